From an optimization exercise on the open Yosys and OpenROAD flow, aimed at a short achievable clock period and few clock cycles; shortcuts taken in it are not production practice.
RTL that was checked went through simulation tests only; none was proved equivalent to the original.
Runs are listed by start time; runs that overlapped did not see each other's results, and the first one shown may already differ from the original design.
Not every run is shown, and edits may drop behaviour that the tests do not exercise.
For run 2, only the layout was checked, not whether the RTL still works.

## design/flow/design.v

```verilog
`default_nettype none
package cpuPkg;
    localparam int DATA_W     = 32;
    localparam int REG_ADDR_W = 5;
    localparam int NUM_REGS   = 32;
    localparam logic [DATA_W-1:0] HALT_WORD = '1;
    typedef enum logic [5:0] {
        RTYPE = 6'd0,
        J     = 6'd2,
        BEQ   = 6'd4,
        ADDI  = 6'd8,
        LW    = 6'd35,
        SW    = 6'd43
    } opcodeE;
    typedef enum logic [5:0] {
        ADD = 6'd32,
        SUB = 6'd34,
        AND = 6'd36,
        OR  = 6'd37,
        SLT = 6'd42
    } funcE;
    typedef enum logic [2:0] {
        ALU_ADD = 3'd0,
        ALU_SUB = 3'd1,
        ALU_AND = 3'd2,
        ALU_OR  = 3'd3,
        ALU_SLT = 3'd4
    } aluOpE;
    typedef enum logic [1:0] {
        FWD_REG   = 2'd0,
        FWD_EXMEM = 2'd1,
        FWD_MEMWB = 2'd2
    } fwdSelE;
    typedef struct packed {
        logic  regWrite;
        logic  memRead;
        logic  memWrite;
        logic  memToReg;
        logic  aluSrcImm;
        logic  branch;
        logic  jump;
        logic  halt;
        aluOpE aluOp;
    } ctrlT;
    typedef struct packed {
        ctrlT                  ctrl;
        logic [DATA_W-1:0]     pcNext;
        logic [DATA_W-1:0]     rsVal;
        logic [DATA_W-1:0]     rtVal;
        logic [DATA_W-1:0]     immExt;
        logic [DATA_W-1:0]     jumpTarget;
        logic [REG_ADDR_W-1:0] rsIdx;
        logic [REG_ADDR_W-1:0] rtIdx;
        logic [REG_ADDR_W-1:0] destIdx;
    } idExT;
    typedef struct packed {
        logic                  regWrite;
        logic                  memRead;
        logic                  memWrite;
        logic                  memToReg;
        logic                  halt;
        logic [DATA_W-1:0]     aluResult;
        logic [DATA_W-1:0]     storeData;
        logic [REG_ADDR_W-1:0] destIdx;
    } exMemT;
    typedef struct packed {
        logic                  regWrite;
        logic [REG_ADDR_W-1:0] destIdx;
        logic [DATA_W-1:0]     data;
    } wbT;
    typedef struct packed {
        logic              taken;
        logic [DATA_W-1:0] target;
    } redirectT;
endpackage
`default_nettype wire
`timescale 1ns/1ps
`default_nettype none
import cpuPkg::*;
module regFile (
    input  wire                              clk,
    input  wire                              arstN,
    input  wire  [cpuPkg::REG_ADDR_W-1:0]    rsIdx,
    input  wire  [cpuPkg::REG_ADDR_W-1:0]    rtIdx,
    output logic [cpuPkg::DATA_W-1:0]        rsVal,
    output logic [cpuPkg::DATA_W-1:0]        rtVal,
    input  wire cpuPkg::wbT                  wb
);
    logic [DATA_W-1:0] regs [NUM_REGS];
    logic              wbLive;
    assign wbLive = wb.regWrite && (wb.destIdx != '0);
    always_ff @(posedge clk or negedge arstN) begin
        if (!arstN) begin
            for (int i = 0; i < NUM_REGS; i++) begin
                regs[i] <= '0;
            end
        end else if (wbLive) begin
            regs[wb.destIdx] <= wb.data;
        end
    end
    assign rsVal = (wbLive && wb.destIdx == rsIdx) ? wb.data : regs[rsIdx];
    assign rtVal = (wbLive && wb.destIdx == rtIdx) ? wb.data : regs[rtIdx];
endmodule
`default_nettype wire
`timescale 1ns/1ps
`default_nettype none
import cpuPkg::*;
module fetchStage (
    input  wire                             clk,
    input  wire                             arstN,
    input  wire                             hold,
    input  wire cpuPkg::redirectT           redirect,
    output logic [cpuPkg::DATA_W-1:0]       imemAddr,
    input  wire  [cpuPkg::DATA_W-1:0]       imemData,
    output logic [cpuPkg::DATA_W-1:0]       ifInstr,
    output logic [cpuPkg::DATA_W-1:0]       ifPcNext
);
    logic [DATA_W-1:0] pc;
    logic [DATA_W-1:0] pcPlusOne;
    logic [DATA_W-1:0] pcSel;
    assign pcPlusOne = pc + 1'b1;
    assign imemAddr  = pc;
    always_comb begin
        if (redirect.taken) begin
            pcSel = redirect.target;
        end else if (hold) begin
            pcSel = pc;
        end else begin
            pcSel = pcPlusOne;
        end
    end
    always_ff @(posedge clk or negedge arstN) begin
        if (!arstN) begin
            pc       <= '0;
            ifInstr  <= '0;
            ifPcNext <= '0;
        end else begin
            pc <= pcSel;
            if (redirect.taken) begin
                ifInstr  <= '0;
                ifPcNext <= '0;
            end else if (!hold) begin
                ifInstr  <= imemData;
                ifPcNext <= pcPlusOne;
            end
        end
    end
endmodule
`default_nettype wire
`timescale 1ns/1ps
`default_nettype none
import cpuPkg::*;
module decodeStage (
    input  wire                              clk,
    input  wire                              arstN,
    input  wire  [cpuPkg::DATA_W-1:0]        ifInstr,
    input  wire  [cpuPkg::DATA_W-1:0]        ifPcNext,
    input  wire                              stall,
    input  wire cpuPkg::redirectT            redirect,
    input  wire cpuPkg::wbT                  wb,
    output cpuPkg::idExT                     idEx,
    output logic [cpuPkg::REG_ADDR_W-1:0]    ifRsIdx,
    output logic [cpuPkg::REG_ADDR_W-1:0]    ifRtIdx,
    output logic                             halting
);
    logic [5:0]            opField;
    logic [5:0]            fnField;
    logic [REG_ADDR_W-1:0] rdIdx;
    logic [15:0]           imm16;
    logic [DATA_W-1:0]     rsVal;
    logic [DATA_W-1:0]     rtVal;
    logic                  issueBubble;
    cpuPkg::ctrlT                  ctrl;
    cpuPkg::idExT                  idExNext;
    assign opField = ifInstr[31:26];
    assign ifRsIdx = ifInstr[25:21];
    assign ifRtIdx = ifInstr[20:16];
    assign rdIdx   = ifInstr[15:11];
    assign fnField = ifInstr[5:0];
    assign imm16   = ifInstr[15:0];
    regFile uRegFile (
        .clk   (clk),
        .arstN (arstN),
        .rsIdx (ifRsIdx),
        .rtIdx (ifRtIdx),
        .rsVal (rsVal),
        .rtVal (rtVal),
        .wb    (wb)
    );
    always_comb begin
        ctrl = '0;
        if (ifInstr == HALT_WORD) begin
            ctrl.halt = 1'b1;
        end else begin
            case (opField)
                RTYPE: begin
                    ctrl.regWrite = 1'b1;
                    case (fnField)
                        ADD:     ctrl.aluOp = ALU_ADD;
                        SUB:     ctrl.aluOp = ALU_SUB;
                        AND:     ctrl.aluOp = ALU_AND;
                        OR:      ctrl.aluOp = ALU_OR;
                        SLT:     ctrl.aluOp = ALU_SLT;
                        default: ctrl.regWrite = 1'b0;
                    endcase
                end
                ADDI: begin
                    ctrl.regWrite  = 1'b1;
                    ctrl.aluSrcImm = 1'b1;
                end
                LW: begin
                    ctrl.regWrite  = 1'b1;
                    ctrl.memRead   = 1'b1;
                    ctrl.memToReg  = 1'b1;
                    ctrl.aluSrcImm = 1'b1;
                end
                SW: begin
                    ctrl.memWrite  = 1'b1;
                    ctrl.aluSrcImm = 1'b1;
                end
                BEQ: begin
                    ctrl.branch = 1'b1;
                    ctrl.aluOp  = ALU_SUB;
                end
                J:       ctrl.jump = 1'b1;
                default: ctrl = '0;
            endcase
        end
    end
    always_comb begin
        idExNext.ctrl       = ctrl;
        idExNext.pcNext     = ifPcNext;
        idExNext.rsVal      = rsVal;
        idExNext.rtVal      = rtVal;
        idExNext.immExt     = {{(DATA_W-16){imm16[15]}}, imm16};
        idExNext.jumpTarget = {{(DATA_W-26){1'b0}}, ifInstr[25:0]};
        idExNext.rsIdx      = ifRsIdx;
        idExNext.rtIdx      = ifRtIdx;
        if (!ctrl.regWrite) begin
            idExNext.destIdx = '0;
        end else if (opField == RTYPE) begin
            idExNext.destIdx = rdIdx;
        end else begin
            idExNext.destIdx = ifRtIdx;
        end
    end
    assign issueBubble = redirect.taken | stall | halting;
    always_ff @(posedge clk or negedge arstN) begin
        if (!arstN) begin
            idEx    <= '0;
            halting <= 1'b0;
        end else begin
            idEx <= issueBubble ? '0 : idExNext;
            if (redirect.taken) begin
                halting <= 1'b0;
            end else if (!issueBubble && ctrl.halt) begin
                halting <= 1'b1;
            end
        end
    end
endmodule
`default_nettype wire
`timescale 1ns/1ps
`default_nettype none
import cpuPkg::*;
module hazardUnit (
    input  wire cpuPkg::idExT                idEx,
    input  wire cpuPkg::exMemT               exMem,
    input  wire cpuPkg::wbT                  wb,
    input  wire  [cpuPkg::REG_ADDR_W-1:0]    ifRsIdx,
    input  wire  [cpuPkg::REG_ADDR_W-1:0]    ifRtIdx,
    input  wire                              halting,
    output cpuPkg::fwdSelE                   fwdA,
    output cpuPkg::fwdSelE                   fwdB,
    output logic                             stall,
    output logic                             hold
);
    always_comb begin
        if (exMem.regWrite && exMem.destIdx != '0 && exMem.destIdx == idEx.rsIdx) begin
            fwdA = FWD_EXMEM;
        end else if (wb.regWrite && wb.destIdx != '0 && wb.destIdx == idEx.rsIdx) begin
            fwdA = FWD_MEMWB;
        end else begin
            fwdA = FWD_REG;
        end
    end
    always_comb begin
        if (exMem.regWrite && exMem.destIdx != '0 && exMem.destIdx == idEx.rtIdx) begin
            fwdB = FWD_EXMEM;
        end else if (wb.regWrite && wb.destIdx != '0 && wb.destIdx == idEx.rtIdx) begin
            fwdB = FWD_MEMWB;
        end else begin
            fwdB = FWD_REG;
        end
    end
    assign stall = idEx.ctrl.memRead && (idEx.destIdx != '0) &&
                   ((idEx.destIdx == ifRsIdx) || (idEx.destIdx == ifRtIdx));
    assign hold = stall | halting;
endmodule
`default_nettype wire
`timescale 1ns/1ps
`default_nettype none
import cpuPkg::*;
module executeStage (
    input  wire                     clk,
    input  wire                     arstN,
    input  wire cpuPkg::idExT       idEx,
    output cpuPkg::exMemT           exMem,
    input  wire cpuPkg::fwdSelE     fwdA,
    input  wire cpuPkg::fwdSelE     fwdB,
    input  wire cpuPkg::wbT         wb,
    output cpuPkg::redirectT        redirect
);
    logic [DATA_W-1:0] opA;
    logic [DATA_W-1:0] rtFwd;
    logic [DATA_W-1:0] opB;
    logic [DATA_W-1:0] aluResult;
    logic              takeNext;
    logic [DATA_W-1:0] targetNext;
    cpuPkg::exMemT             exMemNext;
    always_comb begin
        case (fwdA)
            FWD_EXMEM: opA = exMem.aluResult;
            FWD_MEMWB: opA = wb.data;
            default:   opA = idEx.rsVal;
        endcase
    end
    always_comb begin
        case (fwdB)
            FWD_EXMEM: rtFwd = exMem.aluResult;
            FWD_MEMWB: rtFwd = wb.data;
            default:   rtFwd = idEx.rtVal;
        endcase
    end
    assign opB = idEx.ctrl.aluSrcImm ? idEx.immExt : rtFwd;
    always_comb begin
        case (idEx.ctrl.aluOp)
            ALU_SUB: aluResult = opA - opB;
            ALU_AND: aluResult = opA & opB;
            ALU_OR:  aluResult = opA | opB;
            ALU_SLT: aluResult = {{(DATA_W-1){1'b0}}, $signed(opA) < $signed(opB)};
            default: aluResult = opA + opB;
        endcase
    end
    assign takeNext   = !redirect.taken &&
                        ((idEx.ctrl.branch && aluResult == '0) || idEx.ctrl.jump);
    assign targetNext = idEx.ctrl.jump ? idEx.jumpTarget : idEx.pcNext + idEx.immExt;
    always_comb begin
        exMemNext.regWrite  = idEx.ctrl.regWrite;
        exMemNext.memRead   = idEx.ctrl.memRead;
        exMemNext.memWrite  = idEx.ctrl.memWrite;
        exMemNext.memToReg  = idEx.ctrl.memToReg;
        exMemNext.halt      = idEx.ctrl.halt;
        exMemNext.aluResult = aluResult;
        exMemNext.storeData = rtFwd;
        exMemNext.destIdx   = idEx.destIdx;
    end
    always_ff @(posedge clk or negedge arstN) begin
        if (!arstN) begin
            redirect <= '0;
            exMem    <= '0;
        end else begin
            redirect.taken  <= takeNext;
            redirect.target <= targetNext;
            exMem <= redirect.taken ? '0 : exMemNext;
        end
    end
endmodule
`default_nettype wire
`timescale 1ns/1ps
`default_nettype none
import cpuPkg::*;
module memWbStage (
    input  wire                         clk,
    input  wire                         arstN,
    input  wire cpuPkg::exMemT          exMem,
    output logic [cpuPkg::DATA_W-1:0]   dmemAddr,
    output logic [cpuPkg::DATA_W-1:0]   dmemWdata,
    output logic                        dmemRe,
    output logic                        dmemWe,
    input  wire  [cpuPkg::DATA_W-1:0]   dmemRdata,
    output cpuPkg::wbT                  wb,
    output logic                        halted
);
    assign dmemAddr  = exMem.aluResult;
    assign dmemWdata = exMem.storeData;
    assign dmemRe    = exMem.memRead;
    assign dmemWe    = exMem.memWrite;
    always_ff @(posedge clk or negedge arstN) begin
        if (!arstN) begin
            wb     <= '0;
            halted <= 1'b0;
        end else begin
            wb.regWrite <= exMem.regWrite;
            wb.destIdx  <= exMem.destIdx;
            wb.data     <= exMem.memToReg ? dmemRdata : exMem.aluResult;
            if (exMem.halt) begin
                halted <= 1'b1;
            end
        end
    end
endmodule
`default_nettype wire
`timescale 1ns/1ps
`default_nettype none
import cpuPkg::*;
module cpuCore (
    input  wire                         clk,
    input  wire                         arstN,
    output logic [cpuPkg::DATA_W-1:0]   imemAddr,
    input  wire  [cpuPkg::DATA_W-1:0]   imemData,
    output logic [cpuPkg::DATA_W-1:0]   dmemAddr,
    output logic [cpuPkg::DATA_W-1:0]   dmemWdata,
    output logic                        dmemRe,
    output logic                        dmemWe,
    input  wire  [cpuPkg::DATA_W-1:0]   dmemRdata,
    output logic                        halted
);
    logic [DATA_W-1:0]     ifInstr;
    logic [DATA_W-1:0]     ifPcNext;
    logic [REG_ADDR_W-1:0] ifRsIdx;
    logic [REG_ADDR_W-1:0] ifRtIdx;
    cpuPkg::idExT                  idEx;
    cpuPkg::exMemT                 exMem;
    cpuPkg::wbT                    wb;
    cpuPkg::redirectT              redirect;
    cpuPkg::fwdSelE                fwdA;
    cpuPkg::fwdSelE                fwdB;
    logic                  stall;
    logic                  hold;
    logic                  halting;
    fetchStage uFetch (
        .clk(clk), .arstN(arstN), .hold(hold), .redirect(redirect),
        .imemAddr(imemAddr), .imemData(imemData),
        .ifInstr(ifInstr), .ifPcNext(ifPcNext)
    );
    decodeStage uDecode (
        .clk(clk), .arstN(arstN), .ifInstr(ifInstr), .ifPcNext(ifPcNext),
        .stall(stall), .redirect(redirect), .wb(wb), .idEx(idEx),
        .ifRsIdx(ifRsIdx), .ifRtIdx(ifRtIdx), .halting(halting)
    );
    hazardUnit uHazard (
        .idEx(idEx), .exMem(exMem), .wb(wb), .ifRsIdx(ifRsIdx), .ifRtIdx(ifRtIdx),
        .halting(halting), .fwdA(fwdA), .fwdB(fwdB), .stall(stall), .hold(hold)
    );
    executeStage uExecute (
        .clk(clk), .arstN(arstN), .idEx(idEx), .exMem(exMem),
        .fwdA(fwdA), .fwdB(fwdB), .wb(wb), .redirect(redirect)
    );
    memWbStage uMemWb (
        .clk(clk), .arstN(arstN), .exMem(exMem),
        .dmemAddr(dmemAddr), .dmemWdata(dmemWdata), .dmemRe(dmemRe), .dmemWe(dmemWe),
        .dmemRdata(dmemRdata), .wb(wb), .halted(halted)
    );
endmodule
`default_nettype wire
```

## design/flow/run.sh

```bash
#!/bin/bash
# synth_recipe.tcl (not shown) runs the flow's synth.tcl, then flattens the netlist and writes it again
# the make line also repeats each setting of config.mk as NAME=value (left out here)
make -C /OpenROAD-flow-scripts/flow DESIGN_CONFIG=/design/flow/config.mk WORK_HOME=/design/flow/orfs CLKGATE_MAP_FILE= SYNTH_SCRIPT=/design/flow/synth_recipe.tcl finish
```

## design/flow/config.mk

```make
export PLATFORM = sky130hd
export DESIGN_NAME = cpuCore
export DESIGN_NICKNAME = cpuCore
export VERILOG_FILES = /design/flow/design.v
export SDC_FILE = /design/flow/constraint.sdc
export NUM_CORES = 4
export LEC_CHECK = 0
export CAP_MARGIN = 20
export CORE_MARGIN = 2
export CORE_UTILIZATION = 40
export SLEW_MARGIN = 20
```

## design/flow/constraint.sdc

```tcl
create_clock -name core_clock -period 6.0 [get_ports {clk}]
set_input_delay 1.2000 -clock core_clock [delete_from_list [all_inputs] [get_ports {clk}]]
set_output_delay 1.2000 -clock core_clock [all_outputs]
set_load 0.01 [all_outputs]
```

==> results of run 1 <==
[repair_timing]
item | in CTS | in global routing
setup endpoints to repair | 0 | 3
hold endpoints to repair | 0 | 0
hold buffers | 0 | 0
resized for setup | 0 | 20
[Yosys cell counts, types with 7 or more instances]
cell	number
sky130_fd_sc_hd__a211o_1	7
sky130_fd_sc_hd__a211oi_1	51
sky130_fd_sc_hd__a21o_1	31
sky130_fd_sc_hd__a21oi_1	272
sky130_fd_sc_hd__a221o_1	9
sky130_fd_sc_hd__a221oi_1	330
sky130_fd_sc_hd__a22o_1	320
sky130_fd_sc_hd__a22oi_1	325
sky130_fd_sc_hd__a31oi_1	16
sky130_fd_sc_hd__and2_1	84
sky130_fd_sc_hd__and3_1	13
sky130_fd_sc_hd__buf_1	77
sky130_fd_sc_hd__buf_2	20
sky130_fd_sc_hd__buf_4	66
sky130_fd_sc_hd__clkbuf_1	495
sky130_fd_sc_hd__dfrtp_1	1403
sky130_fd_sc_hd__ha_1	128
sky130_fd_sc_hd__inv_1	135
sky130_fd_sc_hd__mux2_2	1042
sky130_fd_sc_hd__mux2i_1	106
sky130_fd_sc_hd__nand2_1	208
sky130_fd_sc_hd__nand2b_1	23
sky130_fd_sc_hd__nand3_1	113
sky130_fd_sc_hd__nand3b_1	9
sky130_fd_sc_hd__nand4_1	155
sky130_fd_sc_hd__nor2_1	463
sky130_fd_sc_hd__nor2b_1	24
sky130_fd_sc_hd__nor3_1	46
sky130_fd_sc_hd__nor4_1	21
sky130_fd_sc_hd__nor4b_1	7
sky130_fd_sc_hd__o211ai_1	18
sky130_fd_sc_hd__o21a_1	19
sky130_fd_sc_hd__o21ai_0	179
sky130_fd_sc_hd__o21bai_1	11
sky130_fd_sc_hd__o221ai_1	10
sky130_fd_sc_hd__o22ai_1	9
sky130_fd_sc_hd__o31ai_1	13
sky130_fd_sc_hd__o32ai_1	66
sky130_fd_sc_hd__or2_2	10
sky130_fd_sc_hd__or3_1	9
sky130_fd_sc_hd__xnor2_1	61
sky130_fd_sc_hd__xor2_1	70
[flip-flops by register name, indices dropped and copies added, names as in the netlist]
register,cells
uDecode.halting,1
uMemWb.halted,1
uFetch.pc,32
uMemWb.wb,38
uFetch.ifInstr,32
uDecode.idEx,137
uExecute.exMem,73
uExecute.redirect,33
uDecode.uRegFile.regs,1024
uFetch.ifPcNext,32
[metrics by stage]
| step | cells | worst slack [ns] | hold slack [ns] | utilization, % |
|---|---|---|---|---|
| after floorplan | 6588 | 0.5628 | 0.3478 | - |
| after global placement | 8802 | 0.1908 | 0.3582 | 43.36 |
| after detailed placement | 8805 | 0.1020 | 0.3685 | 43.39 |
| after CTS | 9088 | 0.1036 | 0.2683 | 46.38 |
| after global routing | 9093 | 0.03106 | 0.2808 | 46.48 |
| final | 9105 | 0.2950 | 0.2303 | 46.50 |
[cells by family (layout without fill, tap and decap cells)]
family                     Yosys count  after routing  synth area share [%]
DFF                               1403           1403                 48.11
buffers and inverters              796            929                 4.478
AOI/OAI and AO/OA                 1758           1758                 17.99
and+or+nand+nor                   1220           1220                 8.017
muxes                             1149           1149                 17.55
xor gates and xnor gates           131            131                 1.572
adders and majority gates          131            131                 2.277
other                                0             14                     0
[worst reg2reg max path: cells and delay by family (launching register included)]
kind / cells / cell delay (ns)
flip-flops: 1 / 0.41
buffers and inverters: 2 / 0.35
adder cells (fa/ha/maj): 2 / 0.77
multiplexers: 2 / 0.49
AND/OR/NAND/NOR: 5 / 1.04
AO/OA/AOI/OAI: 10 / 2.62
[worst max path at each step]
| stage | startpoint | endpoint | depth (start not counted) | slack [ns] |
|---|---|---|---|---|
| 2_1_floorplan | uMemWb.wb[35] | uExecute.redirect[32] | 21 | 0.56 |
| 3_3_place_gp | uExecute.exMem[1] | uExecute.redirect[32] | 22 | 0.19 |
| 3_5_place_dp | uMemWb.wb[35] | uExecute.redirect[32] | 21 | 0.10 |
| 4_1_cts | uMemWb.wb[35] | uExecute.redirect[32] | 21 | 0.10 |
| 5_1_grt | uMemWb.wb[35] | uExecute.redirect[32] | 21 | 0.03 |
| 6_report | uMemWb.wb[35] | uExecute.redirect[32] | 21 | 0.29 |
[layer usage]
layer	track usage, %	up-vias	part of all wire (%)
met4	22.32	26	8.0
met3	14.25	1743	14
li1	-	24740	-
met5	1.613	-	0.23
met1	44.62	31850	37
met2	49.70	5389	41
[area by class of cell]
class,count,area (µm²),share of cell area (%)
diodes,14,35.03,0.04164
clock buffers,208,4320,5.135
clock inverters,75,1077,1.280
inverters,137,518.0,0.6157
multi-input cells,4389,35460,42.15
flip-flops and latches,1403,35120,41.74
well taps,2370,2965,3.524
repair buffers,509,4644,5.520
==> results.cfg, run 1 <==
[yosys]
synth_cell_types = 97
yosysSeqAreaShare_pct = 48.11
synth_area_leaders = sky130_fd_sc_hd__dfrtp_1 48%, sky130_fd_sc_hd__mux2_2 16%, sky130_fd_sc_hd__a221oi_1 4.0%
netlist_area_before_placement_um2 = 72980
synth_top_area_share_pct = 48.11
yosys_most_used_dff = sky130_fd_sc_hd__dfrtp_1
yosys_register_bits = 1403
syn_area_per_cell_um2 = 11.08
ys_async_sr_fraction_pct = 100.0
synth.yosys.warnings = 7
synth.net_count = 6785
synth-edff-count = 0
netlist_instances = 6588
post-synth-top-area-cell = sky130_fd_sc_hd__dfrtp_1

[run_status]
status = finished clean

[setup_path]
worstReg2RegStart = uMemWb.wb[35]
critical_path.cell_chain = or2_1 > o41ai_1 > nor4_2 > buf_12 > mux2i_1 > a21oi_1 > mux2_2 > ha_1 > fa_1 > a211oi_2 > o211ai_1 > a211oi_1 > buf_4 > nor2_1 > a221oi_2 > o31ai_1 > a221o_1 > a22oi_1 > nor4b_2 > and4_1 > a32o_2
startpoint_type = register
worst-setup-path-type = reg2reg
critical_path_peak_fanout = 8
worst_path_dominant_cell_family = compound AO/OA/AOI/OAI gates
critPathCaptureType = register
data_arrival_critical_path_ns = 6.50
worstPathRequired_ns = 6.79
worst_r2r_path_depth = 21
r2r_setup_slack_ns = 0.29
timing.critical_path.slowest_stage_cell = sky130_fd_sc_hd__fa_1
critical_path.reg2reg.endpoint = uExecute.redirect[32]
crit_buf_inv = 2
cp_slowest_stage_delay_ns = 0.51

[global_route]
global_route_wire_length_before_repair_um = 469600
grt_start_max_net_pins = 166
grt_resource_usage_total_pct = 35.28
global_route.overflow_total = 0
grt_pass1_vias = 61090
initial_antenna_violation_count = 15

[clock_network]
cts.root.buffer_cell = sky130_fd_sc_hd__clkbuf_16
cts.clk_slew.worst_paths_ns = 0.06
clkLatencyLatePin_ns = 0.83
cts_post_setup_buffers_inserted = 0
cts_tree = built
numCtsBuffers = 154
cts_num_sinks = 1403
cts.path.max_buffers = 3
htreeDepth = 4

[drt]
routed_wirelength_normalized_by_instance_count_um = 36.91
postRouteAntennaNets = 0
drt-initial-drc-count = 11060
route.vias.total = 63750
routed_wirelength_um = 336000
via_per_inst = 7.001
firstDrtPassIters = 10
detail_route.drc_violations = 0

[layout]
areaGrowthSynthToFinish_pct = 15.29
finish.instance_area_um2 = 84140
ratio_of_cells_with_drive_above_1_in_the_final_layout_pct = 26.99
layout_filler_cell_count = 16490
commonest_non_fill_non_tap_cells_in_the_layout = 1399 x sky130_fd_sc_hd__dfrtp_1, 1042 x sky130_fd_sc_hd__mux2_2, 382 x sky130_fd_sc_hd__nor2_1, 329 x sky130_fd_sc_hd__a221oi_1, 325 x sky130_fd_sc_hd__a22oi_1
finalNetCount = 6791
layout_commonest_cell = sky130_fd_sc_hd__dfrtp_1

[timing]
final-setup-viol-count = 0
max_freq_mhz = 175.3
grt_setup_unrepaired = no
fin_worst_skew_ns = 0.05960
tns_ns = 0
worst-slew-pin-transition_ns = 1.300
final_period_minus_worst_setup_slack_ns = 5.705
final_min_period_over_clock_period_pct = 95.08
report.final.hold_viol_count = 0
max-slew-margin-rel_pct = 13.37
number_of_pins_with_negative_max_slew_slack_in_the_final_report = 0

[floorplan]
top_level_ports = 165
die-width_um = 431.1
fp.dieArea_um2 = 185900
die-height_um = 431.1
fp-row-count = 156
core_region_area_um2 = 180900
floorplan.initialDensity_pct = 40.33

[placement]
place_hpwl_um = 206000
buffer_ports.inserted = 164
place_congestion = 1.014
placement.cell_area_um2 = 78520

[job]
maxCapViolations = 0

[min_path]
hold_path.class = in2async
Testbench counts, summed over its fixed seeds: cycles 40,115.
Power of run 1 is not shown: the default activity estimate is doubtful for this run.
==> run 2, diff against run 1 <==
==> design/flow/design.v (replaced) <==
`timescale 1ns/1ps
`default_nettype none
module cpuCore (
    input  wire         clk,
    input  wire         arstN,
    output logic [31:0] imemAddr,
    input  wire  [31:0] imemData,
    output logic [31:0] dmemAddr,
    output logic [31:0] dmemWdata,
    output logic        dmemRe,
    output logic        dmemWe,
    input  wire  [31:0] dmemRdata,
    output logic        halted
);
    logic [31:0] pc;
    logic        halting;
    logic [31:0] rf [1:31];
    logic [31:0] xA, xB, xS, xAlt;
    logic        xFwdSL;
    logic        xAdd, xSub, xAnd, xOr, xSlt;
    logic [4:0]  xDst;
    logic        xWr, xLoad, xStore, xBr, xHalt;
    logic [31:0] mRes, mSt;
    logic [4:0]  mDst;
    logic        mWr, mLoad, mStore;
    wire [31:0] ins = imemData;
    wire [5:0]  op  = ins[31:26];
    wire [5:0]  fn  = ins[5:0];
    wire [4:0]  rsI = ins[25:21];
    wire [4:0]  rtI = ins[20:16];
    wire [4:0]  rdI = ins[15:11];
    wire [31:0] immExt = {{16{ins[15]}}, ins[15:0]};
    wire isHaltW = &ins;
    wire isR     = (op == 6'd0);
    wire rAdd    = isR & (fn == 6'd32);
    wire rSub    = isR & (fn == 6'd34);
    wire rAnd    = isR & (fn == 6'd36);
    wire rOr     = isR & (fn == 6'd37);
    wire rSlt    = isR & (fn == 6'd42);
    wire rValid  = rAdd | rSub | rAnd | rOr | rSlt;
    wire isJ     = (op == 6'd2);
    wire isBeq   = (op == 6'd4);
    wire isAddi  = (op == 6'd8);
    wire isLw    = (op == 6'd35);
    wire isSw    = (op == 6'd43);
    wire beqSame = isBeq & (rsI == rtI);
    wire beqCond = isBeq & ~beqSame;
    wire immOp   = isAddi | isLw | isSw;
    wire [4:0] dst   = rValid ? rdI : rtI;
    wire       wr    = (rValid | isAddi | isLw) & (dst != 5'd0);
    wire       useRs = rValid | immOp | beqCond;
    wire       useRt = rValid | beqCond;
    wire hitXs = xWr & (xDst == rsI);
    wire hitXt = xWr & (xDst == rtI);
    wire loadUse = xLoad & ((useRs & hitXs) | (useRt & hitXt));
    wire [31:0] mVal = mLoad ? dmemRdata : mRes;
    wire [31:0] rsRf = (rsI == 5'd0) ? 32'd0 : rf[rsI];
    wire [31:0] rtRf = (rtI == 5'd0) ? 32'd0 : rf[rtI];
    wire [31:0] rsV  = (mWr & (mDst == rsI)) ? mVal : rsRf;
    wire [31:0] rtV  = (mWr & (mDst == rtI)) ? mVal : rtRf;
    wire [31:0] pcInc = pc + 32'd1;
    wire [31:0] bTgt  = pcInc + immExt;
    logic mispredict;
    logic [31:0] res;
    wire fire = ~mispredict & ~halting & ~loadUse;
    logic [31:0] pcNext;
    always_comb begin
        if (mispredict)
            pcNext = xAlt;
        else if (halting | loadUse | isHaltW)
            pcNext = pc;
        else if (isJ)
            pcNext = {6'd0, ins[25:0]};
        else if (beqSame)
            pcNext = bTgt;
        else
            pcNext = pcInc;
    end
    assign imemAddr = pc;
    always_ff @(posedge clk or negedge arstN) begin
        if (!arstN) begin
            pc      <= 32'd0;
            halting <= 1'b0;
        end else begin
            pc <= pcNext;
            if (fire & isHaltW)
                halting <= 1'b1;
        end
    end
    always_ff @(posedge clk) begin
        xA     <= hitXs ? res : rsV;
        xB     <= immOp ? immExt : (hitXt ? res : rtV);
        xS     <= hitXt ? res : rtV;
        xFwdSL <= hitXt & xLoad;
        xAlt   <= bTgt;
        xAdd   <= rAdd | immOp;
        xSub   <= rSub;
        xAnd   <= rAnd;
        xOr    <= rOr;
        xSlt   <= rSlt;
        xDst   <= dst;
    end
    always_ff @(posedge clk or negedge arstN) begin
        if (!arstN) begin
            xWr <= 1'b0; xLoad <= 1'b0; xStore <= 1'b0; xBr <= 1'b0; xHalt <= 1'b0;
        end else begin
            xWr    <= fire & wr;
            xLoad  <= fire & isLw;
            xStore <= fire & isSw;
            xBr    <= fire & beqCond;
            xHalt  <= fire & isHaltW;
        end
    end
    wire [31:0] sum  = xA + xB;
    wire [31:0] diff = xA - xB;
    wire        lt   = (xA[31] ^ xB[31]) ? xA[31] : diff[31];
    assign res = ({32{xAdd}} & sum) | ({32{xSub}} & diff) |
                 ({32{xAnd}} & (xA & xB)) | ({32{xOr}} & (xA | xB)) |
                 {31'd0, xSlt & lt};
    assign mispredict = xBr & (xA == xB);
    wire [31:0] st = xFwdSL ? dmemRdata : xS;
    always_ff @(posedge clk) begin
        mRes <= res;
        mSt  <= st;
        mDst <= xDst;
    end
    always_ff @(posedge clk or negedge arstN) begin
        if (!arstN) begin
            mWr <= 1'b0; mLoad <= 1'b0; mStore <= 1'b0;
            halted <= 1'b0;
        end else begin
            mWr    <= xWr;
            mLoad  <= xLoad;
            mStore <= xStore;
            if (xHalt)
                halted <= 1'b1;
        end
    end
    assign dmemAddr  = mRes;
    assign dmemWdata = mSt;
    assign dmemRe    = mLoad;
    assign dmemWe    = mStore;
    always_ff @(posedge clk or negedge arstN) begin
        if (!arstN) begin
            for (int i = 1; i < 32; i++)
                rf[i] <= '0;
        end else if (mWr) begin
            rf[mDst] <= mVal;
        end
    end
endmodule
`default_nettype wire
--- a/design/flow/config.mk
+++ b/design/flow/config.mk
@@ -7,2 +7,3 @@
 export LEC_CHECK = 0
+export ABC_CLOCK_PERIOD_IN_PS = 2500
 export CAP_MARGIN = 20
@@ -10,2 +11,4 @@
 export CORE_UTILIZATION = 40
+export SETUP_SLACK_MARGIN = 3.2
 export SLEW_MARGIN = 20
+export TNS_END_PERCENT = 100
==> results.cfg, run 2 <==
[timing]
final-setup-viol-count = 0
final_period_minus_worst_setup_slack_ns = 4.155
max-slew-margin-rel_pct = 19.12
worst-slew-pin-transition_ns = 1.213
tns_ns = 0
number_of_pins_with_negative_max_slew_slack_in_the_final_report = 0
fin_worst_skew_ns = 0.04441
grt_setup_unrepaired = yes
report.final.hold_viol_count = 0
max_freq_mhz = 240.7
final_min_period_over_clock_period_pct = 69.26

[layout]
final_core_utilization_pct = 52.36
finalNetCount = 7939
ratio_of_cells_with_drive_above_1_in_the_final_layout_pct = 24.20
commonest_non_fill_non_tap_cells_in_the_layout = 1005 x sky130_fd_sc_hd__dfrtp_1, 796 x sky130_fd_sc_hd__a21oi_1, 773 x sky130_fd_sc_hd__nor2_1, 743 x sky130_fd_sc_hd__a22oi_1, 697 x sky130_fd_sc_hd__nand2_1
flip_flop_count_of_the_largest_register_after_layout = 992
layout_commonest_cell = sky130_fd_sc_hd__dfrtp_1
areaGrowthSynthToFinish_pct = 30.25
largest_register = rf

[global_route]
grt_pass1_vias = 63940
initial_antenna_violation_count = 18
grt_resource_usage_total_pct = 42.55
global_route.overflow_total = 0
global_route_wire_length_before_repair_um = 490900
grt_start_max_net_pins = 167

[setup_path]
worst-setup-path-type = reg2reg
r2r_setup_slack_ns = 1.84
worst_r2r_path_depth = 18
worstPathRequired_ns = 6.71
worstReg2RegStart = xA[1]
critical_path_peak_fanout = 2
critical_path.reg2reg.endpoint = xA[31]
startpoint_type = register
critPathCaptureType = register
data_arrival_critical_path_ns = 4.87

[floorplan]
top_level_ports = 165
floorplan.initialDensity_pct = 40.20
die-height_um = 402.5
fp.dieArea_um2 = 162000
die-width_um = 402.5
fp-row-count = 146
core_region_area_um2 = 158000

[drt]
detail_route.drc_violations = 0
routed_wirelength_normalized_by_instance_count_um = 35.97
firstDrtPassIters = 19
postRouteAntennaNets = 0
via_per_inst = 6.870
routed_wirelength_um = 357300
route.vias.total = 68250
drt-initial-drc-count = 13400

[yosys]
synth.net_count = 7428
post-synth-top-area-cell = sky130_fd_sc_hd__dfrtp_1
synth.top_cells.by_count = 1034 x sky130_fd_sc_hd__dfrtp_1, 869 x sky130_fd_sc_hd__nor2_1, 854 x sky130_fd_sc_hd__a21oi_1
ys_async_sr_fraction_pct = 83.25
synth_cell_types = 108
yosysSeqAreaShare_pct = 47.28
synth_top_area_share_pct = 40.73
synth_most_common_cell = sky130_fd_sc_hd__dfrtp_1
yosys_most_used_dff = sky130_fd_sc_hd__dfrtp_1
syn_area_per_cell_um2 = 8.795
synth_area_leaders = sky130_fd_sc_hd__dfrtp_1 41%, sky130_fd_sc_hd__a22oi_1 9.7%, sky130_fd_sc_hd__a21oi_1 6.7%
synth.yosys.warnings = 2
netlist_area_before_placement_um2 = 63530
yosys_register_bits = 1242
synth-edff-count = 0
netlist_instances = 7223

[min_path]
timing.hold.worst_path_depth = 0
hold_path.class = reg2reg
hold_end = mStore
worst_hold_startpoint = xStore

[clock_network]
cts.root.buffer_cell = sky130_fd_sc_hd__clkbuf_16
cts_tree = built
holdBufCountCts = 0
cts.clk_slew.worst_paths_ns = 0.06
cts.path.max_buffers = 3
numCtsBuffers = 137
cts_num_sinks = 1242
htreeDepth = 4
clkLatencyLatePin_ns = 0.86

[placement]
place_congestion = 1.043
buffer_ports.inserted = 164
place_hpwl_um = 217400

[run_status]
status = finished clean

[job]
maxCapViolations = 0
run 2: area by class of cell:
| cell class | instances | area (µm²) |
|---|---|---|
| Timing Repair Buffer | 987 | 9773 |
| Tap cell | 2072 | 2592 |
| Inverter | 146 | 558.0 |
| Clock buffer | 193 | 3940 |
| Multi-Input combinational cell | 5220 | 35150 |
| Fill cell | 14200 | 75270 |
| Sequential cell | 1242 | 30130 |
| Antenna cell | 22 | 55.05 |
| Clock inverter | 52 | 548.0 |
run 2: routing by layer:
| layer | share of wire [%] | global-route usage (%) | up-vias |
|---|---|---|---|
| met5 | 0.087 | 1.130 | - |
| met4 | 9.5 | 30.11 | 21 |
| met3 | 15 | 17.82 | 2021 |
| met2 | 39 | 58.50 | 5906 |
| met1 | 37 | 53.44 | 32970 |
| li1 | - | - | 27330 |
run 2: worst max path at each step:
stage / from / endpoint / slack, ns / cells past startpoint
after detailed placement: imemData[24] / xA[29] / 0.49 / 11
after global routing: xA[1] / xA[31] / 1.74 / 18
after floorplan: imemData[0] / pc[26] / 2.44 / 11
after global placement: imemData[23] / xA[14] / 0.08 / 11
after CTS: xA[1] / xA[31] / 1.86 / 18
final: xA[1] / xA[31] / 1.84 / 18
run 2: logic make-up after synthesis:
group                    count (synthesis)  share of synthesized area [%]
AO/OA/AOI/OAI                         2699                          26.88
XOR/XNOR                                86                          1.186
flip-flops                            1242                          47.28
multiplexers                           110                          1.853
buffers and inverters                  764                          4.816
adder cells (fa/ha/maj)                139                          2.785
AND/OR/NAND/NOR                       2183                          15.19
run 2: critical path: stages (launching register included):
cell,delay (ns)
sky130_fd_sc_hd__dfxtp_4,0.39
sky130_fd_sc_hd__inv_4,0.04
sky130_fd_sc_hd__ha_4,0.24
sky130_fd_sc_hd__o21ba_4,0.20
sky130_fd_sc_hd__or4_4,0.46
sky130_fd_sc_hd__a211oi_4,0.34
sky130_fd_sc_hd__nor4_4,0.06
sky130_fd_sc_hd__buf_6,0.16
sky130_fd_sc_hd__o21ai_4,0.22
sky130_fd_sc_hd__a31oi_4,0.13
sky130_fd_sc_hd__nor3_2,0.16
sky130_fd_sc_hd__nor2_2,0.08
sky130_fd_sc_hd__o21bai_2,0.17
sky130_fd_sc_hd__fa_2,0.44
sky130_fd_sc_hd__nand2_1,0.07
sky130_fd_sc_hd__o21ai_1,0.07
sky130_fd_sc_hd__a221o_1,0.30
sky130_fd_sc_hd__or2_4,0.24
sky130_fd_sc_hd__mux2_2,0.26
run 2: repair_timing:
| action | 4_1_cts | 5_1_grt |
|---|---|---|
| cloned | 5 | 3 |
| setup buffers | 393 | 120 |
| resized for setup | 752 | 287 |
| endpoints found under the hold margin | 0 | 0 |
| pin swaps | 184 | 154 |
| endpoints found under the setup margin | 654 | 380 |
run 2: stage by stage:
| step | hold WS [ns] | setup slack [ns] | instances | area, µm² |
|---|---|---|---|---|
| finish | 0.3827 | 1.845 | 9934 | 82740 |
| global route | 0.3870 | 1.741 | 9915 | 82700 |
| CTS | 0.3695 | 1.859 | 9785 | 80160 |
| detailed placement | 0.3567 | 0.4888 | 9142 | 69760 |
| global placement | 0.3481 | 0.08265 | 9138 | 69670 |
| floorplan | 0.3312 | 2.438 | 7223 | 65850 |
Power of run 2 is not shown: the default activity estimate is doubtful for this run.
==> run 3, diff against run 2 <==
--- a/design/flow/design.v
+++ b/design/flow/design.v
@@ -17,4 +17,4 @@
     logic [31:0] rf [1:31];
-    logic [31:0] xA, xB, xS, xAlt;
-    logic        xFwdSL;
+    logic [31:0] xA, xB, xBn, xS, xAlt;
+    logic        xFwdSL, xFwdLA, xFwdLB;
     logic        xAdd, xSub, xAnd, xOr, xSlt;
@@ -50,7 +50,13 @@
     wire       wr    = (rValid | isAddi | isLw) & (dst != 5'd0);
-    wire       useRs = rValid | immOp | beqCond;
-    wire       useRt = rValid | beqCond;
+    wire       aluRs = rAdd | rSub | rSlt | immOp;
+    wire       aluRt = rAdd | rSub | rSlt;
     wire hitXs = xWr & (xDst == rsI);
     wire hitXt = xWr & (xDst == rtI);
-    wire loadUse = xLoad & ((useRs & hitXs) | (useRt & hitXt));
+    wire loadUse = xLoad & ((aluRs & hitXs) | (aluRt & hitXt));
+    logic sumZero;
+    wire xAddW = xWr & xAdd & ~xLoad;
+    wire beqZ  = beqCond & xAddW &
+                 (((rsI == 5'd0) & (xDst == rtI)) | ((rtI == 5'd0) & (xDst == rsI)));
+    wire beqX  = beqCond & ~beqZ;
+    wire takenF = beqSame | (beqZ & sumZero);
     wire [31:0] mVal = mLoad ? dmemRdata : mRes;
@@ -61,19 +67,22 @@
     wire [31:0] pcInc = pc + 32'd1;
-    wire [31:0] bTgt  = pcInc + immExt;
+    wire [16:0] tgtLo = {1'b0, pc[15:0]} + {1'b0, ins[15:0]} + 17'd1;
+    wire [15:0] pcHi   = pc[31:16];
+    wire [15:0] pcHiP1 = pc[31:16] + 16'd1;
+    wire [15:0] pcHiM1 = pc[31:16] - 16'd1;
+    wire [15:0] tgtHi  = ins[15] ? (tgtLo[16] ? pcHi : pcHiM1)
+                                 : (tgtLo[16] ? pcHiP1 : pcHi);
+    wire [31:0] bTgt   = {tgtHi, tgtLo[15:0]};
     logic mispredict;
     logic [31:0] res;
+    logic [31:0] nextA, nextB, nextS;
     wire fire = ~mispredict & ~halting & ~loadUse;
-    logic [31:0] pcNext;
-    always_comb begin
-        if (mispredict)
-            pcNext = xAlt;
-        else if (halting | loadUse | isHaltW)
-            pcNext = pc;
-        else if (isJ)
-            pcNext = {6'd0, ins[25:0]};
-        else if (beqSame)
-            pcNext = bTgt;
-        else
-            pcNext = pcInc;
-    end
+    wire hold   = halting | loadUse | isHaltW;
+    wire selMis = mispredict;
+    wire selHld = ~mispredict & hold;
+    wire selJ   = ~mispredict & ~hold & isJ;
+    wire selT   = ~mispredict & ~hold & ~isJ & takenF;
+    wire selInc = ~mispredict & ~hold & ~isJ & ~takenF;
+    wire [31:0] pcNext = ({32{selMis}} & xAlt) | ({32{selHld}} & pc) |
+                         ({32{selJ}} & {6'd0, ins[25:0]}) |
+                         ({32{selT}} & bTgt) | ({32{selInc}} & pcInc);
     assign imemAddr = pc;
@@ -90,6 +99,9 @@
     always_ff @(posedge clk) begin
-        xA     <= hitXs ? res : rsV;
-        xB     <= immOp ? immExt : (hitXt ? res : rtV);
-        xS     <= hitXt ? res : rtV;
+        xA     <= nextA;
+        xB     <= nextB;
+        xBn    <= ~nextB;
+        xS     <= nextS;
         xFwdSL <= hitXt & xLoad;
+        xFwdLA <= hitXs & xLoad;
+        xFwdLB <= hitXt & xLoad & ~immOp;
         xAlt   <= bTgt;
@@ -109,3 +121,3 @@
             xStore <= fire & isSw;
-            xBr    <= fire & beqCond;
+            xBr    <= fire & beqX;
             xHalt  <= fire & isHaltW;
@@ -114,9 +126,24 @@
     wire [31:0] sum  = xA + xB;
-    wire [31:0] diff = xA - xB;
+    wire [31:0] diff = xA + xBn + 32'd1;
+    wire [31:0] orPrev = {xA[30:0] | xB[30:0], 1'b0};
+    assign sumZero = &(~(xA ^ xB ^ orPrev));
     wire        lt   = (xA[31] ^ xB[31]) ? xA[31] : diff[31];
+    wire [31:0] lA = xFwdLA ? dmemRdata : xA;
+    wire [31:0] lB = xFwdLB ? dmemRdata : xB;
     assign res = ({32{xAdd}} & sum) | ({32{xSub}} & diff) |
-                 ({32{xAnd}} & (xA & xB)) | ({32{xOr}} & (xA | xB)) |
+                 ({32{xAnd}} & (lA & lB)) | ({32{xOr}} & (lA | lB)) |
                  {31'd0, xSlt & lt};
-    assign mispredict = xBr & (xA == xB);
+    assign mispredict = xBr & (lA == lB);
     wire [31:0] st = xFwdSL ? dmemRdata : xS;
+    wire        fA = hitXs;
+    wire        fB = hitXt & ~immOp;
+    wire        fS = hitXt;
+    wire [31:0] logicRes = ({32{xAnd}} & (lA & lB)) | ({32{xOr}} & (lA | lB)) |
+                           {31'd0, xSlt & lt};
+    wire [31:0] earlyA = fA ? logicRes : rsV;
+    wire [31:0] earlyB = immOp ? immExt : (fB ? logicRes : rtV);
+    wire [31:0] earlyS = fS ? logicRes : rtV;
+    assign nextA = ({32{fA & xAdd}} & sum) | ({32{fA & xSub}} & diff) | earlyA;
+    assign nextB = ({32{fB & xAdd}} & sum) | ({32{fB & xSub}} & diff) | earlyB;
+    assign nextS = ({32{fS & xAdd}} & sum) | ({32{fS & xSub}} & diff) | earlyS;
     always_ff @(posedge clk) begin
--- a/design/flow/config.mk
+++ b/design/flow/config.mk
@@ -7,6 +7,6 @@
 export LEC_CHECK = 0
-export ABC_CLOCK_PERIOD_IN_PS = 2500
 export CAP_MARGIN = 20
 export CORE_MARGIN = 2
-export CORE_UTILIZATION = 40
+export CORE_UTILIZATION = 35
+export PLACE_DENSITY = 0.5
 export SETUP_SLACK_MARGIN = 3.2
==> results.cfg, run 3 <==
[setup_path]
data_arrival_critical_path_ns = 4.24
worst-setup-path-type = in2reg
critical_path_peak_fanout = 8
critPathCaptureType = register
startpoint_type = primary input
timing.critical_path.slowest_stage_cell = sky130_fd_sc_hd__a2111o_2
worstPathRequired_ns = 6.71
critical_path.cell_chain = buf_12 > inv_12 > ha_4 > inv_2 > fa_2 > a211oi_2 > o21a_1 > o31ai_4 > o21a_1 > a2111o_2 > buf_12 > nor4_4 > a31oi_2 > mux2i_1 > mux2i_1 > nand2_1
worst_path_dominant_cell_family = compound AO/OA/AOI/OAI gates
crit_buf_inv = 4
cp_slowest_stage_delay_ns = 0.63

[clock_network]
clkLatencyLatePin_ns = 0.86
htreeDepth = 4
cts.root.buffer_cell = sky130_fd_sc_hd__clkbuf_16
cts_tree = built
cts_num_sinks = 1276
cts.path.max_buffers = 3
cts.clk_slew.worst_paths_ns = 0.06
numCtsBuffers = 153
holdBufCountCts = 0

[global_route]
initial_antenna_violation_count = 27
global_route.peak_usage_layer = met2
global_route.overflow_total = 0
global_route_wire_length_before_repair_um = 535400
grt_use_met3_pct = 14.72
grt_util_met1_pct = 50.16
globalRouteMet2Util_pct = 56.54
grt_resource_usage_total_pct = 39.85
grt_pass1_vias = 65280
grt_start_max_net_pins = 168

[yosys]
synth.top_cells.by_count = 1034 x sky130_fd_sc_hd__dfrtp_1, 836 x sky130_fd_sc_hd__nor2_1, 821 x sky130_fd_sc_hd__a21oi_1
synth_area_leaders = sky130_fd_sc_hd__dfrtp_1 40%, sky130_fd_sc_hd__dfxtp_1 7.4%, sky130_fd_sc_hd__a22oi_1 7.0%
yosys_register_bits = 1276
yosys_most_used_dff = sky130_fd_sc_hd__dfrtp_1
yosysSeqAreaShare_pct = 47.17
synth_top_area_share_pct = 39.73
syn_area_per_cell_um2 = 8.903
synth_most_common_cell = sky130_fd_sc_hd__dfrtp_1
synth.yosys.warnings = 2
synth_cell_types = 83
synth.net_count = 7560
ys_async_sr_fraction_pct = 81.03
post-synth-top-area-cell = sky130_fd_sc_hd__dfrtp_1
netlist_area_before_placement_um2 = 65120
synth-edff-count = 0
netlist_instances = 7315

[placement]
buffer_ports.inserted = 164
place_hpwl_um = 235100
place_congestion = 0.9878

[run_status]
status = finished clean

[drt]
postRouteAntennaNets = 0
detail_route.drc_violations = 0
route.vias.total = 70100
via_per_inst = 6.549
routed_wirelength_normalized_by_instance_count_um = 36.78
routed_wirelength_um = 393700
drt-initial-drc-count = 12330
firstDrtPassIters = 10

[layout]
largest_register = rf
layout_commonest_cell = sky130_fd_sc_hd__dfrtp_1
finalNetCount = 8330
ratio_of_cells_with_drive_above_1_in_the_final_layout_pct = 28.91
layout_filler_cell_count = 17160
areaGrowthSynthToFinish_pct = 39.49
flip_flop_count_of_the_largest_register_after_layout = 992
commonest_non_fill_non_tap_cells_in_the_layout = 1000 x sky130_fd_sc_hd__dfrtp_1, 743 x sky130_fd_sc_hd__a21oi_1, 742 x sky130_fd_sc_hd__nor2_1, 653 x sky130_fd_sc_hd__buf_4, 645 x sky130_fd_sc_hd__nand2_1

[timing]
max-slew-margin-rel_pct = 17.31
final-setup-viol-count = 0
report.final.hold_viol_count = 0
tns_ns = 0
worst-slew-pin-transition_ns = 1.240
final_period_minus_worst_setup_slack_ns = 3.531
fin_worst_skew_ns = 0.04376
final_min_period_over_clock_period_pct = 58.85
grt_setup_unrepaired = yes
number_of_pins_with_negative_max_slew_slack_in_the_final_report = 0
max_freq_mhz = 283.2

[floorplan]
core_region_area_um2 = 185200
floorplan.initialDensity_pct = 35.16
fp.dieArea_um2 = 189500
die-height_um = 435.4
die-width_um = 435.4
top_level_ports = 165
fp-row-count = 158

[min_path]
hold_path.class = in2async

[job]
maxCapViolations = 0
run 3: changes by cell type after synthesis, moves of 34 or more:
| cell | previous run | this run |
|---|---|---|
| sky130_fd_sc_hd__nand2_1 | 731 | 685 |
| sky130_fd_sc_hd__o21a_1 | 19 | 99 |
| sky130_fd_sc_hd__a22o_1 | 11 | 135 |
| sky130_fd_sc_hd__a221oi_1 | 26 | 139 |
| sky130_fd_sc_hd__dfxtp_1 | 208 | 242 |
| sky130_fd_sc_hd__nor3_1 | 73 | 119 |
| sky130_fd_sc_hd__inv_1 | 141 | 195 |
| sky130_fd_sc_hd__a22oi_1 | 818 | 607 |
| sky130_fd_sc_hd__ha_1 | 135 | 176 |
run 3: through the flow:
step	std cells	setup WS (ns)	hold slack, ns	area, µm²	utilization [%]
finish	10700	2.469	0.3551	90840	49.04
global route	10690	2.389	0.3781	90810	49.03
CTS	10500	2.641	0.3507	87250	47.10
detailed placement	9666	0.4673	0.3389	72620	39.20
global placement	9654	0.4562	0.3406	72320	39.04
floorplan	7315	2.111	0.3312	67350	-
run 3: cells by family (layout without fill, tap and decap cells):
| logic type | count (synthesis) | count (layout) | synth area share [%] |
|---|---|---|---|
| xor+xnor | 139 | 139 | 1.869 |
| other cells | 0 | 14 | 0 |
| flops | 1276 | 1276 | 47.17 |
| buf+inv | 823 | 1708 | 4.945 |
| mux | 114 | 115 | 1.842 |
| fa+ha+maj | 179 | 179 | 3.474 |
| simple gates | 2115 | 2122 | 14.23 |
| compound gates | 2669 | 2670 | 26.46 |
run 3: area by class of cell:
cell class,instances,area [µm²],share of cell area (%)
Multi-Input combinational cell,5225,37440,41.22
Timing Repair Buffer,1234,13330,14.67
Antenna cell,14,35.03,0.03857
Tap cell,2480,3103,3.416
Clock inverter,66,803.3,0.8843
Sequential cell,1276,30920,34.04
Inverter,195,772.0,0.8498
Clock buffer,213,4434,4.881
run 3: per-layer routing:
| metal | up-vias | wire, µm |
|---|---|---|
| li1 | 28240 | - |
| met1 | 34260 | 146200 |
| met2 | 5811 | 160800 |
| met3 | 1757 | 52450 |
| met5 | - | 238 |
| met4 | 28 | 34030 |
run 3: worst paths after layout:
kind | from | to | slack [ns] | cells past startpoint
hold / removal | arstN | rf[13][20] | 0.36 | 1
setup / recovery | imemData[0] | pc[31] | 2.47 | 16
max in group asynchronous | arstN | rf[31][6] | 4.07 | 3
setup reg to reg | pc[0] | pc[31] | 2.51 | 15
hold reg to reg | xStore | mStore | 0.36 | 0
min in group core_clock | xStore | mStore | 0.36 | 0
run 3: what timing repair did:
action	in CTS	in global routing
gates resized for setup	1177	376
endpoints found under the hold margin	0	0
pin swaps	339	253
endpoints found under the setup margin	863	291
setup buffers	524	179
gates cloned	29	8
Testbench counts for the RTL of run 3, summed over its fixed seeds: cycles 28,070.
Power of run 3 is not shown: the default activity estimate is doubtful for this run.
==> run 4, diff against run 3 <==
--- a/design/flow/design.v
+++ b/design/flow/design.v
@@ -17,3 +17,6 @@
     logic [31:0] rf [1:31];
-    logic [31:0] xA, xB, xBn, xS, xAlt;
+    logic [31:0] xA, xB, xBn, xS;
+    logic [15:0] xLo, xPcHi;
+    logic [31:0] xAlt;
+    logic        xCross, xDown;
     logic        xFwdSL, xFwdLA, xFwdLB;
@@ -21,3 +24,3 @@
     logic [4:0]  xDst;
-    logic        xWr, xLoad, xStore, xBr, xHalt;
+    logic        xWr, xLoad, xStore, xBr, xFix, xHalt;
     logic [31:0] mRes, mSt;
@@ -68,8 +71,4 @@
     wire [16:0] tgtLo = {1'b0, pc[15:0]} + {1'b0, ins[15:0]} + 17'd1;
-    wire [15:0] pcHi   = pc[31:16];
-    wire [15:0] pcHiP1 = pc[31:16] + 16'd1;
-    wire [15:0] pcHiM1 = pc[31:16] - 16'd1;
-    wire [15:0] tgtHi  = ins[15] ? (tgtLo[16] ? pcHi : pcHiM1)
-                                 : (tgtLo[16] ? pcHiP1 : pcHi);
-    wire [31:0] bTgt   = {tgtHi, tgtLo[15:0]};
+    wire        tgtCross = tgtLo[16] ^ ins[15];
+    wire [31:0] tgtF  = {pc[31:16], tgtLo[15:0]};
     logic mispredict;
@@ -86,3 +85,3 @@
                          ({32{selJ}} & {6'd0, ins[25:0]}) |
-                         ({32{selT}} & bTgt) | ({32{selInc}} & pcInc);
+                         ({32{selT}} & tgtF) | ({32{selInc}} & pcInc);
     assign imemAddr = pc;
@@ -106,3 +105,6 @@
         xFwdLB <= hitXt & xLoad & ~immOp;
-        xAlt   <= bTgt;
+        xLo    <= tgtLo[15:0];
+        xPcHi  <= pc[31:16];
+        xCross <= tgtCross;
+        xDown  <= ins[15];
         xAdd   <= rAdd | immOp;
@@ -116,3 +118,4 @@
         if (!arstN) begin
-            xWr <= 1'b0; xLoad <= 1'b0; xStore <= 1'b0; xBr <= 1'b0; xHalt <= 1'b0;
+            xWr <= 1'b0; xLoad <= 1'b0; xStore <= 1'b0; xBr <= 1'b0; xFix <= 1'b0;
+            xHalt <= 1'b0;
         end else begin
@@ -122,2 +125,3 @@
             xBr    <= fire & beqX;
+            xFix   <= fire & takenF & tgtCross;
             xHalt  <= fire & isHaltW;
@@ -135,3 +139,5 @@
                  {31'd0, xSlt & lt};
-    assign mispredict = xBr & (lA == lB);
+    assign mispredict = (xBr & (lA == lB)) | xFix;
+    wire [15:0] altHi = ~xCross ? xPcHi : (xDown ? xPcHi - 16'd1 : xPcHi + 16'd1);
+    assign xAlt = {altHi, xLo};
     wire [31:0] st = xFwdSL ? dmemRdata : xS;
@@ -140,4 +146,3 @@
     wire        fS = hitXt;
-    wire [31:0] logicRes = ({32{xAnd}} & (lA & lB)) | ({32{xOr}} & (lA | lB)) |
-                           {31'd0, xSlt & lt};
+    wire [31:0] logicRes = ({32{xAnd}} & (lA & lB)) | ({32{xOr}} & (lA | lB));
     wire [31:0] earlyA = fA ? logicRes : rsV;
@@ -145,5 +150,8 @@
     wire [31:0] earlyS = fS ? logicRes : rtV;
-    assign nextA = ({32{fA & xAdd}} & sum) | ({32{fA & xSub}} & diff) | earlyA;
-    assign nextB = ({32{fB & xAdd}} & sum) | ({32{fB & xSub}} & diff) | earlyB;
-    assign nextS = ({32{fS & xAdd}} & sum) | ({32{fS & xSub}} & diff) | earlyS;
+    assign nextA = ({32{fA & xAdd}} & sum) | ({32{fA & xSub}} & diff) |
+                   {31'd0, fA & xSlt & lt} | earlyA;
+    assign nextB = ({32{fB & xAdd}} & sum) | ({32{fB & xSub}} & diff) |
+                   {31'd0, fB & xSlt & lt} | earlyB;
+    assign nextS = ({32{fS & xAdd}} & sum) | ({32{fS & xSub}} & diff) |
+                   {31'd0, fS & xSlt & lt} | earlyS;
     always_ff @(posedge clk) begin
--- a/design/flow/config.mk
+++ b/design/flow/config.mk
@@ -9,6 +9,5 @@
 export CORE_MARGIN = 2
-export CORE_UTILIZATION = 35
-export PLACE_DENSITY = 0.5
-export SETUP_SLACK_MARGIN = 3.2
+export CORE_UTILIZATION = 40
+export SETUP_SLACK_MARGIN = 3.3
 export SLEW_MARGIN = 20
-export TNS_END_PERCENT = 100
+export TNS_END_PERCENT = 10
==> results.cfg, run 4 <==
[run_status]
status = finished clean

[placement]
buffer_ports.inserted = 164
post-place-cells = 9486
place_hpwl_um = 219900
place_congestion = 1.037

[clock_network]
numCtsBuffers = 145
cts.path.max_buffers = 3
htreeDepth = 4
cts.root.buffer_cell = sky130_fd_sc_hd__clkbuf_16
cts_tree = built
clkLatencyLatePin_ns = 0.85
cts_num_sinks = 1279
cts.clk_slew.worst_paths_ns = 0.06

[global_route]
grt_pass1_vias = 64770
grt_resource_usage_total_pct = 42.70
grt_start_max_net_pins = 173
global_route.overflow_total = 0
initial_antenna_violation_count = 18
global_route_wire_length_before_repair_um = 507700

[layout]
layout_commonest_cell = sky130_fd_sc_hd__dfrtp_1
areaGrowthSynthToFinish_pct = 28.75
layoutNonFillerInstCount = 10190
flip_flop_count_of_the_largest_register_after_layout = 992
ratio_of_cells_with_drive_above_1_in_the_final_layout_pct = 20.22
finalNetCount = 8126
largest_register = rf
commonest_non_fill_non_tap_cells_in_the_layout = 1034 x sky130_fd_sc_hd__dfrtp_1, 815 x sky130_fd_sc_hd__nand2_1, 786 x sky130_fd_sc_hd__a22oi_1, 728 x sky130_fd_sc_hd__a21oi_1, 684 x sky130_fd_sc_hd__nor2_1

[setup_path]
worst-setup-path-type = reg2reg
startpoint_type = register
critPathCaptureType = register
worstReg2RegStart = xFwdLB
critical_path_peak_fanout = 6
data_arrival_critical_path_ns = 4.06
worstPathRequired_ns = 6.72
cp-startpoint = xFwdLB

[timing]
grt_setup_unrepaired = yes
number_of_pins_with_negative_max_slew_slack_in_the_final_report = 0
worst-slew-pin-transition_ns = 1.318
max_freq_mhz = 299.4
final_min_period_over_clock_period_pct = 55.66
max-slew-margin-rel_pct = 12.14
final_period_minus_worst_setup_slack_ns = 3.339
final-setup-viol-count = 0
fin_worst_skew_ns = 0.02857
report.final.hold_viol_count = 0
tns_ns = 0

[drt]
routed_wirelength_um = 368300
drt-initial-drc-count = 12300
firstDrtPassIters = 13
postRouteAntennaNets = 0
detail_route.drc_violations = 0
via_per_inst = 6.761
route.vias.total = 68880
routed_wirelength_normalized_by_instance_count_um = 36.15

[min_path]
hold_path.class = in2async

[yosys]
synth_top_area_share_pct = 39.30
synth_cell_types = 96
synth_most_common_cell = sky130_fd_sc_hd__dfrtp_1
yosys_most_used_dff = sky130_fd_sc_hd__dfrtp_1
synth_area_leaders = sky130_fd_sc_hd__dfrtp_1 39%, sky130_fd_sc_hd__a22oi_1 9.1%, sky130_fd_sc_hd__dfxtp_1 7.4%
post-synth-top-area-cell = sky130_fd_sc_hd__dfrtp_1
synth.top_cells.by_count = 1035 x sky130_fd_sc_hd__dfrtp_1, 839 x sky130_fd_sc_hd__nand2_1, 802 x sky130_fd_sc_hd__a22oi_1
synth.yosys.warnings = 2
yosysSeqAreaShare_pct = 46.71
syn_area_per_cell_um2 = 8.816
ys_async_sr_fraction_pct = 80.92
synth.net_count = 7733
netlist_instances = 7475
synth-edff-count = 0
netlist_area_before_placement_um2 = 65900
yosys_register_bits = 1279

[floorplan]
core_region_area_um2 = 163100
fp-row-count = 148
die-height_um = 409.9
top_level_ports = 165
floorplan.initialDensity_pct = 40.39
fp.dieArea_um2 = 168000
die-width_um = 409.9

[job]
maxCapViolations = 0
## run 4: final timing paths
| check | cells past startpoint | endpoint | slack, ns |
|---|---|---|---|
| max | 15 | pc[25] | 2.66 |
| min reg2reg | 0 | mStore | 0.36 |
| min in group core_clock | 0 | mStore | 0.36 |
| max in group asynchronous | 2 | rf[25][22] | 4.08 |
| max reg2reg | 15 | pc[25] | 2.66 |
| min | 1 | rf[14][26] | 0.32 |
## run 4: worst max-delay path, cell delays in order (launching register included)
cell	delay (ns)
sky130_fd_sc_hd__dfxtp_4	0.44
sky130_fd_sc_hd__buf_6	0.14
sky130_fd_sc_hd__buf_12	0.13
sky130_fd_sc_hd__nand2_1	0.07
sky130_fd_sc_hd__o21a_1	0.15
sky130_fd_sc_hd__ha_4	0.23
sky130_fd_sc_hd__nor4_4	0.49
sky130_fd_sc_hd__nand4_1	0.18
sky130_fd_sc_hd__nor2_2	0.16
sky130_fd_sc_hd__a21o_1	0.19
sky130_fd_sc_hd__buf_6	0.12
sky130_fd_sc_hd__a31oi_4	0.04
sky130_fd_sc_hd__buf_6	0.16
sky130_fd_sc_hd__a21o_1	0.17
sky130_fd_sc_hd__a31o_1	0.19
sky130_fd_sc_hd__a221o_1	0.34
## run 4: final cells by class
type                            instances  area, µm²
Tap cell                             2175       2721
Clock buffer                          211       4365
Inverter                              196      765.7
Clock inverter                         57      711.9
Fill cell                           14810      78290
Sequential cell                      1279      30870
Timing Repair Buffer                  876       9615
Multi-Input combinational cell       5370      35740
Antenna cell                           24      60.06
## run 4: through the flow
step	util, %	area, µm²	hold slack, ns	setup WS (ns)
2_1_floorplan	-	66020	0.3312	2.570
3_3_place_gp	43.87	71570	0.3356	0.4807
3_5_place_dp	43.98	71750	0.3472	0.5262
4_1_cts	51.46	83950	0.3603	2.715
5_1_grt	51.97	84790	0.3629	2.553
6_report	52.01	84850	0.3182	2.661
## run 4: repair_timing
| action | 4_1_cts | 5_1_grt |
|---|---|---|
| gates cloned | 24 | 2 |
| resized for setup | 776 | 95 |
| hold buffers | 0 | 0 |
| setup buffers | 352 | 24 |
| pin swaps | 268 | 62 |
| setup endpoints to repair | 794 | 904 |
## run 4: cell families (layout without fill, tap and decap cells)
kind of cell / count (synthesis) / in the layout / synth area share (%)
compound gates: 2707 / 2707 / 26.17
simple gates: 2224 / 2228 / 14.85
flops: 1279 / 1279 / 46.71
buf+inv: 830 / 1340 / 5.024
fa+ha+maj: 192 / 192 / 3.691
xor+xnor: 126 / 126 / 1.675
mux: 117 / 117 / 1.880
other cells: 0 / 24 / 0
## run 4: routing by layer
metal | GRT usage, % | up-vias | part of all wire (%)
met5 | 1.178 | - | 0.055
met4 | 31.74 | 16 | 9.7
met3 | 18.51 | 1879 | 14
met2 | 59.53 | 5861 | 40
met1 | 51.85 | 33210 | 36
li1 | - | 27910 | -
Testbench counts for the RTL of run 4, summed over its fixed seeds: cycles 28,070.
Power of run 4 is not shown: the default activity estimate is doubtful for this run.
==> run 5, diff against run 4 <==
--- a/design/flow/design.v
+++ b/design/flow/design.v
@@ -24,6 +24,10 @@
     logic [4:0]  xDst;
-    logic        xWr, xLoad, xStore, xBr, xFix, xHalt;
+    logic        xWr, xLoad, xStore, xBr, xFix, xHalt, xLalu;
+    logic [31:0] xO, xOn;
+    logic        xLside;
     logic [31:0] mRes, mSt;
     logic [4:0]  mDst;
-    logic        mWr, mLoad, mStore;
+    logic        mWr, mLoad, mStore, mSelL;
+    logic [31:1] mWe;
+    logic [31:0] mResL;
     wire [31:0] ins = imemData;
@@ -53,9 +57,14 @@
     wire       wr    = (rValid | isAddi | isLw) & (dst != 5'd0);
-    wire       aluRs = rAdd | rSub | rSlt | immOp;
-    wire       aluRt = rAdd | rSub | rSlt;
+    wire       rArith = rAdd | rSub | rSlt;
+    wire       useRs  = rValid | immOp | beqCond;
+    wire       useRt  = rValid | beqCond | isSw;
     wire hitXs = xWr & (xDst == rsI);
     wire hitXt = xWr & (xDst == rtI);
-    wire loadUse = xLoad & ((aluRs & hitXs) | (aluRt & hitXt));
+    wire ldA  = xLoad & hitXs;
+    wire ldB  = xLoad & hitXt;
+    wire lAlu = (rArith & (ldA ^ ldB)) | (isAddi & ldA);
+    wire loadUse = (ldA & (isLw | isSw)) | (rArith & ldA & ldB) |
+                   (xLalu & ((useRs & hitXs) | (useRt & hitXt)));
     logic sumZero;
-    wire xAddW = xWr & xAdd & ~xLoad;
+    wire xAddW = xWr & xAdd & ~xLoad & ~xLalu;
     wire beqZ  = beqCond & xAddW &
@@ -64,3 +73,3 @@
     wire takenF = beqSame | (beqZ & sumZero);
-    wire [31:0] mVal = mLoad ? dmemRdata : mRes;
+    wire [31:0] mVal = mLoad ? dmemRdata : (mSelL ? mResL : mRes);
     wire [31:0] rsRf = (rsI == 5'd0) ? 32'd0 : rf[rsI];
@@ -78,10 +87,8 @@
     wire hold   = halting | loadUse | isHaltW;
-    wire selMis = mispredict;
-    wire selHld = ~mispredict & hold;
-    wire selJ   = ~mispredict & ~hold & isJ;
-    wire selT   = ~mispredict & ~hold & ~isJ & takenF;
-    wire selInc = ~mispredict & ~hold & ~isJ & ~takenF;
-    wire [31:0] pcNext = ({32{selMis}} & xAlt) | ({32{selHld}} & pc) |
-                         ({32{selJ}} & {6'd0, ins[25:0]}) |
-                         ({32{selT}} & tgtF) | ({32{selInc}} & pcInc);
+    wire selJ   = ~hold & isJ;
+    wire selT   = ~hold & ~isJ & takenF;
+    wire selInc = ~hold & ~isJ & ~takenF;
+    wire [31:0] pcF = ({32{hold}} & pc) | ({32{selJ}} & {6'd0, ins[25:0]}) |
+                      ({32{selT}} & tgtF) | ({32{selInc}} & pcInc);
+    wire [31:0] pcNext = mispredict ? xAlt : pcF;
     assign imemAddr = pc;
@@ -115,2 +122,5 @@
         xDst   <= dst;
+        xO     <= ldA ? (isAddi ? immExt : rtV) : rsV;
+        xOn    <= ldA ? (isAddi ? ~immExt : ~rtV) : ~rsV;
+        xLside <= ldA;
     end
@@ -119,4 +129,5 @@
             xWr <= 1'b0; xLoad <= 1'b0; xStore <= 1'b0; xBr <= 1'b0; xFix <= 1'b0;
-            xHalt <= 1'b0;
-        end else begin
+            xHalt <= 1'b0; xLalu <= 1'b0;
+        end else begin
+            xLalu  <= fire & lAlu;
             xWr    <= fire & wr;
@@ -139,5 +150,17 @@
                  {31'd0, xSlt & lt};
-    assign mispredict = (xBr & (lA == lB)) | xFix;
+    wire        eqR = (xA == xB);
+    wire        eqL = (dmemRdata == (xFwdLA ? xB : xA));
+    wire        eq  = (xFwdLA | xFwdLB) ? eqL : eqR;
+    assign mispredict = (xBr & eq) | xFix;
     wire [15:0] altHi = ~xCross ? xPcHi : (xDown ? xPcHi - 16'd1 : xPcHi + 16'd1);
     assign xAlt = {altHi, xLo};
+    wire [31:0] ldW  = dmemRdata;
+    wire [31:0] sumL = ldW + xO;
+    wire [31:0] dLO  = ldW + xOn + 32'd1;
+    wire [31:0] nOL  = ldW + xOn;
+    wire        ltLO = (ldW[31] ^ xO[31]) ? ldW[31] : dLO[31];
+    wire        ltOL = (ldW[31] ^ xO[31]) ? xO[31] : ~nOL[31];
+    wire [31:0] resL = ({32{xAdd}} & sumL) |
+                       ({32{xSub & xLside}} & dLO) | ({32{xSub & ~xLside}} & ~nOL) |
+                       {31'd0, xSlt & (xLside ? ltLO : ltOL)};
     wire [31:0] st = xFwdSL ? dmemRdata : xS;
@@ -158,2 +181,3 @@
         mRes <= res;
+        mResL <= resL;
         mSt  <= st;
@@ -163,3 +187,4 @@
         if (!arstN) begin
-            mWr <= 1'b0; mLoad <= 1'b0; mStore <= 1'b0;
+            mWr <= 1'b0; mLoad <= 1'b0; mStore <= 1'b0; mSelL <= 1'b0;
+            mWe <= '0;
             halted <= 1'b0;
@@ -169,2 +194,5 @@
             mStore <= xStore;
+            mSelL  <= xLalu;
+            for (int i = 1; i < 32; i++)
+                mWe[i] <= xWr & (xDst == 5'(i));
             if (xHalt)
@@ -181,4 +209,6 @@
                 rf[i] <= '0;
-        end else if (mWr) begin
-            rf[mDst] <= mVal;
+        end else begin
+            for (int i = 1; i < 32; i++)
+                if (mWe[i])
+                    rf[i] <= mVal;
         end
--- a/design/flow/config.mk
+++ b/design/flow/config.mk
@@ -10,4 +10,5 @@
 export CORE_UTILIZATION = 40
+export MIN_ROUTING_LAYER = met2
 export SETUP_SLACK_MARGIN = 3.3
 export SLEW_MARGIN = 20
-export TNS_END_PERCENT = 10
+export TNS_END_PERCENT = 100
==> results.cfg, run 5 <==
[floorplan]
die-width_um = 438.2
fp-row-count = 159
floorplan.initialDensity_pct = 40.19
top_level_ports = 165
die-height_um = 438.2

[clock_network]
cts.root.buffer_cell = sky130_fd_sc_hd__clkbuf_16
cts_num_sinks = 1408
numCtsBuffers = 161
htreeDepth = 4
cts.path.max_buffers = 3
holdBufCountCts = 0

[yosys]
synth.yosys.warnings = 34
syn_area_per_cell_um2 = 10.45
post_synth_fa_ha_maj_area_fraction_pct = 3.262
synth_compound_area_share_pct = 19.26
synth-edff-count = 0
fraction_of_synthesized_cell_area_in_xor_and_xnor_cells_pct = 2.706
main_combinational_cell_family_by_area_after_synthesis = compound AO/OA/AOI/OAI gates
synth_cell_types = 102
synth.net_count = 7472
synth.top_cells.by_count = 1068 x sky130_fd_sc_hd__dfrtp_1, 1036 x sky130_fd_sc_hd__mux2_2, 525 x sky130_fd_sc_hd__a21oi_1
netlist_instances = 7213
synth_top_area_share_pct = 35.44
muxShareOfSynthArea_pct = 17.03
netlist_area_before_placement_um2 = 75400
synth_area_leaders = sky130_fd_sc_hd__dfrtp_1 35%, sky130_fd_sc_hd__mux2_2 15%, sky130_fd_sc_hd__dfxtp_1 9.0%
ys_async_sr_fraction_pct = 75.85
yosys_most_used_dff = sky130_fd_sc_hd__dfrtp_1
post-synth-top-area-cell = sky130_fd_sc_hd__dfrtp_1
yosysSeqAreaShare_pct = 44.47
yosys_register_bits = 1408
synth_most_common_cell = sky130_fd_sc_hd__dfrtp_1
yosys.area_share.simple_pct = 9.095

[run_status]
outcome.stop_stage = global routing (5_1_grt)
firstError = [ERROR GRT-0116] Global routing finished with congestion. Check the congestion regions in the DRC Viewer.
status = aborted with a tool error

[placement]
post-place-cells = 9612
placement.cell_area_um2 = 82990
buffer_ports.inserted = 164
place_congestion = 1.080
place_hpwl_um = 244200

[global_route]
grt_pass1_vias = 110500
global_route_wire_length_before_repair_um = 654200
grt_start_max_net_pins = 146
grt_resource_usage_total_pct = 71.85
global_route.overflow_total = 36
run 5: cell families after synthesis:
group	count (synthesis)
buf+inv	799
mux	1153
xor+xnor	233
compound gates	2074
flops	1408
simple gates	1353
fa+ha+maj	193
run 5: repair_timing:
item	CTS
gates resized for setup	1950
cloned	38
pin swaps	598
setup endpoints to repair	430
setup buffers	669
run 5: per-stage QoR:
step | setup slack, ns | utilization (%)
floorplan | 1.915 | -
global placement | 0.6280 | 44.24
detailed placement | 0.5917 | 44.24
CTS | 2.425 | 54.45
run 5: how the worst max path moves through the flow:
stage	start	endpoint	cells past startpoint
after floorplan	dmemRdata[0]	mResL[0]	14
after global placement	imemData[18]	pc[4]	13
after detailed placement	imemData[23]	xO[15]	13
after CTS	dmemRdata[0]	mResL[22]	16
run 5: layer usage:
metal	track usage, %	GRT overflow
met5	56.60	6
met4	54.66	0
met3	79.31	26
met2	75.63	4
met1	-	-
Testbench counts for the RTL of run 5, summed over its fixed seeds: cycles 27,618.
==> run 6, diff against run 5 <==
--- a/design/flow/design.v
+++ b/design/flow/design.v
@@ -17,3 +17,3 @@
     logic [31:0] rf [1:31];
-    logic [31:0] xA, xB, xBn, xS;
+    logic [31:0] xA, xB, xBx, xS;
     logic [15:0] xLo, xPcHi;
@@ -22,12 +22,10 @@
     logic        xFwdSL, xFwdLA, xFwdLB;
-    logic        xAdd, xSub, xAnd, xOr, xSlt;
+    logic        xAnd, xOr, xSlt, xArith, xCin, xAddi;
+    logic [31:0] xNegI;
     logic [4:0]  xDst;
-    logic        xWr, xLoad, xStore, xBr, xFix, xHalt, xLalu;
-    logic [31:0] xO, xOn;
-    logic        xLside;
+    logic        xWr, xLoad, xStore, xBr, xFix, xHalt;
     logic [31:0] mRes, mSt;
     logic [4:0]  mDst;
-    logic        mWr, mLoad, mStore, mSelL;
+    logic        mWr, mLoad, mStore;
     logic [31:1] mWe;
-    logic [31:0] mResL;
     wire [31:0] ins = imemData;
@@ -58,13 +56,8 @@
     wire       rArith = rAdd | rSub | rSlt;
-    wire       useRs  = rValid | immOp | beqCond;
-    wire       useRt  = rValid | beqCond | isSw;
+    wire       subF   = rSub | rSlt;
     wire hitXs = xWr & (xDst == rsI);
     wire hitXt = xWr & (xDst == rtI);
-    wire ldA  = xLoad & hitXs;
-    wire ldB  = xLoad & hitXt;
-    wire lAlu = (rArith & (ldA ^ ldB)) | (isAddi & ldA);
-    wire loadUse = (ldA & (isLw | isSw)) | (rArith & ldA & ldB) |
-                   (xLalu & ((useRs & hitXs) | (useRt & hitXt)));
+    wire loadUse = xLoad & (((rArith | immOp) & hitXs) | (rArith & hitXt));
     logic sumZero;
-    wire xAddW = xWr & xAdd & ~xLoad & ~xLalu;
+    wire xAddW = xWr & xAddi;
     wire beqZ  = beqCond & xAddW &
@@ -73,3 +66,3 @@
     wire takenF = beqSame | (beqZ & sumZero);
-    wire [31:0] mVal = mLoad ? dmemRdata : (mSelL ? mResL : mRes);
+    wire [31:0] mVal = mLoad ? dmemRdata : mRes;
     wire [31:0] rsRf = (rsI == 5'd0) ? 32'd0 : rf[rsI];
@@ -84,3 +77,3 @@
     logic [31:0] res;
-    logic [31:0] nextA, nextB, nextS;
+    logic [31:0] nextA, nextB, nextBx, nextS;
     wire fire = ~mispredict & ~halting & ~loadUse;
@@ -107,3 +100,7 @@
         xB     <= nextB;
-        xBn    <= ~nextB;
+        xBx    <= nextBx;
+        xCin   <= subF;
+        xAddi  <= isAddi;
+        xNegI  <= 32'd0 - immExt;
+        xArith <= rAdd | rSub | immOp;
         xS     <= nextS;
@@ -116,4 +113,2 @@
         xDown  <= ins[15];
-        xAdd   <= rAdd | immOp;
-        xSub   <= rSub;
         xAnd   <= rAnd;
@@ -122,5 +117,2 @@
         xDst   <= dst;
-        xO     <= ldA ? (isAddi ? immExt : rtV) : rsV;
-        xOn    <= ldA ? (isAddi ? ~immExt : ~rtV) : ~rsV;
-        xLside <= ldA;
     end
@@ -129,5 +121,4 @@
             xWr <= 1'b0; xLoad <= 1'b0; xStore <= 1'b0; xBr <= 1'b0; xFix <= 1'b0;
-            xHalt <= 1'b0; xLalu <= 1'b0;
-        end else begin
-            xLalu  <= fire & lAlu;
+            xHalt <= 1'b0;
+        end else begin
             xWr    <= fire & wr;
@@ -140,10 +131,9 @@
     end
-    wire [31:0] sum  = xA + xB;
-    wire [31:0] diff = xA + xBn + 32'd1;
-    wire [31:0] orPrev = {xA[30:0] | xB[30:0], 1'b0};
-    assign sumZero = &(~(xA ^ xB ^ orPrev));
-    wire        lt   = (xA[31] ^ xB[31]) ? xA[31] : diff[31];
+    wire [32:0] addW = {xA, 1'b1} + {xBx, xCin};
+    wire [31:0] t    = addW[32:1];
+    assign sumZero = (xA == xNegI);
+    wire        lt   = (xA[31] ^ xB[31]) ? xA[31] : t[31];
     wire [31:0] lA = xFwdLA ? dmemRdata : xA;
     wire [31:0] lB = xFwdLB ? dmemRdata : xB;
-    assign res = ({32{xAdd}} & sum) | ({32{xSub}} & diff) |
+    assign res = ({32{xArith}} & t) |
                  ({32{xAnd}} & (lA & lB)) | ({32{xOr}} & (lA | lB)) |
@@ -156,11 +146,2 @@
     assign xAlt = {altHi, xLo};
-    wire [31:0] ldW  = dmemRdata;
-    wire [31:0] sumL = ldW + xO;
-    wire [31:0] dLO  = ldW + xOn + 32'd1;
-    wire [31:0] nOL  = ldW + xOn;
-    wire        ltLO = (ldW[31] ^ xO[31]) ? ldW[31] : dLO[31];
-    wire        ltOL = (ldW[31] ^ xO[31]) ? xO[31] : ~nOL[31];
-    wire [31:0] resL = ({32{xAdd}} & sumL) |
-                       ({32{xSub & xLside}} & dLO) | ({32{xSub & ~xLside}} & ~nOL) |
-                       {31'd0, xSlt & (xLside ? ltLO : ltOL)};
     wire [31:0] st = xFwdSL ? dmemRdata : xS;
@@ -173,11 +154,14 @@
     wire [31:0] earlyS = fS ? logicRes : rtV;
-    assign nextA = ({32{fA & xAdd}} & sum) | ({32{fA & xSub}} & diff) |
-                   {31'd0, fA & xSlt & lt} | earlyA;
-    assign nextB = ({32{fB & xAdd}} & sum) | ({32{fB & xSub}} & diff) |
-                   {31'd0, fB & xSlt & lt} | earlyB;
-    assign nextS = ({32{fS & xAdd}} & sum) | ({32{fS & xSub}} & diff) |
-                   {31'd0, fS & xSlt & lt} | earlyS;
+    wire        tA = fA & xArith;
+    wire        tB = fB & xArith;
+    wire        tS = fS & xArith;
+    wire [31:0] eA = {earlyA[31:1], earlyA[0] | (fA & xSlt & lt)};
+    wire [31:0] eB = {earlyB[31:1], earlyB[0] | (fB & xSlt & lt)};
+    wire [31:0] eS = {earlyS[31:1], earlyS[0] | (fS & xSlt & lt)};
+    assign nextA  = ({32{tA}} & t) | eA;
+    assign nextB  = ({32{tB}} & t) | eB;
+    assign nextBx = ({32{tB}} & (t ^ {32{subF}})) | ({32{~tB}} & (eB ^ {32{subF}}));
+    assign nextS  = ({32{tS}} & t) | eS;
     always_ff @(posedge clk) begin
         mRes <= res;
-        mResL <= resL;
         mSt  <= st;
@@ -187,3 +171,3 @@
         if (!arstN) begin
-            mWr <= 1'b0; mLoad <= 1'b0; mStore <= 1'b0; mSelL <= 1'b0;
+            mWr <= 1'b0; mLoad <= 1'b0; mStore <= 1'b0;
             mWe <= '0;
@@ -194,3 +178,2 @@
             mStore <= xStore;
-            mSelL  <= xLalu;
             for (int i = 1; i < 32; i++)
--- a/design/flow/config.mk
+++ b/design/flow/config.mk
@@ -10,4 +10,3 @@
 export CORE_UTILIZATION = 40
-export MIN_ROUTING_LAYER = met2
-export SETUP_SLACK_MARGIN = 3.3
+export SETUP_SLACK_MARGIN = 3.4
 export SLEW_MARGIN = 20
==> results.cfg, run 6 <==
[yosys]
netlist_area_before_placement_um2 = 65440
synth_compound_area_share_pct = 25.57
muxShareOfSynthArea_pct = 2.631
post-synth-top-area-cell = sky130_fd_sc_hd__dfrtp_1
synth_cell_types = 98
synth.net_count = 7331
synth.yosys.warnings = 34
synth_most_common_cell = sky130_fd_sc_hd__a21oi_1
yosys_register_bits = 1328
synth_area_leaders = sky130_fd_sc_hd__dfrtp_1 41%, sky130_fd_sc_hd__a21oi_1 9.3%, sky130_fd_sc_hd__dfxtp_1 8.0%
yosys_most_used_dff = sky130_fd_sc_hd__dfrtp_1
ys_async_sr_fraction_pct = 80.27
main_combinational_cell_family_by_area_after_synthesis = compound AO/OA/AOI/OAI gates
yosysSeqAreaShare_pct = 48.78
netlist_instances = 7196
fraction_of_synthesized_cell_area_in_xor_and_xnor_cells_pct = 2.765
synth_top_area_share_pct = 40.76
syn_area_per_cell_um2 = 9.094
synth.top_cells.by_count = 1218 x sky130_fd_sc_hd__a21oi_1, 1216 x sky130_fd_sc_hd__nor2_1, 1066 x sky130_fd_sc_hd__dfrtp_1
post_synth_fa_ha_maj_area_fraction_pct = 1.354
synth-edff-count = 0
yosys.area_share.simple_pct = 14.33

[clock_network]
cts.root.buffer_cell = sky130_fd_sc_hd__clkbuf_16
cts_tree = built
numCtsBuffers = 147
holdBufCountCts = 0
clkLatencyLatePin_ns = 0.85
cts.path.max_buffers = 3
cts_num_sinks = 1328
cts.clk_slew.worst_paths_ns = 0.07
htreeDepth = 4

[setup_path]
r2r_setup_slack_ns = 2.65
worstReg2RegStart = xBx[0]
data_arrival_critical_path_ns = 4.15
critPathCaptureType = register
critical_path.reg2reg.endpoint = xBx[0]
startpoint_type = primary input
worstPathRequired_ns = 6.72
worst-setup-path-type = in2reg
worst_r2r_path_depth = 11
critical_path_peak_fanout = 6

[placement]
place_congestion = 1.037
place_hpwl_um = 209900
buffer_ports.inserted = 164

[layout]
areaGrowthSynthToFinish_pct = 35.87
layout_commonest_cell = sky130_fd_sc_hd__a21oi_1
flip_flop_count_of_the_largest_register_after_layout = 992
commonest_non_fill_non_tap_cells_in_the_layout = 1166 x sky130_fd_sc_hd__a21oi_1, 1158 x sky130_fd_sc_hd__nor2_1, 1005 x sky130_fd_sc_hd__dfrtp_1, 618 x sky130_fd_sc_hd__buf_4, 479 x sky130_fd_sc_hd__a22oi_1
ratio_of_cells_with_drive_above_1_in_the_final_layout_pct = 29.86
finalNetCount = 8023
largest_register = rf
multiInputGateArea_um2 = 36250
layout_filler_cell_count = 14020
final-seq-area_um2 = 32210

[floorplan]
floorplan.initialDensity_pct = 40.25
fp.dieArea_um2 = 166800
top_level_ports = 165
core_region_area_um2 = 162600
die-width_um = 408.5
fp-row-count = 148
die-height_um = 408.5

[timing]
report.final.hold_viol_count = 0
final-setup-viol-count = 0
worst-slew-pin-transition_ns = 1.327
max_freq_mhz = 291.1
final_min_period_over_clock_period_pct = 57.26
max-slew-margin-rel_pct = 11.55
number_of_pins_with_negative_max_slew_slack_in_the_final_report = 0
fin_worst_skew_ns = 0.04679
final_period_minus_worst_setup_slack_ns = 3.436
tns_ns = 0
grt_setup_unrepaired = yes

[min_path]
hold_path.class = reg2reg
hold_end = mLoad
timing.hold.worst_path_depth = 0
worst_hold_startpoint = xLoad

[drt]
drt-initial-drc-count = 14430
detail_route.drc_violations = 0
via_per_inst = 7.088
routed_wirelength_normalized_by_instance_count_um = 37.48
route.vias.total = 72340
firstDrtPassIters = 14
postRouteAntennaNets = 0
routed_wirelength_um = 382500

[global_route]
initial_antenna_violation_count = 25
global_route_wire_length_before_repair_um = 520200
grt_start_max_net_pins = 179
global_route.overflow_total = 0
grt_resource_usage_total_pct = 44.12
grt_pass1_vias = 66590

[run_status]
status = finished clean

[job]
maxCapViolations = 0
run 6: changes by cell type after synthesis, sizes merged, moves of 35 or more:
| cell | before | now |
|---|---|---|
| a21oi | 528 | 1219 |
| ha | 187 | 66 |
| dfxtp | 340 | 262 |
| nor2 | 314 | 1218 |
| nand3 | 151 | 116 |
| inv | 170 | 55 |
| nor3 | 163 | 100 |
| a22o | 192 | 127 |
| mux2i | 117 | 82 |
| o21ai | 217 | 160 |
| a221oi | 214 | 142 |
| a22oi | 472 | 585 |
| mux2 | 1036 | 80 |
| a21o | 106 | 49 |
run 6: timing repair:
item	4_1_cts	5_1_grt
setup endpoints to repair	416	240
pin swaps	365	240
gates resized for setup	1248	338
setup buffers	571	151
cloned	50	5
run 6: kinds of logic (layout without fill, tap and decap cells):
family / after synthesis / in the layout
multiplexers: 162 / 166
AO/OA/AOI/OAI: 2605 / 2605
buffers and inverters: 725 / 1495
XOR/XNOR: 205 / 205
adder cells (fa/ha/maj): 69 / 69
other: 0 / 29
flip-flops: 1328 / 1328
AND/OR/NAND/NOR: 2102 / 2134
run 6: final cells by class:
cell class              instances  share of cell area (%)
flip-flops and latches       1328                   36.23
clock inverters                57                  0.6220
well taps                    2175                   3.061
inverters                      55                  0.2561
repair buffers               1177                   14.19
clock buffers                 206                   4.785
diodes                         29                 0.08162
multi-input cells            5179                   40.77
run 6: worst max-delay path by stage:
stage	start	endpoint	slack (ns)	cells after the start
final	imemData[20]	xBx[13]	2.56	16
after global routing	imemData[20]	xBx[13]	2.62	16
after CTS	xBx[0]	xBx[0]	2.65	11
after detailed placement	imemData[23]	xA[20]	0.99	11
after global placement	imemData[17]	xBx[8]	0.87	12
after floorplan	imemData[0]	pc[14]	2.31	14
run 6: per-layer routing:
layer / wire (µm) / global-route usage (%) / vias to the layer above
met4: 42950 / 37.00 / 47
met2: 148100 / 59.30 / 7159
met5: 1557 / 5.575 / -
li1: - / - / 27790
met3: 64060 / 23.92 / 2679
met1: 125800 / 50.37 / 34670
run 6: per-stage QoR:
step	utilization, %	std cells	setup WS, ns	hold slack, ns	cell area [µm²]
2_1_floorplan	-	7196	2.306	0.3290	68110
3_3_place_gp	43.97	9125	0.8720	0.3577	71490
3_5_place_dp	44.03	9130	0.9904	0.3609	71590
4_1_cts	52.75	10010	2.646	0.3742	85760
5_1_grt	54.64	10180	2.623	0.4039	88840
6_report	54.68	10210	2.564	0.3752	88910
run 6: worst max-delay path, cell delays in order:
cell,delay (ns)
sky130_fd_sc_hd__buf_16,0.13
sky130_fd_sc_hd__buf_12,0.14
sky130_fd_sc_hd__and3b_4,0.23
sky130_fd_sc_hd__buf_12,0.14
sky130_fd_sc_hd__buf_6,0.12
sky130_fd_sc_hd__and2_4,0.16
sky130_fd_sc_hd__buf_4,0.14
sky130_fd_sc_hd__buf_6,0.10
sky130_fd_sc_hd__buf_6,0.12
sky130_fd_sc_hd__a22oi_2,0.20
sky130_fd_sc_hd__nand4_1,0.16
sky130_fd_sc_hd__nor4_4,0.66
sky130_fd_sc_hd__o221a_4,0.34
sky130_fd_sc_hd__o21ai_1,0.08
sky130_fd_sc_hd__o21ai_1,0.11
sky130_fd_sc_hd__xnor2_1,0.09
Testbench counts for the RTL of run 6, summed over its fixed seeds: cycles 28,070.
Power of run 6 is not shown: the default activity estimate is doubtful for this run.
==> run 7, diff against run 6 <==
--- a/design/flow/design.v
+++ b/design/flow/design.v
@@ -18,6 +18,6 @@
     logic [31:0] xA, xB, xBx, xS;
-    logic [15:0] xLo, xPcHi;
+    logic [15:0] xLo, xPcHi, xHiP1, xHiM1;
     logic [31:0] xAlt;
     logic        xCross, xDown;
-    logic        xFwdSL, xFwdLA, xFwdLB;
+    logic        xFwdSL, xFwdLA, xFwdLB, xFwdBM, xFwdSM;
     logic        xAnd, xOr, xSlt, xArith, xCin, xAddi;
@@ -107,2 +107,4 @@
         xFwdSL <= hitXt & xLoad;
+        xFwdBM <= fB & (xArith | xSlt);
+        xFwdSM <= fS & (xArith | xSlt);
         xFwdLA <= hitXs & xLoad;
@@ -111,2 +113,4 @@
         xPcHi  <= pc[31:16];
+        xHiP1  <= pc[31:16] + 16'd1;
+        xHiM1  <= pc[31:16] - 16'd1;
         xCross <= tgtCross;
@@ -134,5 +138,6 @@
     assign sumZero = (xA == xNegI);
-    wire        lt   = (xA[31] ^ xB[31]) ? xA[31] : t[31];
+    wire [31:0] bTrue = xFwdBM ? mRes : xB;
+    wire        lt   = (xA[31] ^ bTrue[31]) ? xA[31] : t[31];
     wire [31:0] lA = xFwdLA ? dmemRdata : xA;
-    wire [31:0] lB = xFwdLB ? dmemRdata : xB;
+    wire [31:0] lB = xFwdLB ? dmemRdata : bTrue;
     assign res = ({32{xArith}} & t) |
@@ -140,9 +145,9 @@
                  {31'd0, xSlt & lt};
-    wire        eqR = (xA == xB);
-    wire        eqL = (dmemRdata == (xFwdLA ? xB : xA));
+    wire        eqR = (xA == bTrue);
+    wire        eqL = (dmemRdata == (xFwdLA ? bTrue : xA));
     wire        eq  = (xFwdLA | xFwdLB) ? eqL : eqR;
     assign mispredict = (xBr & eq) | xFix;
-    wire [15:0] altHi = ~xCross ? xPcHi : (xDown ? xPcHi - 16'd1 : xPcHi + 16'd1);
+    wire [15:0] altHi = ~xCross ? xPcHi : (xDown ? xHiM1 : xHiP1);
     assign xAlt = {altHi, xLo};
-    wire [31:0] st = xFwdSL ? dmemRdata : xS;
+    wire [31:0] st = xFwdSL ? dmemRdata : (xFwdSM ? mRes : xS);
     wire        fA = hitXs;
@@ -156,10 +161,8 @@
     wire        tB = fB & xArith;
-    wire        tS = fS & xArith;
     wire [31:0] eA = {earlyA[31:1], earlyA[0] | (fA & xSlt & lt)};
     wire [31:0] eB = {earlyB[31:1], earlyB[0] | (fB & xSlt & lt)};
-    wire [31:0] eS = {earlyS[31:1], earlyS[0] | (fS & xSlt & lt)};
     assign nextA  = ({32{tA}} & t) | eA;
-    assign nextB  = ({32{tB}} & t) | eB;
+    assign nextB  = earlyB;
     assign nextBx = ({32{tB}} & (t ^ {32{subF}})) | ({32{~tB}} & (eB ^ {32{subF}}));
-    assign nextS  = ({32{tS}} & t) | eS;
+    assign nextS  = earlyS;
     always_ff @(posedge clk) begin
==> results.cfg, run 7 <==
[floorplan]
core_region_area_um2 = 169500
die-height_um = 417.3
fp.dieArea_um2 = 174100
die-width_um = 417.3
top_level_ports = 165
fp-row-count = 151
floorplan.initialDensity_pct = 40.32

[job]
maxCapViolations = 1

[layout]
areaGrowthSynthToFinish_pct = 38.66
flip_flop_count_of_the_largest_register_after_layout = 992
largest_register = rf
layout_commonest_cell = sky130_fd_sc_hd__nor2_1
layout_filler_cell_count = 14440
commonest_non_fill_non_tap_cells_in_the_layout = 1232 x sky130_fd_sc_hd__nor2_1, 1156 x sky130_fd_sc_hd__a21oi_1, 1003 x sky130_fd_sc_hd__dfrtp_1, 673 x sky130_fd_sc_hd__buf_4, 475 x sky130_fd_sc_hd__a22oi_1
ratio_of_cells_with_drive_above_1_in_the_final_layout_pct = 29.77
finalNetCount = 8713

[setup_path]
worst_path_dominant_cell_family = simple AND/OR/NAND/NOR gates
worstPathRequired_ns = 6.78
startpoint_type = primary input
cp-startpoint = imemData[18]
timing.critical_path.slowest_stage_cell = sky130_fd_sc_hd__o22ai_1
worstReg2RegStart = rf[26][29]
cp-endpoint = xBx[29]
worst_r2r_path_depth = 10
critical_path_peak_fanout = 8
worst-setup-path-type = in2reg
critPathCaptureType = register
cp_slowest_stage_delay_ns = 0.51
worstSetupPathDepth = 12
crit_buf_inv = 3
data_arrival_critical_path_ns = 4.25
critical_path.cell_chain = buf_12 > buf_8 > nand3b_4 > o22ai_1 > a221oi_4 > nand3_2 > nor4_4 > buf_4 > nor4_1 > or3_1 > mux2i_1 > xnor2_1
r2r_setup_slack_ns = 2.80
critical_path.reg2reg.endpoint = xBx[29]

[clock_network]
cts.clk_slew.worst_paths_ns = 0.06
cts.path.max_buffers = 3
cts.root.buffer_cell = sky130_fd_sc_hd__clkbuf_16
cts_tree = built
htreeDepth = 4
cts_num_sinks = 1361
numCtsBuffers = 153
clkLatencyLatePin_ns = 0.87

[timing]
fin_worst_skew_ns = 0.04607
tns_ns = 0
finalHoldWorstSlack_ns = 0.3594
max-slew-margin-rel_pct = -9.919
number_of_pins_with_negative_max_slew_slack_in_the_final_report = 2
final_period_minus_worst_setup_slack_ns = 3.469
report.final.hold_viol_count = 0
grt_setup_unrepaired = yes
final-setup-viol-count = 0
final_min_period_over_clock_period_pct = 57.82
max_freq_mhz = 288.2
worst-slew-pin-transition_ns = 1.649

[yosys]
netlist_area_before_placement_um2 = 68330
syn_area_per_cell_um2 = 8.695
synth-edff-count = 0
post-synth-top-area-cell = sky130_fd_sc_hd__dfrtp_1
yosysSeqAreaShare_pct = 47.68
synth_most_common_cell = sky130_fd_sc_hd__nor2_1
synth_area_leaders = sky130_fd_sc_hd__dfrtp_1 39%, sky130_fd_sc_hd__a21oi_1 8.8%, sky130_fd_sc_hd__dfxtp_1 8.6%
ys_async_sr_fraction_pct = 78.32
synth.net_count = 7981
synth_cell_types = 94
synth.yosys.warnings = 34
netlist_instances = 7859
synth.top_cells.by_count = 1324 x sky130_fd_sc_hd__nor2_1, 1208 x sky130_fd_sc_hd__a21oi_1, 1066 x sky130_fd_sc_hd__dfrtp_1
yosys_register_bits = 1361
synth_top_area_share_pct = 39.04
yosys_most_used_dff = sky130_fd_sc_hd__dfrtp_1

[drt]
route.vias.total = 77140
routed_wirelength_um = 404600
via_per_inst = 7.037
drt-initial-drc-count = 16260
detail_route.drc_violations = 0
routed_wirelength_normalized_by_instance_count_um = 36.91
firstDrtPassIters = 16
postRouteAntennaNets = 0

[placement]
place_congestion = 1.040
place_hpwl_um = 233400
buffer_ports.inserted = 164

[run_status]
status = finished with violations
layout.failed_checks = capacitance limit, slew limit

[min_path]
hold_path.class = reg2reg

[global_route]
grt_start_max_net_pins = 159
global_route_wire_length_before_repair_um = 543800
initial_antenna_violation_count = 33
grt_resource_usage_total_pct = 43.91
grt_pass1_vias = 70480
global_route.overflow_total = 0
run 7: cell types whose count changed in the layout (fill, tap and decap cells not counted), sizes merged, moves of 46 or more:
cell	delta
nor2	+119
a221oi	-108
and3	+61
buf	+143
nand2	+108
mux2	-50
mux2i	+46
a22o	-112
nand3	+330
run 7: how the worst min path moves through the flow:
stage | start | endpoint | slack (ns) | depth (start not counted)
3_3_place_gp | xStore | mStore | 0.34 | 0
2_1_floorplan | xDst[2] | mDst[2] | 0.33 | 0
6_report | xStore | mStore | 0.36 | 0
4_1_cts | xStore | mStore | 0.35 | 0
5_1_grt | xStore | mStore | 0.36 | 0
3_5_place_dp | xStore | mStore | 0.34 | 0
run 7: stage by stage:
step / cell area (µm²) / cells / util [%] / worst slack [ns]
finish: 94750 / 10960 / 55.91 / 2.531
global route: 94700 / 10940 / 55.88 / 2.621
CTS: 90540 / 10730 / 53.43 / 2.899
detailed placement: 74730 / 9835 / 44.10 / 0.3116
global placement: 74610 / 9829 / 44.02 / 0.2851
floorplan: 70530 / 7859 / - / 2.519
run 7: final cells by class:
cell class,instances,area [µm²],share of cell area [%]
Timing Repair Buffer,1309,14560,15.36
Inverter,74,310.3,0.3275
Multi-Input combinational cell,5692,38870,41.03
Sequential cell,1361,32970,34.80
Clock inverter,61,711.9,0.7514
Tap cell,2218,2775,2.929
Clock buffer,221,4486,4.734
Antenna cell,25,62.56,0.06603
run 7: cell families (layout without fill, tap and decap cells):
logic type / Yosys count / in the layout / synth area share (%)
AO/OA/AOI/OAI: 2502 / 2504 / 23.04
buffers and inverters: 819 / 1665 / 4.894
AND/OR/NAND/NOR: 2774 / 2785 / 18.53
other: 0 / 25 / 0
flip-flops: 1361 / 1361 / 47.68
XOR/XNOR: 185 / 185 / 2.371
multiplexers: 162 / 162 / 2.428
adder cells (fa/ha/maj): 56 / 56 / 1.047
run 7: repair_timing:
| action | in CTS | in global routing |
|---|---|---|
| endpoints found under the setup margin | 373 | 238 |
| hold buffers | 0 | 0 |
| gates resized for setup | 1629 | 459 |
| setup buffers | 561 | 188 |
| pin swaps | 376 | 328 |
| cloned | 48 | 13 |
run 7: worst reg2reg max path: cells and delay by family, from the launching register on:
kind                      cells  cell delay, ns
buffers and inverters         1            0.20
AOI/OAI and AO/OA             2            0.93
muxes                         1            0.18
xor gates and xnor gates      1            0.13
and+or+nand+nor               5            1.22
DFF                           1            0.46
run 7: per-layer routing:
layer | global-route usage [%] | routed length (µm) | up-vias
li1 | - | - | 30010
met1 | 51.57 | 135800 | 37020
met2 | 61.00 | 159800 | 7353
met3 | 20.35 | 62910 | 2721
met4 | 35.40 | 45300 | 34
met5 | 1.250 | 738 | -
Testbench counts for the RTL of run 7, summed over its fixed seeds: cycles 28,070.
Power of run 7 is not shown: the default activity estimate is doubtful for this run.
==> run 8, diff against run 7 <==
--- a/design/flow/design.v
+++ b/design/flow/design.v
@@ -67,6 +67,4 @@
     wire [31:0] mVal = mLoad ? dmemRdata : mRes;
-    wire [31:0] rsRf = (rsI == 5'd0) ? 32'd0 : rf[rsI];
-    wire [31:0] rtRf = (rtI == 5'd0) ? 32'd0 : rf[rtI];
-    wire [31:0] rsV  = (mWr & (mDst == rsI)) ? mVal : rsRf;
-    wire [31:0] rtV  = (mWr & (mDst == rtI)) ? mVal : rtRf;
+    wire        bypS = mWr & (mDst == rsI);
+    wire        bypT = mWr & (mDst == rtI);
     wire [31:0] pcInc = pc + 32'd1;
@@ -156,5 +154,30 @@
     wire [31:0] logicRes = ({32{xAnd}} & (lA & lB)) | ({32{xOr}} & (lA | lB));
-    wire [31:0] earlyA = fA ? logicRes : rsV;
-    wire [31:0] earlyB = immOp ? immExt : (fB ? logicRes : rtV);
-    wire [31:0] earlyS = fS ? logicRes : rtV;
+    wire        xLog    = xAnd | xOr;
+    wire        selAlog = fA & xLog;
+    wire        selAbyp = ~fA & bypS;
+    wire        selArf  = ~fA & ~bypS;
+    wire        selBimm = immOp;
+    wire        selBlog = ~immOp & fB & xLog;
+    wire        selBbyp = ~immOp & ~fB & bypT;
+    wire        selBrf  = ~immOp & ~fB & ~bypT;
+    wire        selSlog = fS & xLog;
+    wire        selSbyp = ~fS & bypT;
+    wire        selSrf  = ~fS & ~bypT;
+    wire [31:0] invF    = {32{subF}};
+    logic [31:0] earlyA, earlyB, earlyBx, earlyS;
+    always_comb begin
+        earlyA  = ({32{selAlog}} & logicRes) | ({32{selAbyp}} & mVal);
+        earlyB  = ({32{selBimm}} & immExt) | ({32{selBlog}} & logicRes) |
+                  ({32{selBbyp}} & mVal);
+        earlyBx = ({32{selBimm}} & immExt) | ({32{selBlog}} & (logicRes ^ invF)) |
+                  ({32{selBbyp}} & (mVal ^ invF)) |
+                  ({32{selBrf & (rtI == 5'd0)}} & invF);
+        earlyS  = ({32{selSlog}} & logicRes) | ({32{selSbyp}} & mVal);
+        for (int i = 1; i < 32; i++) begin
+            earlyA  = earlyA  | ({32{selArf & (rsI == 5'(i))}} & rf[i]);
+            earlyB  = earlyB  | ({32{selBrf & (rtI == 5'(i))}} & rf[i]);
+            earlyBx = earlyBx | ({32{selBrf & (rtI == 5'(i))}} & (rf[i] ^ invF));
+            earlyS  = earlyS  | ({32{selSrf & (rtI == 5'(i))}} & rf[i]);
+        end
+    end
     wire        tA = fA & xArith;
@@ -165,3 +188,5 @@
     assign nextB  = earlyB;
-    assign nextBx = ({32{tB}} & (t ^ {32{subF}})) | ({32{~tB}} & (eB ^ {32{subF}}));
+    wire        sB = fB & xSlt;
+    assign nextBx = ({32{tB}} & (t ^ invF)) | ({32{sB}} & {invF[31:1], lt ^ subF}) |
+                    earlyBx;
     assign nextS  = earlyS;
==> results.cfg, run 8 <==
[clock_network]
holdBufCountCts = 0
cts.root.buffer_cell = sky130_fd_sc_hd__clkbuf_16
cts_num_sinks = 1361
cts.path.max_buffers = 3
numCtsBuffers = 160
htreeDepth = 4

[yosys]
post-synth-top-area-cell = sky130_fd_sc_hd__dfrtp_1
netlist_area_before_placement_um2 = 76640
synth.yosys.warnings = 2
syn_area_per_cell_um2 = 8.485
synth-edff-count = 0
synth_top_area_share_pct = 34.81
ys_async_sr_fraction_pct = 78.32
synth_most_common_cell = sky130_fd_sc_hd__nor2_1
yosys_register_bits = 1361
yosysSeqAreaShare_pct = 42.51
synth_cell_types = 92
synth_area_leaders = sky130_fd_sc_hd__dfrtp_1 35%, sky130_fd_sc_hd__a21oi_1 8.1%, sky130_fd_sc_hd__dfxtp_1 7.7%
synth.net_count = 9155
netlist_instances = 9033
synth.top_cells.by_count = 1424 x sky130_fd_sc_hd__nor2_1, 1247 x sky130_fd_sc_hd__a21oi_1, 1066 x sky130_fd_sc_hd__dfrtp_1
yosys_most_used_dff = sky130_fd_sc_hd__dfrtp_1

[global_route]
grt_start_max_net_pins = 171
global_route.overflow_total = 476
grt_resource_usage_total_pct = 82.80

[placement]
place_congestion = 1.205
buffer_ports.inserted = 164
place_hpwl_um = 460000
placement.cell_area_um2 = 87050
post-place-cells = 11510
dp_worst_setup_slack_ns = 0.07531

[floorplan]
fp-row-count = 160
top_level_ports = 165
die-height_um = 441.7
die-width_um = 441.7
floorplan.initialDensity_pct = 40.30

[run_status]
firstError = [ERROR GRT-0232] Routing congestion too high. Check the congestion heatmap in the GUI.
status = aborted with a tool error
outcome.stop_stage = global routing (5_1_grt)
run 8: timing repair:
item | 4_1_cts
pin swaps | 450
setup buffers | 788
endpoints found under the setup margin | 712
cloned | 48
resized for setup | 1918
run 8: worst max path at each step:
| stage | from | end | slack [ns] | depth (start not counted) |
|---|---|---|---|---|
| floorplan | imemData[23] | xA[28] | 2.19 | 11 |
| global placement | imemData[23] | xA[0] | -0.03 | 14 |
| detailed placement | imemData[24] | xA[0] | 0.08 | 14 |
| CTS | xFwdBM | xFix | 2.51 | 15 |
run 8: per-layer routing:
| layer | GRT usage (%) | GRT overflow |
|---|---|---|
| met1 | 85.41 | 43 |
| met2 | 92.10 | 192 |
| met3 | 73.86 | 58 |
| met4 | 76.40 | 177 |
| met5 | 56.75 | 6 |
run 8: stage by stage:
step                hold slack [ns]  utilization (%)
global placement             0.3362            45.66
floorplan                    0.3258                -
detailed placement           0.3490            45.77
CTS                          0.3700            56.41
run 8: logic make-up after synthesis:
kind of cell    share of synthesized area, %
mux                                    2.981
fa+ha+maj                             0.9730
buf+inv                                4.917
flops                                  42.51
xor+xnor                               2.250
simple gates                           16.15
compound gates                         30.22
Testbench counts for the RTL of run 8, summed over its fixed seeds: cycles 28,070.
==> run 9, diff against run 8 <==
--- a/design/flow/design.v
+++ b/design/flow/design.v
@@ -67,2 +67,4 @@
     wire [31:0] mVal = mLoad ? dmemRdata : mRes;
+    wire [31:0] rsRf = (rsI == 5'd0) ? 32'd0 : rf[rsI];
+    wire [31:0] rtRf = (rtI == 5'd0) ? 32'd0 : rf[rtI];
     wire        bypS = mWr & (mDst == rsI);
@@ -154,30 +156,11 @@
     wire [31:0] logicRes = ({32{xAnd}} & (lA & lB)) | ({32{xOr}} & (lA | lB));
-    wire        xLog    = xAnd | xOr;
-    wire        selAlog = fA & xLog;
-    wire        selAbyp = ~fA & bypS;
-    wire        selArf  = ~fA & ~bypS;
-    wire        selBimm = immOp;
-    wire        selBlog = ~immOp & fB & xLog;
-    wire        selBbyp = ~immOp & ~fB & bypT;
-    wire        selBrf  = ~immOp & ~fB & ~bypT;
-    wire        selSlog = fS & xLog;
-    wire        selSbyp = ~fS & bypT;
-    wire        selSrf  = ~fS & ~bypT;
-    wire [31:0] invF    = {32{subF}};
-    logic [31:0] earlyA, earlyB, earlyBx, earlyS;
-    always_comb begin
-        earlyA  = ({32{selAlog}} & logicRes) | ({32{selAbyp}} & mVal);
-        earlyB  = ({32{selBimm}} & immExt) | ({32{selBlog}} & logicRes) |
-                  ({32{selBbyp}} & mVal);
-        earlyBx = ({32{selBimm}} & immExt) | ({32{selBlog}} & (logicRes ^ invF)) |
-                  ({32{selBbyp}} & (mVal ^ invF)) |
-                  ({32{selBrf & (rtI == 5'd0)}} & invF);
-        earlyS  = ({32{selSlog}} & logicRes) | ({32{selSbyp}} & mVal);
-        for (int i = 1; i < 32; i++) begin
-            earlyA  = earlyA  | ({32{selArf & (rsI == 5'(i))}} & rf[i]);
-            earlyB  = earlyB  | ({32{selBrf & (rtI == 5'(i))}} & rf[i]);
-            earlyBx = earlyBx | ({32{selBrf & (rtI == 5'(i))}} & (rf[i] ^ invF));
-            earlyS  = earlyS  | ({32{selSrf & (rtI == 5'(i))}} & rf[i]);
-        end
-    end
+    wire        selArf = ~fA & ~bypS;
+    wire        selBrf = ~immOp & ~fB & ~bypT;
+    wire        selSrf = ~fS & ~bypT;
+    wire [31:0] othA   = fA ? logicRes : ({32{bypS}} & mVal);
+    wire [31:0] othB   = immOp ? immExt : (fB ? logicRes : ({32{bypT}} & mVal));
+    wire [31:0] othS   = fS ? logicRes : ({32{bypT}} & mVal);
+    wire [31:0] earlyA = ({32{selArf}} & rsRf) | othA;
+    wire [31:0] earlyB = ({32{selBrf}} & rtRf) | othB;
+    wire [31:0] earlyS = ({32{selSrf}} & rtRf) | othS;
     wire        tA = fA & xArith;
@@ -188,5 +171,7 @@
     assign nextB  = earlyB;
-    wire        sB = fB & xSlt;
-    assign nextBx = ({32{tB}} & (t ^ invF)) | ({32{sB}} & {invF[31:1], lt ^ subF}) |
-                    earlyBx;
+    wire [31:0] invF  = {32{subF}};
+    wire [31:0] othBx = {othB[31:1], othB[0] | (fB & xSlt & lt)} ^ invF;
+    assign nextBx = ({32{tB}} & (t ^ invF)) |
+                    ({32{~tB & selBrf}} & (rtRf ^ invF)) |
+                    ({32{~tB & ~selBrf}} & othBx);
     assign nextS  = earlyS;
==> results.cfg, run 9 <==
[timing]
worst-slew-pin-transition_ns = 1.292
report.final.hold_viol_count = 0
grt_setup_unrepaired = yes
final_min_period_over_clock_period_pct = 57.29
final-setup-viol-count = 0
max_freq_mhz = 290.9
final_period_minus_worst_setup_slack_ns = 3.437
tns_ns = 0
max-slew-margin-rel_pct = 13.85
fin_worst_skew_ns = 0.03213
finalHoldWorstSlack_ns = 0.3623
number_of_pins_with_negative_max_slew_slack_in_the_final_report = 0

[setup_path]
data_arrival_critical_path_ns = 4.14
cp_slowest_stage_delay_ns = 0.76
timing.critical_path.slowest_stage_cell = sky130_fd_sc_hd__xnor2_1
critPathCaptureType = register
worst-setup-path-type = in2reg
worstPathRequired_ns = 6.71
critical_path.cell_chain = clkdlybuf4s50_1 > xnor2_1 > nor4_1 > nand3_1 > o21ai_1 > nand3_1 > o21ai_4 > a21o_4 > buf_6 > buf_12 > a211oi_1 > a21oi_2
critical_path_peak_fanout = 8
most_frequent_cp_cell = sky130_fd_sc_hd__nand3_1
startpoint_type = primary input
crit_buf_inv = 3
worst_path_dominant_cell_family = buffers and inverters

[yosys]
synth_area_leaders = sky130_fd_sc_hd__dfrtp_1 40%, sky130_fd_sc_hd__a21oi_1 9.8%, sky130_fd_sc_hd__dfxtp_1 8.8%
synth_cell_types = 88
syn_area_per_cell_um2 = 8.827
synth_most_common_cell = sky130_fd_sc_hd__a21oi_1
synth_top_area_share_pct = 39.73
post-synth-top-area-cell = sky130_fd_sc_hd__dfrtp_1
synth.top_cells.by_count = 1317 x sky130_fd_sc_hd__a21oi_1, 1268 x sky130_fd_sc_hd__nor2_1, 1066 x sky130_fd_sc_hd__dfrtp_1
yosysSeqAreaShare_pct = 48.53
ys_async_sr_fraction_pct = 78.32
netlist_area_before_placement_um2 = 67140
yosys_most_used_dff = sky130_fd_sc_hd__dfrtp_1
synth-edff-count = 0
synth.net_count = 7728
synth.yosys.warnings = 34
netlist_instances = 7606
yosys_register_bits = 1361

[global_route]
grt_pass1_vias = 66770
global_route.overflow_total = 0
grt_resource_usage_total_pct = 44.22
initial_antenna_violation_count = 34
global_route_wire_length_before_repair_um = 530900
grt_start_max_net_pins = 148

[drt]
drt-initial-drc-count = 14620
routed_wirelength_um = 400500
firstDrtPassIters = 13
via_per_inst = 7.091
routed_wirelength_normalized_by_instance_count_um = 37.96
detail_route.drc_violations = 0
postRouteAntennaNets = 0
route.vias.total = 74820

[layout]
finalNetCount = 8316
final_core_utilization_pct = 54.56
layout_filler_cell_count = 14560
layout_commonest_cell = sky130_fd_sc_hd__a21oi_1
final-seq-area_um2 = 32960
commonest_non_fill_non_tap_cells_in_the_layout = 1208 x sky130_fd_sc_hd__a21oi_1, 1186 x sky130_fd_sc_hd__nor2_1, 1003 x sky130_fd_sc_hd__dfrtp_1, 579 x sky130_fd_sc_hd__buf_4, 463 x sky130_fd_sc_hd__a22oi_1
areaGrowthSynthToFinish_pct = 35.60
multiInputGateArea_um2 = 36650
flip_flop_count_of_the_largest_register_after_layout = 992
largest_register = rf
finish.instance_area_um2 = 91040
ratio_of_cells_with_drive_above_1_in_the_final_layout_pct = 27.68

[clock_network]
clkLatencyLatePin_ns = 0.84
cts.root.buffer_cell = sky130_fd_sc_hd__clkbuf_16
cts_num_sinks = 1361
cts_tree = built
htreeDepth = 4
cts.path.max_buffers = 3
numCtsBuffers = 154
cts.clk_slew.worst_paths_ns = 0.06
holdBufCountCts = 0

[placement]
place_hpwl_um = 228800
buffer_ports.inserted = 164
place_congestion = 1.010
placement.cell_area_um2 = 73080

[floorplan]
die-width_um = 413.7
die-height_um = 413.7
floorplan.initialDensity_pct = 40.24
fp.dieArea_um2 = 171100
top_level_ports = 165
fp-row-count = 150
core_region_area_um2 = 166800

[run_status]
status = finished clean

[min_path]
hold_path.class = reg2reg

[job]
maxCapViolations = 0
==> run 9: path summary, 6_finish.rpt <==
check | depth (start not counted) | slack (ns) | start | endpoint
setup reg to reg | 14 | 2.68 | xFwdBM | pc[20]
hold / removal | 0 | 0.36 | xStore | mStore
hold reg to reg | 0 | 0.36 | xStore | mStore
max in group asynchronous | 2 | 4.14 | arstN | rf[21][17]
min in group asynchronous | 1 | 0.45 | arstN | rf[17][22]
setup / recovery | 12 | 2.56 | dmemRdata[12] | pc[24]
==> run 9: final cells by class <==
type                            instances  area share, %
Clock buffer                          216          4.901
Antenna cell                           31        0.08521
Clock inverter                         63         0.9648
Multi-Input combinational cell       5457          40.26
Sequential cell                      1361          36.21
Inverter                               67         0.3010
Timing Repair Buffer                 1153          14.25
Tap cell                             2204          3.029
==> run 9: worst register-to-register path: cells and delay by family, from the launching register on <==
kind | cells | cell delay (ns)
compound gates | 3 | 0.45
xor+xnor | 1 | 0.29
buf+inv | 6 | 0.78
flops | 1 | 0.45
mux | 1 | 0.40
simple gates | 3 | 0.80
==> run 9: stage by stage <==
| stage | setup slack [ns] | std cells |
|---|---|---|
| 6_report | 2.563 | 10550 |
| 5_1_grt | 2.588 | 10530 |
| 4_1_cts | 2.715 | 10310 |
| 3_5_place_dp | 0.5755 | 9556 |
| 3_3_place_gp | 0.5303 | 9547 |
| 2_1_floorplan | 2.617 | 7606 |
==> run 9: routing by layer <==
layer / routed length [µm] / GRT usage, % / vias to the layer above
met4: 41090 / 32.86 / 37
met2: 158800 / 61.68 / 7321
met1: 136000 / 52.71 / 36100
li1: - / - / 28890
met5: 1196 / 0.9610 / -
met3: 63460 / 20.70 / 2477
==> run 9: logic make-up (layout without fill, tap and decap cells) <==
family / Yosys count / after routing / share of synthesized area (%)
flip-flops: 1361 / 1361 / 48.53
buffers and inverters: 796 / 1499 / 4.704
AO/OA/AOI/OAI: 2820 / 2820 / 26.53
adder cells (fa/ha/maj): 56 / 56 / 1.066
XOR/XNOR: 201 / 201 / 2.622
other: 0 / 31 / 0
multiplexers: 153 / 154 / 2.497
AND/OR/NAND/NOR: 2219 / 2226 / 14.06
==> run 9: what timing repair did <==
item	CTS	global route
gates cloned	39	19
setup endpoints to repair	336	257
setup buffers	433	188
pin swaps	303	313
gates resized for setup	1305	608
Testbench counts for the RTL of run 9, summed over its fixed seeds: cycles 28,070.
Power of run 9 is not shown: the default activity estimate is doubtful for this run.
==> run 10, diff against run 9 <==
--- a/design/flow/design.v
+++ b/design/flow/design.v
@@ -69,4 +69,4 @@
     wire [31:0] rtRf = (rtI == 5'd0) ? 32'd0 : rf[rtI];
-    wire        bypS = mWr & (mDst == rsI);
-    wire        bypT = mWr & (mDst == rtI);
+    wire [31:0] rsV  = (mWr & (mDst == rsI)) ? mVal : rsRf;
+    wire [31:0] rtV  = (mWr & (mDst == rtI)) ? mVal : rtRf;
     wire [31:0] pcInc = pc + 32'd1;
@@ -156,11 +156,5 @@
     wire [31:0] logicRes = ({32{xAnd}} & (lA & lB)) | ({32{xOr}} & (lA | lB));
-    wire        selArf = ~fA & ~bypS;
-    wire        selBrf = ~immOp & ~fB & ~bypT;
-    wire        selSrf = ~fS & ~bypT;
-    wire [31:0] othA   = fA ? logicRes : ({32{bypS}} & mVal);
-    wire [31:0] othB   = immOp ? immExt : (fB ? logicRes : ({32{bypT}} & mVal));
-    wire [31:0] othS   = fS ? logicRes : ({32{bypT}} & mVal);
-    wire [31:0] earlyA = ({32{selArf}} & rsRf) | othA;
-    wire [31:0] earlyB = ({32{selBrf}} & rtRf) | othB;
-    wire [31:0] earlyS = ({32{selSrf}} & rtRf) | othS;
+    wire [31:0] earlyA = fA ? logicRes : rsV;
+    wire [31:0] earlyB = immOp ? immExt : (fB ? logicRes : rtV);
+    wire [31:0] earlyS = fS ? logicRes : rtV;
     wire        tA = fA & xArith;
@@ -171,7 +165,3 @@
     assign nextB  = earlyB;
-    wire [31:0] invF  = {32{subF}};
-    wire [31:0] othBx = {othB[31:1], othB[0] | (fB & xSlt & lt)} ^ invF;
-    assign nextBx = ({32{tB}} & (t ^ invF)) |
-                    ({32{~tB & selBrf}} & (rtRf ^ invF)) |
-                    ({32{~tB & ~selBrf}} & othBx);
+    assign nextBx = ({32{tB}} & (t ^ {32{subF}})) | ({32{~tB}} & (eB ^ {32{subF}}));
     assign nextS  = earlyS;
--- a/design/flow/config.mk
+++ b/design/flow/config.mk
@@ -12,2 +12,2 @@
 export SLEW_MARGIN = 20
-export TNS_END_PERCENT = 100
+export TNS_END_PERCENT = 10
==> results.cfg, run 10 <==
[layout]
areaGrowthSynthToFinish_pct = 28.64
ratio_of_cells_with_drive_above_1_in_the_final_layout_pct = 20.39
final_core_utilization_pct = 51.87
finalNetCount = 8329
layout_commonest_cell = sky130_fd_sc_hd__nor2_1
commonest_non_fill_non_tap_cells_in_the_layout = 1247 x sky130_fd_sc_hd__nor2_1, 1186 x sky130_fd_sc_hd__a21oi_1, 1021 x sky130_fd_sc_hd__dfrtp_1, 597 x sky130_fd_sc_hd__a22oi_1, 482 x sky130_fd_sc_hd__buf_4
largest_register = rf
layout_filler_cell_count = 15230
multiInputGateArea_um2 = 36500
final-seq-area_um2 = 32790
flip_flop_count_of_the_largest_register_after_layout = 992

[setup_path]
data_arrival_critical_path_ns = 4.18
worstPathRequired_ns = 6.71
critPathCaptureType = register
startpoint_type = primary input
critical_path_peak_fanout = 11
worst-setup-path-type = in2reg

[global_route]
global_route.overflow_total = 0
grt_start_max_net_pins = 138
global_route_wire_length_before_repair_um = 527600
grt_pass1_vias = 68230
grt_resource_usage_total_pct = 42.51
initial_antenna_violation_count = 34

[yosys]
synth_cell_types = 94
synth_most_common_cell = sky130_fd_sc_hd__nor2_1
synth.yosys.warnings = 34
synth_top_area_share_pct = 39.04
synth.net_count = 7981
synth_area_leaders = sky130_fd_sc_hd__dfrtp_1 39%, sky130_fd_sc_hd__a21oi_1 8.8%, sky130_fd_sc_hd__dfxtp_1 8.6%
post-synth-top-area-cell = sky130_fd_sc_hd__dfrtp_1
synth-edff-count = 0
yosysSeqAreaShare_pct = 47.68
netlist_area_before_placement_um2 = 68330
netlist_instances = 7859
yosys_most_used_dff = sky130_fd_sc_hd__dfrtp_1
ys_async_sr_fraction_pct = 78.32
yosys_register_bits = 1361
synth.top_cells.by_count = 1324 x sky130_fd_sc_hd__nor2_1, 1208 x sky130_fd_sc_hd__a21oi_1, 1066 x sky130_fd_sc_hd__dfrtp_1
syn_area_per_cell_um2 = 8.695

[timing]
final-setup-viol-count = 0
max_freq_mhz = 288.4
final_min_period_over_clock_period_pct = 57.79
finalHoldWorstSlack_ns = 0.3557
post-route-worst-setup-slack_ns = 2.532
worst-slew-pin-transition_ns = 1.240
grt_setup_unrepaired = yes
max-slew-margin-rel_pct = 17.36
fin_worst_skew_ns = 0.04483
final_period_minus_worst_setup_slack_ns = 3.468
report.final.hold_viol_count = 0
number_of_pins_with_negative_max_slew_slack_in_the_final_report = 0

[drt]
routed_wirelength_um = 382300
detail_route.drc_violations = 0
firstDrtPassIters = 17
routed-wl-met3_um = 57780
topRoutingLayerUsed = met5
route.vias.total = 73640
met1_length_um = 131300
drt-initial-drc-count = 14530
routed_wirelength_normalized_by_instance_count_um = 36.19
via_per_inst = 6.972
total_length_of_routed_met2_wires_um = 152000
postRouteAntennaNets = 0

[floorplan]
floorplan.initialDensity_pct = 40.32
core_region_area_um2 = 169500
fp-row-count = 151
top_level_ports = 165
die-width_um = 417.3
fp.dieArea_um2 = 174100
die-height_um = 417.3

[clock_network]
clkLatencyLatePin_ns = 0.85
cts.clk_slew.worst_paths_ns = 0.06
cts.path.max_buffers = 3
cts_num_sinks = 1361
htreeDepth = 4
holdBufCountCts = 0
numCtsBuffers = 151
cts.root.buffer_cell = sky130_fd_sc_hd__clkbuf_16
cts_tree = built

[placement]
buffer_ports.inserted = 164
place_hpwl_um = 231800
dp_worst_setup_slack_ns = 0.05214
place_congestion = 1.064

[min_path]
hold_path.class = reg2reg

[job]
maxCapViolations = 0

[run_status]
status = finished clean
-- run 10: final timing paths --
| kind | startpoint | endpoint | slack [ns] | cells past startpoint |
|---|---|---|---|---|
| min in group asynchronous | arstN | rf[11][5] | 0.41 | 1 |
| worst min-delay path | xStore | mStore | 0.36 | 0 |
| max in group asynchronous | arstN | rf[31][17] | 4.11 | 3 |
| worst max-delay path | imemData[18] | xBx[8] | 2.53 | 13 |
| worst max register to register | xFwdBM | pc[11] | 2.85 | 15 |
| worst min register to register | xStore | mStore | 0.36 | 0 |
-- run 10: worst max-delay path, stage by stage --
cell,delay [ns]
sky130_fd_sc_hd__buf_12,0.11
sky130_fd_sc_hd__buf_12,0.14
sky130_fd_sc_hd__buf_8,0.14
sky130_fd_sc_hd__buf_4,0.13
sky130_fd_sc_hd__nor2_1,0.15
sky130_fd_sc_hd__nand2_2,0.34
sky130_fd_sc_hd__a21oi_1,0.94
sky130_fd_sc_hd__a31oi_1,0.09
sky130_fd_sc_hd__buf_4,0.25
sky130_fd_sc_hd__a31oi_1,0.30
sky130_fd_sc_hd__mux2i_1,0.14
sky130_fd_sc_hd__xnor2_1,0.16
sky130_fd_sc_hd__o21ai_1,0.08
-- run 10: cell families (layout without fill, tap and decap cells) --
family | count (synthesis) | in the layout | share of synthesized area (%)
AND/OR/NAND/NOR | 2774 | 2779 | 18.53
buffers and inverters | 819 | 1281 | 4.894
multiplexers | 162 | 162 | 2.428
other | 0 | 19 | 0
flip-flops | 1361 | 1361 | 47.68
AO/OA/AOI/OAI | 2502 | 2502 | 23.04
adder cells (fa/ha/maj) | 56 | 56 | 1.047
XOR/XNOR | 185 | 185 | 2.371
-- run 10: repair_timing --
item,in CTS,in global routing
resized for setup,785,261
pin swaps,235,94
setup endpoints to repair,368,304
setup buffers,321,61
gates cloned,35,7
-- run 10: cell type report --
class                           instances  share of cell area [%]
Multi-Input combinational cell       5684                   41.52
Sequential cell                      1361                   37.30
Timing Repair Buffer                  935                   11.93
Clock buffer                          215                   5.000
Tap cell                             2218                   3.157
Clock inverter                         57                  0.7202
Inverter                               74                  0.3245
Antenna cell                           19                 0.05409
-- run 10: through the flow --
| stage | setup TNS [ns] | std cells | area [µm²] |
|---|---|---|---|
| floorplan | 0 | 7859 | 68610 |
| global placement | -0.03168 | 9835 | 73770 |
| detailed placement | 0 | 9839 | 73870 |
| CTS | 0 | 10470 | 85990 |
| global route | 0 | 10550 | 87870 |
| finish | 0 | 10560 | 87900 |
-- run 10: routing by layer --
metal,GRT usage (%),vias up
met1,50.82,35330
met5,0.6113,-
met4,33.51,30
li1,-,29250
met3,18.18,2274
met2,59.56,6755
Testbench counts for the RTL of run 10, summed over its fixed seeds: cycles 28,070.
Power of run 10 is not shown: the default activity estimate is doubtful for this run.

[separate check: timing with driven ports]
The results above use ideal ports. As a check the final layouts listed here were re-extracted and re-timed, cells and wires unchanged.
Step 1 sets driving cells, clkbuf_16 on the clock port and buf_2 on the other inputs (assumed; they add their load-dependent delay and slew).
Step 2 times the ports against the registers' clock, not the clock port: input delays grow and output delays shrink by t, the midpoint of the rising clock arrivals with the driver on.
Three values: ideal ports, drivers, drivers and shift; two values: the first two.
run	t, ns	setup slack, ns	worst setup path after step 2	cell pins on the clock port's net
run 1	0.913	0.295 / 0.295 / 0.295	register to register	1
run 2	0.923	1.845 / 1.845 / 1.555	input to register	1
run 3	0.926	2.469 / 2.477 / 1.551	input to register	1
run 4	0.921	2.661 / 2.661 / 1.792	input to register	1
run 6	0.913	2.564 / 2.430 / 1.517	input to register	1
run 7	0.933	2.531 / 2.358 / 1.425	input to register	1
run 9	0.919	2.563 / 2.548 / 1.630	input to register	1
run 10	0.913	2.532 / 2.572 / 1.659	input to register	1
The setup slack of run 7, which loses most, moves by -0.173 ns with the drivers and by -1.106 ns with both steps.
